Background: an optimization exercise with open tools, aiming at small area. Do not read the settings as production practice.
Where RTL was checked, it was by simulation tests only, not by an equivalence proof against the original.
Order is by start time. A run may have started before the one above it ended, and the first run may already hold edits.
The series may have gaps, and a smaller design here may also do less where the tests do not look.
No functional check of the RTL was part of run 2.
The flow treats the clock pin as an ideal source, which a real chip does not have.
Power figures rest on the tool's default switching activity, not on a simulated workload.

File: design/flow/design.v
module regfile_param #(
    parameter int unsigned       WIDTH       = 32,
    parameter int unsigned       ADDR_W      = 5,
    parameter logic [WIDTH-1:0]  RESET_VALUE = '0,
    parameter int unsigned       ZERO_REG    = 1
) (
    input  logic              clk,
    input  logic              reset,
    input  logic              clear,
    input  logic              wr0_en,
    input  logic              wr1_en,
    input  logic [ADDR_W-1:0] wr0_addr,
    input  logic [ADDR_W-1:0] wr1_addr,
    input  logic [WIDTH-1:0]  wr0_data,
    input  logic [WIDTH-1:0]  wr1_data,
    input  logic [ADDR_W-1:0] rd0_addr,
    input  logic [ADDR_W-1:0] rd1_addr,
    output logic [WIDTH-1:0]  rd0_data,
    output logic [WIDTH-1:0]  rd1_data,
    output logic              busy
);
    localparam int unsigned DEPTH = 2 ** ADDR_W;
    localparam logic [0:0] IDLE  = 1'b0;
    localparam logic [0:0] CLEAR = 1'b1;
    logic [0:0]        state_q, state_d;
    logic [ADDR_W-1:0] ptr_q, ptr_d;
    logic [WIDTH-1:0]  mem_q [DEPTH];
    logic [WIDTH-1:0]  rd0_c, rd1_c;
    always_comb begin
        state_d = state_q;
        ptr_d   = ptr_q;
        if (state_q == CLEAR) begin
            ptr_d = ptr_q + ADDR_W'(1);
            if (ptr_q == ADDR_W'(DEPTH - 1)) begin
                state_d = IDLE;
            end
        end else if (clear) begin
            state_d = CLEAR;
            ptr_d   = '0;
        end
    end
    always_ff @(posedge clk) begin
        if (reset) begin
            state_q <= CLEAR;
            ptr_q   <= '0;
        end else begin
            state_q <= state_d;
            ptr_q   <= ptr_d;
        end
    end
    always_ff @(posedge clk) begin
        if (!reset) begin
            if (state_q == CLEAR) begin
                mem_q[ptr_q] <= RESET_VALUE;
            end else begin
                if (wr0_en) mem_q[wr0_addr] <= wr0_data;
                if (wr1_en) mem_q[wr1_addr] <= wr1_data;
            end
        end
    end
    always_comb begin
        rd0_c = mem_q[rd0_addr];
        rd1_c = mem_q[rd1_addr];
        if ((ZERO_REG != 0) && (rd0_addr == '0)) rd0_c = '0;
        if ((ZERO_REG != 0) && (rd1_addr == '0)) rd1_c = '0;
    end
    assign rd0_data = rd0_c;
    assign rd1_data = rd1_c;
    assign busy     = (state_q == CLEAR);
endmodule
File: design/flow/config.mk
export PLATFORM = sky130hd
export DESIGN_NAME = regfile_param
export DESIGN_NICKNAME = regfile_param
export VERILOG_FILES = /design/flow/design.v
export SDC_FILE = /design/flow/constraint.sdc
export NUM_CORES = 4
export LEC_CHECK = 0
export CAP_MARGIN = 20
export CORE_MARGIN = 2
export CORE_UTILIZATION = 40
export SLEW_MARGIN = 20
File: design/flow/constraint.sdc
create_clock -name core_clock -period 7.0 [get_ports {clk}]
set_input_delay 1.4000 -clock core_clock [delete_from_list [all_inputs] [get_ports {clk}]]
set_output_delay 1.4000 -clock core_clock [all_outputs]
set_load 0.01 [all_outputs]
File: design/flow/run.sh
#!/bin/bash
# synth_recipe.tcl (not shown) runs the flow's synth.tcl, then flattens the netlist and writes it again
# the make line also repeats each setting of config.mk as NAME=value (left out here)
make -C /OpenROAD-flow-scripts/flow DESIGN_CONFIG=/design/flow/config.mk WORK_HOME=/design/flow/orfs CLKGATE_MAP_FILE= SYNTH_SCRIPT=/design/flow/synth_recipe.tcl finish
==> impl_metrics.env, run 1 <==
export IMPL_run_status="complete, no violations"
export IMPL_drt_first_iter_violations=6125
export IMPL_clk_pin_slew_worst_paths_ps=50
export IMPL_gate_count_of_the_mapped_netlist=4379
export IMPL_internal_power_uw=10700
export IMPL_finalHoldViolCount=0
export IMPL_synthFlopType="sky130_fd_sc_hd__edfxtp_1"
export IMPL_portBuffers=153
export IMPL_cts_htree_levels=3
export IMPL_cts_tree="done"
export IMPL_fin_skew_ps=43.2
export IMPL_p_switching_uw=3530
export IMPL_timing_final_crit_share_pct=86.6
export IMPL_crit_path_end_kind="primary output"
export IMPL_worst_vdd_ir_v=0.000246
export IMPL_ant_nets=0
export IMPL_grt_antenna_before_repair=9
export IMPL_timing_critical_path_fanout_max=35
export IMPL_grt_max_degree=80
export IMPL_globalRouteTotalUtil_pct=29.5
export IMPL_max_slew_margin_pct=18.9
export IMPL_hold_path_class="reg -> reg"
export IMPL_remaining_drc_errors=0
export IMPL_post_cts_resized=0
export IMPL_wirelength_um=228000
export IMPL_synth_nets=4470
export IMPL_drv_slew=0
export IMPL_io_pins=154
export IMPL_clock_sinks=1030
export IMPL_globalRouteOverflowTotal=0
export IMPL_detailed_place_hpwl_um=132000
export IMPL_initial_core_util_pct=40.2
export IMPL_max_clock_path_buffers=3
export IMPL_synth_yosys_seq_area_share_pct=51.3
export IMPL_finalSetupViolCount=0
export IMPL_max_cap_viol_count=0
export IMPL_crit_type="in -> out"
export IMPL_yosysTopAreaCell="sky130_fd_sc_hd__edfxtp_1"
export IMPL_synth_ff_latch_count=1030
export IMPL_row_count=142
export IMPL_worstMarginPinSlew_ps=1210
export IMPL_dp_slack_ps=979
export IMPL_synthDistinctLibCells=45
export IMPL_rsz0062_at_grt="no"
export IMPL_netSwitchingFraction_pct=24.8
export IMPL_max_freq_mhz=165
export IMPL_design_area_um2=67600
export IMPL_first_pass_iters=6
export IMPL_combinationalPowerShare_pct=8.6
export IMPL_post_cts_setup_buffers=0
export IMPL_cts_root_buffer="sky130_fd_sc_hd__clkbuf_16"
export IMPL_grt_pass1_vias=41100
export IMPL_pwr_density_cell_nw_per_um2=210
export IMPL_area_contributors_post_synth="sky130_fd_sc_hd__edfxtp_1, sky130_fd_sc_hd__mux4_2, sky130_fd_sc_hd__mux2_2"
export IMPL_design_final_nets=4357
export IMPL_post_route_worst_setup_slack_ps=936
export IMPL_gp_congestion=0.860
export IMPL_setup_tns_final_ps=0
export IMPL_dieArea_um2=154000
export IMPL_leakagePower_uw=0.0241
export IMPL_insertion_delay_ps=790
export IMPL_p_seq_share_pct=47.3
export IMPL_wl_per_cell_um=35.7
export IMPL_areaGrowthSynthToFinish_pct=12.3
export IMPL_chipHeight_um=392
export IMPL_core_area_um2=150000
export IMPL_routed_via_count=42100
export IMPL_avg_inst_size_synth_um2=13.7
export IMPL_routed_via_density=6.59
export IMPL_cp_arrival_ps=4660
export IMPL_power_share_clock_pct=44.1
export IMPL_yosys_area_top_type_share_pct=51.1
export IMPL_synth_enable_flop_cells=1024
export IMPL_layout_drive_gt1_share_pct=34.8
export IMPL_fin_crit_ps=6060
export IMPL_setup_worst_path_start_class="input pin"
export IMPL_cts_made_buffers=115
export IMPL_synthArstFlopShare_pct=0
export IMPL_synth_cell_area_um2=60200
export IMPL_die_w_um=392
export IMPL_yosysWarnings=1
export IMPL_grt_pass1_wl_um=320000
export IMPL_p_total_uw=14200
export IMPL_standard_cell_area_after_detailed_placement_um2=63800
export IMPL_cts_hold_buf=0
export IMPL_worstPathRequired_ps=5600
==> area by class of cell <==
class	instances	area, um2
diodes	4	10.0
clock buffers	127	2920
clock inverters	92	903
fillers	13300	82000
inverters	3	16.3
multi-input cells	2808	27500
flip-flops and latches	1030	30900
well taps	2016	2520
repair buffers	308	2900
==> power groups by stage <==
stage          Clock (uW)  Combinational [uW]  Sequential (uW)
2_1_floorplan           0                 679             6860
6_report             6280                1220             6730
4_1_cts              6280                1210             6730
5_1_grt              6520                1260             6730
3_5_place_dp            0                1210             6860
3_3_place_gp            0                1200             6860
==> worst paths after layout <==
check | from | end | slack, ps | depth (start not counted)
setup reg to reg | state_q$_SDFF_PP1_ | mem_q[13][15]$_DFFE_PP_ | 3070 | 5
hold reg to reg | ptr_q[0]$_SDFFE_PP0P_ | ptr_q[0]$_SDFFE_PP0P_ | 540 | 2
setup / recovery | rd0_addr[0] | rd0_data[17] | 940 | 7
hold / removal | ptr_q[0]$_SDFFE_PP0P_ | ptr_q[0]$_SDFFE_PP0P_ | 540 | 2
==> per-stage QoR <==
stage,utilization (%),hold WS [ps],cells
after floorplan,-,486,4379
after global placement,42.6,512,6161
after detailed placement,42.7,539,6164
after CTS,45.2,547,6383
after global routing,45.2,603,6387
final,45.2,542,6388
==> worst max-delay path: stages <==
cell and delay [ps]:
sky130_fd_sc_hd__buf_6 500, sky130_fd_sc_hd__nor2_4 310, sky130_fd_sc_hd__buf_4 340, sky130_fd_sc_hd__a221oi_1 500
sky130_fd_sc_hd__o21ai_0 220, sky130_fd_sc_hd__a311oi_1 670, sky130_fd_sc_hd__clkdlybuf4s50_1 680
==> Yosys cell counts (10+ instances only) <==
cell type                   instances
sky130_fd_sc_hd__nor2b_1           69
sky130_fd_sc_hd__and2_0            29
sky130_fd_sc_hd__o2111ai_1         17
sky130_fd_sc_hd__mux2_2           615
sky130_fd_sc_hd__nand2_1          550
sky130_fd_sc_hd__a211oi_1          64
sky130_fd_sc_hd__a311oi_1          64
sky130_fd_sc_hd__o21ai_0          595
sky130_fd_sc_hd__a22oi_1           64
sky130_fd_sc_hd__buf_6             18
sky130_fd_sc_hd__o21bai_1          16
sky130_fd_sc_hd__clkbuf_1         343
sky130_fd_sc_hd__mux2i_1          133
sky130_fd_sc_hd__and3_1            16
sky130_fd_sc_hd__a221oi_1          47
sky130_fd_sc_hd__edfxtp_1        1024
sky130_fd_sc_hd__buf_2            162
sky130_fd_sc_hd__nor2_1            10
sky130_fd_sc_hd__mux2_1            11
sky130_fd_sc_hd__mux4_2           448
==> placed cells by master, fill, tap and decap left out, types with 10 or more instances in the layout <==
| cell | n |
|---|---|
| sky130_fd_sc_hd__buf_2 | 27 |
| sky130_fd_sc_hd__nand2_1 | 542 |
| sky130_fd_sc_hd__and2_0 | 29 |
| sky130_fd_sc_hd__a221oi_1 | 47 |
| sky130_fd_sc_hd__clkbuf_16 | 115 |
| sky130_fd_sc_hd__buf_12 | 20 |
| sky130_fd_sc_hd__edfxtp_1 | 1024 |
| sky130_fd_sc_hd__o2111ai_1 | 17 |
| sky130_fd_sc_hd__mux2i_1 | 133 |
| sky130_fd_sc_hd__a311oi_1 | 64 |
| sky130_fd_sc_hd__o21ai_0 | 578 |
| sky130_fd_sc_hd__a22oi_1 | 64 |
| sky130_fd_sc_hd__o21bai_4 | 16 |
| sky130_fd_sc_hd__clkinv_2 | 31 |
| sky130_fd_sc_hd__mux2_1 | 11 |
| sky130_fd_sc_hd__nand2_2 | 10 |
| sky130_fd_sc_hd__o21ai_4 | 16 |
| sky130_fd_sc_hd__clkinv_1 | 29 |
| sky130_fd_sc_hd__clkbuf_1 | 12 |
| sky130_fd_sc_hd__clkdlybuf4s50_1 | 120 |
| sky130_fd_sc_hd__mux2_2 | 615 |
| sky130_fd_sc_hd__a211oi_1 | 64 |
| sky130_fd_sc_hd__nor2b_1 | 65 |
| sky130_fd_sc_hd__mux4_2 | 448 |
| sky130_fd_sc_hd__bufinv_16 | 13 |
| sky130_fd_sc_hd__buf_4 | 131 |
| sky130_fd_sc_hd__and3_4 | 10 |
==> flip-flops by register name, indices dropped and copies added (netlist names) <==
signal / flops
ptr_q: 5
state_q: 1
mem_q: 1024
==> metal layers <==
metal / part of all wire (%) / global-route usage [%] / vias to the layer above
met5: 0.015 / 0 / -
met4: 5.6 / 14.7 / 6
met3: 10 / 5.66 / 586
met2: 47 / 46.8 / 2657
met1: 37 / 38.7 / 21800
li1: - / - / 17100
==> logic make-up (layout without fill, tap and decap cells) <==
kind of cell	after synthesis	in the layout	synth area share (%)
adders and majority gates	2	2	0.0416
DFF	1030	1030	51.3
and+or+nand+nor	723	723	5.31
muxes	1207	1207	30.7
AOI/OAI and AO/OA	876	876	8.69
buffers and inverters	541	530	3.99
other	0	4	0
==> run 2: changes to the inputs <==
==> design/flow/design.v (replaced) <==
module regfile_bit (
    input  logic clk,
    input  logic e0,
    input  logic e1,
    input  logic h,
    input  logic d0,
    input  logic d1,
    output logic q
);
    always_ff @(posedge clk) begin
        q <= (e0 & d0) | (e1 & d1) | (h & q);
    end
endmodule
module regfile_row #(
    parameter int unsigned WIDTH = 32
) (
    input  logic             clk,
    input  logic             e0,
    input  logic             e1,
    input  logic             h,
    input  logic [WIDTH-1:0] d0,
    input  logic [WIDTH-1:0] d1,
    output logic [WIDTH-1:0] q
);
    for (genvar b = 0; b < WIDTH; b++) begin : g_bit
        regfile_bit u_bit (
            .clk(clk), .e0(e0), .e1(e1), .h(h), .d0(d0[b]), .d1(d1[b]), .q(q[b])
        );
    end
endmodule
module regfile_aoi3 (
    input  logic [2:0] a,
    input  logic [2:0] b,
    output logic       y
);
    assign y = ~|(a & b);
endmodule
module regfile_rdbit #(
    parameter int unsigned N = 31
) (
    input  logic [N-1:0] sel,
    input  logic [N-1:0] d,
    output logic         y
);
    localparam int unsigned G = N / 3;   
    localparam int unsigned R = N - 3 * G;
    logic [G-1:0] n;
    for (genvar g = 0; g < G; g++) begin : g_grp
        regfile_aoi3 u_aoi (.a(sel[3*g +: 3]), .b(d[3*g +: 3]), .y(n[g]));
    end
    if (R == 0) begin : g_r0
        assign y = ~&n;
    end else begin : g_rn
        assign y = ~&n | (|(sel[N-1:3*G] & d[N-1:3*G]));
    end
endmodule
module regfile_nand2 (input logic a, input logic b, output logic y);
    assign y = ~(a & b);
endmodule
module regfile_and2 (input logic a, input logic b, output logic y);
    assign y = a & b;
endmodule
module regfile_and3 (input logic a, input logic b, input logic c, output logic y);
    assign y = a & b & c;
endmodule
module regfile_inv (input logic a, output logic y);
    assign y = ~a;
endmodule
module regfile_param #(
    parameter int unsigned       WIDTH       = 32,
    parameter int unsigned       ADDR_W      = 5,
    parameter logic [WIDTH-1:0]  RESET_VALUE = '0,
    parameter int unsigned       ZERO_REG    = 1
) (
    input  logic              clk,
    input  logic              reset,
    input  logic              clear,
    input  logic              wr0_en,
    input  logic              wr1_en,
    input  logic [ADDR_W-1:0] wr0_addr,
    input  logic [ADDR_W-1:0] wr1_addr,
    input  logic [WIDTH-1:0]  wr0_data,
    input  logic [WIDTH-1:0]  wr1_data,
    input  logic [ADDR_W-1:0] rd0_addr,
    input  logic [ADDR_W-1:0] rd1_addr,
    output logic [WIDTH-1:0]  rd0_data,
    output logic [WIDTH-1:0]  rd1_data,
    output logic              busy
);
    localparam int unsigned DEPTH = 2 ** ADDR_W;
    localparam int unsigned N     = DEPTH - 1;   
    logic              busy_q;
    logic [ADDR_W-1:0] ptr_q;
    always_ff @(posedge clk) begin
        if (reset) begin
            busy_q <= 1'b1;
            ptr_q  <= '0;
        end else if (busy_q) begin
            ptr_q <= ptr_q + ADDR_W'(1);
            if (ptr_q == ADDR_W'(DEPTH - 1)) busy_q <= 1'b0;
        end else if (clear) begin
            busy_q <= 1'b1;
        end
    end
    logic wr_ok, sw_ok;
    assign wr_ok = !reset && !busy_q;
    assign sw_ok = !reset && busy_q;
    logic [3:0] w0_lo, w1_lo, sw_lo, r0_lo, r1_lo;
    logic [7:0] w0_hi, w1_hi, sw_hi, r0_hi, r1_hi;
    always_comb begin
        for (int j = 0; j < 4; j++) begin
            w0_lo[j] = wr_ok && wr0_en && (wr0_addr[1:0] == 2'(j));
            w1_lo[j] = wr_ok && wr1_en && (wr1_addr[1:0] == 2'(j));
            sw_lo[j] = sw_ok && (ptr_q[1:0] == 2'(j));
            r0_lo[j] = (rd0_addr[1:0] == 2'(j));
            r1_lo[j] = (rd1_addr[1:0] == 2'(j));
        end
        for (int k = 0; k < 8; k++) begin
            w0_hi[k] = (wr0_addr[4:2] == 3'(k));
            w1_hi[k] = (wr1_addr[4:2] == 3'(k));
            sw_hi[k] = (ptr_q[4:2] == 3'(k));
            r0_hi[k] = (rd0_addr[4:2] == 3'(k));
            r1_hi[k] = (rd1_addr[4:2] == 3'(k));
        end
    end
    logic [WIDTH-1:0] ent  [N];
    logic [N-1:0]     entT [WIDTH];
    logic [N-1:0]     sel0, sel1;
    for (genvar i = 0; i < N; i++) begin : g_ent
        localparam int unsigned A  = i + 1;
        localparam int unsigned LO = A % 4;
        localparam int unsigned HI = A / 4;
        logic nhit0, nhit1, nswp, hit0, e0, e1, h;
        regfile_nand2 u_nh0 (.a(w0_lo[LO]), .b(w0_hi[HI]), .y(nhit0));
        regfile_nand2 u_nh1 (.a(w1_lo[LO]), .b(w1_hi[HI]), .y(nhit1));
        regfile_nand2 u_nsw (.a(sw_lo[LO]), .b(sw_hi[HI]), .y(nswp));
        regfile_inv   u_e1  (.a(nhit1), .y(e1));
        regfile_inv   u_h0  (.a(nhit0), .y(hit0));
        regfile_and2  u_e0  (.a(hit0), .b(nhit1), .y(e0));
        regfile_and3  u_h   (.a(nhit0), .b(nhit1), .c(nswp), .y(h));
        regfile_row #(.WIDTH(WIDTH)) u_row (
            .clk(clk), .e0(e0), .e1(e1), .h(h), .d0(wr0_data), .d1(wr1_data), .q(ent[i])
        );
        regfile_and2 u_s0 (.a(r0_lo[LO]), .b(r0_hi[HI]), .y(sel0[i]));
        regfile_and2 u_s1 (.a(r1_lo[LO]), .b(r1_hi[HI]), .y(sel1[i]));
        for (genvar b = 0; b < WIDTH; b++) begin : g_t
            assign entT[b][i] = ent[i][b];
        end
    end
    for (genvar b = 0; b < WIDTH; b++) begin : g_rd
        regfile_rdbit #(.N(N)) u_rd0 (.sel(sel0), .d(entT[b]), .y(rd0_data[b]));
        regfile_rdbit #(.N(N)) u_rd1 (.sel(sel1), .d(entT[b]), .y(rd1_data[b]));
    end
    assign busy = busy_q;
endmodule
==> design/flow/flow/run.sh (new file) <==
#!/bin/bash
# Standard ORFS layout (standard.sh) with two changes: clock tree
# synthesis without dummy loads and with small clock buffers, and the port
# buffers made from the plain buffer cell (repair_design resizes them as needed).
set -euo pipefail
export CTS_ARGS="-sink_clustering_enable -repair_clock_nets -dont_use_dummy_load -sink_clustering_size 20 -sink_clustering_max_diameter 60 -buf_list {sky130_fd_sc_hd__clkbuf_2 sky130_fd_sc_hd__clkbuf_4 sky130_fd_sc_hd__clkbuf_8}"
export BUFFER_PORTS_ARGS="-buffer_cell sky130_fd_sc_hd__buf_1"
bash standard.sh finish > flow.log 2>&1
==> design/flow/standard.sh (new file) <==
#!/bin/bash
# synth_recipe.tcl (not shown) runs the flow's synth.tcl, then flattens the netlist and writes it again
# the make line also repeats each setting of config.mk as NAME=value (left out here)
make -C /OpenROAD-flow-scripts/flow DESIGN_CONFIG=/design/flow/config.mk WORK_HOME=/design/flow/orfs CLKGATE_MAP_FILE= SYNTH_SCRIPT=/design/flow/synth_recipe.tcl "${@:-finish}"
--- a/design/flow/config.mk
+++ b/design/flow/config.mk
@@ -5,7 +5,12 @@
 export SDC_FILE = /design/flow/constraint.sdc
 export NUM_CORES = 4
 export LEC_CHECK = 0
-export CAP_MARGIN = 20
+export CAP_MARGIN = 0
+export CELL_PAD_IN_SITES_DETAIL_PLACEMENT = 1
+export CELL_PAD_IN_SITES_GLOBAL_PLACEMENT = 1
 export CORE_MARGIN = 2
 export CORE_UTILIZATION = 40
-export SLEW_MARGIN = 20
+export MIN_ROUTING_LAYER = met2
+export PLACE_DENSITY = 0.45
+export SLEW_MARGIN = 0
+export SYNTH_HIERARCHICAL = 1
removed: design/flow/run.sh
==> run 2 against run 1 <==
  * The run now fails in global routing (5_1_grt)
  * Synthesized cell count fell by 2.9%
  * Area after synthesis shrank 27%
==> impl_metrics.env, run 2 <==
export IMPL_grt_max_degree=33
export IMPL_avg_inst_size_synth_um2=10.3
export IMPL_row_count=121
export IMPL_yosysTopAreaCell="sky130_fd_sc_hd__dfxtp_1"
export IMPL_synth_enable_flop_cells=0
export IMPL_yosys_area_top_type_share_pct=45.6
export IMPL_gate_count_of_the_mapped_netlist=4252
export IMPL_io_pins=154
export IMPL_standard_cell_area_after_detailed_placement_um2=47600
export IMPL_cts_hold_buf=0
export IMPL_chipHeight_um=335
export IMPL_dp_slack_ps=1450
export IMPL_cts_htree_levels=3
export IMPL_post_cts_setup_buffers=0
export IMPL_synth_yosys_seq_area_share_pct=45.6
export IMPL_post_cts_resized=0
export IMPL_run_status="stopped before the end"
export IMPL_ys_top_cells_by_count="sky130_fd_sc_hd__a222oi_1, sky130_fd_sc_hd__inv_1, sky130_fd_sc_hd__dfxtp_1"
export IMPL_yosysWarnings=11
export IMPL_portBuffers=153
export IMPL_first_error_message="[ERROR GRT-0116] Global routing finished with congestion. Check the congestion regions in the DRC Viewer."
export IMPL_die_w_um=335
export IMPL_grt_pass1_vias=74600
export IMPL_top_count_cell_post_synth="sky130_fd_sc_hd__a222oi_1"
export IMPL_synth_nets=4346
export IMPL_cts_made_buffers=108
export IMPL_synthDistinctLibCells=31
export IMPL_globalRouteTotalUtil_pct=82.5
export IMPL_cts_root_buffer="sky130_fd_sc_hd__clkbuf_8"
export IMPL_post_place_cells=5973
export IMPL_synthArstFlopShare_pct=0
export IMPL_initial_core_util_pct=40.3
export IMPL_globalRouteOverflowTotal=14
export IMPL_last_stage_the_flow_got_to="global routing (5_1_grt)"
export IMPL_gp_congestion=1.10
export IMPL_synth_cell_area_um2=43800
export IMPL_grt_pass1_wl_um=447000
export IMPL_area_contributors_post_synth="sky130_fd_sc_hd__dfxtp_1, sky130_fd_sc_hd__a222oi_1, sky130_fd_sc_hd__inv_1"
export IMPL_synth_ff_latch_count=998
export IMPL_detailed_place_hpwl_um=164000
export IMPL_clock_sinks=998
export IMPL_synthFlopType="sky130_fd_sc_hd__dfxtp_1"
export IMPL_max_clock_path_buffers=3
run 2: cell count changes after synthesis, sizes merged, moves of 396 or more:
cell and delta:
a222oi +1632, inv +1053, edfxtp -1024, dfxtp +992
mux2 -625, o21ai -595, mux4 -448, nand2 -396
run 2: logic make-up after synthesis:
kind of cell	after synthesis	share of synthesized area, %
adders and majority gates	5	0.143
buffers and inverters	1061	9.11
muxes	3	0.0799
xor gates and xnor gates	1	0.0200
AOI/OAI and AO/OA	1699	39.0
and+or+nand+nor	485	6.13
DFF	998	45.6
run 2: power groups by stage:
stage               Clock (uW)  Sequential, uW  Combinational (uW)
CTS                       3500            5800                 584
detailed placement           0            5930                 584
global placement             0            5930                 577
floorplan                    0            5910                 175
run 2: worst max-delay path by stage:
stage	to	slack, ps	depth (start not counted)	from
4_1_cts	rd0_data[16]	1440	8	rd0_addr[1]
3_5_place_dp	rd0_data[16]	1450	8	rd0_addr[1]
3_3_place_gp	rd0_data[16]	1530	8	rd0_addr[1]
2_1_floorplan	rd0_data[0]	2710	5	rd0_addr[0]
run 2: metrics by stage:
stage                     hold slack (ps)  utilization (%)
after CTS                             520             45.1
after detailed placement              505             43.7
after global placement                493             43.7
after floorplan                       477                -
run 2: routing by layer:
metal	global-route usage, %	overflow
met1	-	-
met2	86.6	0
met3	89.1	12
met4	65.3	0
met5	71.0	2
run 2: per-module statistics from Yosys (local to each module, per instance), excerpt:
module / area, um2 / copies in the design / cells / flops+latches
regfile_nand2: 3.75 / 93 / 1 / 0
regfile_inv: 3.75 / 62 / 1 / 0
regfile_bit: 33.8 / 992 / 3 / 1
regfile_and3: 6.26 / 31 / 1 / 0
regfile_param: 810 / 1 / 101 / 6
regfile_aoi3: 10.0 / 640 / 1 / 0
regfile_and2: 6.26 / 93 / 1 / 0
==> run 3: changes to the inputs <==
--- a/design/flow/design.v
+++ b/design/flow/design.v
@@ -8,7 +8,7 @@
     output logic q
 );
     always_ff @(posedge clk) begin
-        q <= (e0 & d0) | (e1 & d1) | (h & q);
+        q <= ~((e0 & d0) | (e1 & d1) | (h & q));
     end
 endmodule
 module regfile_row #(
@@ -40,28 +40,36 @@
 ) (
     input  logic [N-1:0] sel,
     input  logic [N-1:0] d,
+    input  logic         p,
     output logic         y
 );
     localparam int unsigned G = N / 3;   
-    localparam int unsigned R = N - 3 * G;
     logic [G-1:0] n;
     for (genvar g = 0; g < G; g++) begin : g_grp
         regfile_aoi3 u_aoi (.a(sel[3*g +: 3]), .b(d[3*g +: 3]), .y(n[g]));
     end
-    if (R == 0) begin : g_r0
-        assign y = ~&n;
-    end else begin : g_rn
-        assign y = ~&n | (|(sel[N-1:3*G] & d[N-1:3*G]));
-    end
+    logic m0, m1, m2, yn;
+    assign m0 = ~&n[3:0];
+    assign m1 = ~&n[7:4];
+    assign m2 = ~&n[G-1:8];
+    regfile_aoi2111 u_fin (.a1(sel[N-1]), .a2(d[N-1]), .b(m0), .c(m1), .d(m2), .y(yn));
+    assign y = yn ^ ~p;
+endmodule
+module regfile_aoi2111 (
+    input  logic a1,
+    input  logic a2,
+    input  logic b,
+    input  logic c,
+    input  logic d,
+    output logic y
+);
+    assign y = ~((a1 & a2) | b | c | d);
 endmodule
 module regfile_nand2 (input logic a, input logic b, output logic y);
     assign y = ~(a & b);
 endmodule
 module regfile_and2 (input logic a, input logic b, output logic y);
     assign y = a & b;
-endmodule
-module regfile_and3 (input logic a, input logic b, input logic c, output logic y);
-    assign y = a & b & c;
 endmodule
 module regfile_inv (input logic a, output logic y);
     assign y = ~a;
@@ -91,6 +99,7 @@
     localparam int unsigned N     = DEPTH - 1;   
     logic              busy_q;
     logic [ADDR_W-1:0] ptr_q;
+    logic              p_q;
     always_ff @(posedge clk) begin
         if (reset) begin
             busy_q <= 1'b1;
@@ -102,23 +111,35 @@
             busy_q <= 1'b1;
         end
     end
-    logic wr_ok, sw_ok;
-    assign wr_ok = !reset && !busy_q;
-    assign sw_ok = !reset && busy_q;
-    logic [3:0] w0_lo, w1_lo, sw_lo, r0_lo, r1_lo;
-    logic [7:0] w0_hi, w1_hi, sw_hi, r0_hi, r1_hi;
+    always_ff @(posedge clk) begin
+        if (reset) p_q <= 1'b0;
+        else       p_q <= ~p_q;
+    end
+    logic              en0x, en1x;
+    logic [ADDR_W-1:0] a0x;
+    logic [WIDTH-1:0]  d0x, d1x;
+    assign en0x = !reset && (busy_q || wr0_en);
+    assign en1x = !reset && !busy_q && wr1_en;
+    assign a0x  = busy_q ? ptr_q : wr0_addr;
+    logic [WIDTH-1:0] d0n, d1n;
+    assign d0n  = ~((busy_q ? '0 : wr0_data) ^ {WIDTH{p_q}});
+    assign d1n  = ~(wr1_data ^ {WIDTH{p_q}});
+    for (genvar b = 0; b < WIDTH; b++) begin : g_dd
+        regfile_inv u_d0 (.a(d0n[b]), .y(d0x[b]));
+        regfile_inv u_d1 (.a(d1n[b]), .y(d1x[b]));
+    end
+    logic [3:0] w0_lo, w1_lo, r0_lo, r1_lo;
+    logic [7:0] w0_hi, w1_hi, r0_hi, r1_hi;
     always_comb begin
         for (int j = 0; j < 4; j++) begin
-            w0_lo[j] = wr_ok && wr0_en && (wr0_addr[1:0] == 2'(j));
-            w1_lo[j] = wr_ok && wr1_en && (wr1_addr[1:0] == 2'(j));
-            sw_lo[j] = sw_ok && (ptr_q[1:0] == 2'(j));
+            w0_lo[j] = en0x && (a0x[1:0] == 2'(j));
+            w1_lo[j] = en1x && (wr1_addr[1:0] == 2'(j));
             r0_lo[j] = (rd0_addr[1:0] == 2'(j));
             r1_lo[j] = (rd1_addr[1:0] == 2'(j));
         end
         for (int k = 0; k < 8; k++) begin
-            w0_hi[k] = (wr0_addr[4:2] == 3'(k));
+            w0_hi[k] = (a0x[4:2] == 3'(k));
             w1_hi[k] = (wr1_addr[4:2] == 3'(k));
-            sw_hi[k] = (ptr_q[4:2] == 3'(k));
             r0_hi[k] = (rd0_addr[4:2] == 3'(k));
             r1_hi[k] = (rd1_addr[4:2] == 3'(k));
         end
@@ -130,16 +151,15 @@
         localparam int unsigned A  = i + 1;
         localparam int unsigned LO = A % 4;
         localparam int unsigned HI = A / 4;
-        logic nhit0, nhit1, nswp, hit0, e0, e1, h;
+        logic nhit0, nhit1, hit0, e0, e1, h;
         regfile_nand2 u_nh0 (.a(w0_lo[LO]), .b(w0_hi[HI]), .y(nhit0));
         regfile_nand2 u_nh1 (.a(w1_lo[LO]), .b(w1_hi[HI]), .y(nhit1));
-        regfile_nand2 u_nsw (.a(sw_lo[LO]), .b(sw_hi[HI]), .y(nswp));
+        regfile_inv   u_h0  (.a(nhit0), .y(hit0));
         regfile_inv   u_e1  (.a(nhit1), .y(e1));
-        regfile_inv   u_h0  (.a(nhit0), .y(hit0));
         regfile_and2  u_e0  (.a(hit0), .b(nhit1), .y(e0));
-        regfile_and3  u_h   (.a(nhit0), .b(nhit1), .c(nswp), .y(h));
+        regfile_and2  u_h   (.a(nhit0), .b(nhit1), .y(h));
         regfile_row #(.WIDTH(WIDTH)) u_row (
-            .clk(clk), .e0(e0), .e1(e1), .h(h), .d0(wr0_data), .d1(wr1_data), .q(ent[i])
+            .clk(clk), .e0(e0), .e1(e1), .h(h), .d0(d0x), .d1(d1x), .q(ent[i])
         );
         regfile_and2 u_s0 (.a(r0_lo[LO]), .b(r0_hi[HI]), .y(sel0[i]));
         regfile_and2 u_s1 (.a(r1_lo[LO]), .b(r1_hi[HI]), .y(sel1[i]));
@@ -147,9 +167,14 @@
             assign entT[b][i] = ent[i][b];
         end
     end
+    logic pr0, pr1, pr0n, pr1n;
+    assign pr0n = ~(p_q && (rd0_addr != '0));
+    assign pr1n = ~(p_q && (rd1_addr != '0));
+    regfile_inv u_pr0 (.a(pr0n), .y(pr0));
+    regfile_inv u_pr1 (.a(pr1n), .y(pr1));
     for (genvar b = 0; b < WIDTH; b++) begin : g_rd
-        regfile_rdbit #(.N(N)) u_rd0 (.sel(sel0), .d(entT[b]), .y(rd0_data[b]));
-        regfile_rdbit #(.N(N)) u_rd1 (.sel(sel1), .d(entT[b]), .y(rd1_data[b]));
+        regfile_rdbit #(.N(N)) u_rd0 (.sel(sel0), .d(entT[b]), .p(pr0), .y(rd0_data[b]));
+        regfile_rdbit #(.N(N)) u_rd1 (.sel(sel1), .d(entT[b]), .p(pr1), .y(rd1_data[b]));
     end
     assign busy = busy_q;
 endmodule
==> design/flow/flow/run.sh (replaced) <==
#!/bin/bash
# Standard ORFS layout (standard.sh) with these changes:
#  - clock tree synthesis without dummy loads and with larger sink clusters;
#  - port buffers made from the plain buffer cell;
#  - before repair_design, drivers of high-fanout nets get a stronger drive
#    (flow/upsize.tcl) instead of being split with buffers;
#  - global routing keeps more of met1/met2 free for pin access (flow/fastroute.tcl).
set -euo pipefail
here=$(pwd)
export CTS_ARGS="-sink_clustering_enable -repair_clock_nets -dont_use_dummy_load -sink_clustering_size 20 -sink_clustering_max_diameter 60 -buf_list {sky130_fd_sc_hd__clkbuf_8}"
export BUFFER_PORTS_ARGS="-buffer_cell sky130_fd_sc_hd__buf_1"
export PRE_RESIZE_TCL="$here/flow/upsize.tcl"
export FASTROUTE_TCL="$here/flow/fastroute.tcl"
bash standard.sh finish > flow.log 2>&1
==> design/flow/flow/fastroute.tcl (new file) <==
# Global-routing setup (FASTROUTE_TCL): as the platform's, but with more of
# met1 and met2 held back from the global router, so that the dense cell
# pins keep room for access in detailed routing.
set_global_routing_layer_adjustment $::env(MIN_ROUTING_LAYER)-$::env(MAX_ROUTING_LAYER) 0.2
set_global_routing_layer_adjustment met1 0.5
set_global_routing_layer_adjustment met2 0.3

set_routing_layers -clock $::env(MIN_CLK_ROUTING_LAYER)-$::env(MAX_ROUTING_LAYER)
set_routing_layers -signal $::env(MIN_ROUTING_LAYER)-$::env(MAX_ROUTING_LAYER)
==> design/flow/flow/upsize.tcl (new file) <==
# Sourced by ORFS before repair_design in the resize step (PRE_RESIZE_TCL).
# Nets with a large fanout (the per-entry enables, the read selects and the
# write-data lines) span the whole array. Instead of letting repair_design
# split them with extra buffers, give their drivers the _2 drive strength of
# the same cell, which meets the load and slew limits on its own. Cells that
# synthesis upsized but that drive a single nearby load go back to the
# smallest drive strength. repair_design and repair_timing run afterwards as usual.
set upsized 0
set downsized 0
foreach inst [get_cells *] {
  set ref [get_property $inst ref_name]
  if {![regexp {^(sky130_fd_sc_hd__[a-z0-9]+)_([0-9]+)$} $ref -> base drive]} continue
  if {[regexp {__(df|edf|sdf|dl)} $ref]} continue
  if {[string match "*buf*" $base] || [string match "*inv*" $base]} {
    set kind buf
  } else {
    set kind logic
  }
  set opins [get_pins -of_objects $inst -filter "direction==output"]
  if {[llength $opins] != 1} continue
  set net [get_nets -of_objects $opins]
  if {$net eq ""} continue
  set fo [llength [get_pins -of_objects $net -filter "direction==input"]]
  if {$fo >= 16 && $drive < 2} {
    set new [get_lib_cells -quiet */${base}_2]
    if {$new ne ""} { replace_cell $inst $new; incr upsized }
  } elseif {$fo <= 2 && $drive >= 2 && $kind eq "logic"} {
    foreach d {0 1} {
      set new [get_lib_cells -quiet */${base}_$d]
      if {$new ne ""} { replace_cell $inst $new; incr downsized; break }
    }
  }
}
puts "upsize.tcl: upsized $upsized drivers of high-fanout nets, downsized $downsized"
--- a/design/flow/config.mk
+++ b/design/flow/config.mk
@@ -10,7 +10,7 @@
 export CELL_PAD_IN_SITES_GLOBAL_PLACEMENT = 1
 export CORE_MARGIN = 2
 export CORE_UTILIZATION = 40
-export MIN_ROUTING_LAYER = met2
+export GPL_TIMING_DRIVEN = 0
 export PLACE_DENSITY = 0.45
 export SLEW_MARGIN = 0
 export SYNTH_HIERARCHICAL = 1
==> run 3 against run 2 <==
  * Area after synthesis decreased by 4.5%
  * The layout now fails its checks (max-capacitance violations, max-slew violations)
  * Synthesized cell count fell by 18%
==> impl_metrics.env, run 3 <==
export IMPL_finalHoldViolCount=0
export IMPL_cp_arrival_ps=5360
export IMPL_yosysWarnings=11
export IMPL_area_of_combinational_cells_with_multiple_inputs_um2=21100
export IMPL_synthDistinctLibCells=34
export IMPL_cts_hold_buf=0
export IMPL_crit_path_end_kind="primary output"
export IMPL_cpMostUsedCell="sky130_fd_sc_hd__buf_1"
export IMPL_critical_path_cell_chain="buf_1, and3b_1, and2_2, a222oi_1, nand4_1, a2111oi_0, xnor2_1, buf_1"
export IMPL_synth_ff_latch_count=999
export IMPL_yosysTopAreaCell="sky130_fd_sc_hd__dfxtp_1"
export IMPL_timing_reg2reg_setup_slack_ps=3230
export IMPL_hp_start="g_ent[30].u_row.g_bit[22].u_bit.q$_DFF_P_"
export IMPL_final_util_pct=43.8
export IMPL_worst_vdd_ir_v=0.000175
export IMPL_wl_per_cell_um=48.7
export IMPL_leakagePower_uw=0.0151
export IMPL_dp_slack_ps=588
export IMPL_combinationalPowerShare_pct=16.4
export IMPL_netSwitchingFraction_pct=31.1
export IMPL_grt_pass1_vias=50500
export IMPL_ff2ff_path_depth=8
export IMPL_path_delay_family="compound AO/OA/AOI/OAI gates"
export IMPL_synth_yosys_seq_area_share_pct=47.8
export IMPL_worstMarginPinSlew_ps=1560
export IMPL_die_w_um=327
export IMPL_grt_max_degree=33
export IMPL_timing_final_crit_share_pct=96.6
export IMPL_avg_inst_size_synth_um2=12.1
export IMPL_areaGrowthSynthToFinish_pct=8.42
export IMPL_crit_reg_reg_endpoint="g_ent[21].u_row.g_bit[28].u_bit.q$_DFF_P_"
export IMPL_synthFlopType="sky130_fd_sc_hd__dfxtp_1"
export IMPL_insertion_delay_ps=830
export IMPL_post_route_worst_setup_slack_ps=241
export IMPL_gate_count_of_the_mapped_netlist=3466
export IMPL_p_seq_share_pct=57.1
export IMPL_layout_drive_gt1_share_pct=9.29
export IMPL_synth_nets=3557
export IMPL_ant_nets=0
export IMPL_clock_sinks=999
export IMPL_portBuffers=153
export IMPL_first_pass_iters=15
export IMPL_hold_path_class="reg -> reg"
export IMPL_initial_core_util_pct=40.4
export IMPL_worst_r2r_startpoint="busy_q$_SDFF_PP1_"
export IMPL_globalRouteOverflowTotal=0
export IMPL_biggestRegsByFlops="g_ent.u_row.g_bit.u_bit.q x992, ptr_q x5"
export IMPL_core_area_um2=104000
export IMPL_failed_layout_checks="max-capacitance violations, max-slew violations"
export IMPL_pwr_density_cell_nw_per_um2=271
export IMPL_clk_pin_slew_worst_paths_ps=70
export IMPL_top_count_cell_post_synth="sky130_fd_sc_hd__a222oi_1"
export IMPL_yosys_area_top_type_share_pct=47.8
export IMPL_cts_htree_levels=3
export IMPL_max_clock_path_buffers=3
export IMPL_detailed_place_hpwl_um=136000
export IMPL_worstPathRequired_ps=5600
export IMPL_max_slew_margin_pct=-6.93
export IMPL_cts_tree="done"
export IMPL_power_share_clock_pct=26.5
export IMPL_run_status="finished with violations"
export IMPL_globalRouteTotalUtil_pct=53.3
export IMPL_hold_path_depth=1
export IMPL_cpPeakStageDelay_ps=1320
export IMPL_setup_worst_path_start_class="input pin"
export IMPL_post_cts_resized=0
export IMPL_hold_path_end="g_ent[30].u_row.g_bit[22].u_bit.q$_DFF_P_"
export IMPL_rsz0062_at_grt="no"
export IMPL_post_cts_setup_buffers=0
export IMPL_gp_congestion=1.01
export IMPL_finalSetupViolCount=0
export IMPL_design_final_nets=3819
export IMPL_fin_crit_ps=6760
export IMPL_critical_path_n_buffers_inverters=2
export IMPL_layout_area_seq_um2=20000
export IMPL_largest_register="g_ent.u_row.g_bit.u_bit.q"
export IMPL_max_freq_mhz=148
export IMPL_drv_slew=4
export IMPL_grt_antenna_before_repair=19
export IMPL_drt_first_iter_violations=10700
export IMPL_internal_power_uw=8460
export IMPL_ys_top_cells_by_count="sky130_fd_sc_hd__a222oi_1, sky130_fd_sc_hd__dfxtp_1, sky130_fd_sc_hd__nand2_1"
export IMPL_area_contributors_post_synth="sky130_fd_sc_hd__dfxtp_1, sky130_fd_sc_hd__a222oi_1, sky130_fd_sc_hd__xnor2_1"
export IMPL_layout_cells_non_filler=5123
export IMPL_cts_root_buffer="sky130_fd_sc_hd__clkbuf_8"
export IMPL_final_cell_mix="sky130_fd_sc_hd__a222oi_1, sky130_fd_sc_hd__dfxtp_1, sky130_fd_sc_hd__buf_1"
export IMPL_routed_via_count=47100
export IMPL_routed_via_density=9.20
export IMPL_number_of_flip_flops_in_the_largest_register=992
export IMPL_synthArstFlopShare_pct=0
export IMPL_remaining_drc_errors=0
export IMPL_worst_path_max_delay_cell="sky130_fd_sc_hd__a2111oi_0"
export IMPL_grt_pass1_wl_um=347000
export IMPL_synth_cell_area_um2=41900
export IMPL_synth_enable_flop_cells=0
export IMPL_row_count=118
export IMPL_post_place_cells=5005
export IMPL_fin_skew_ps=79.9
export IMPL_wirelength_um=249000
export IMPL_holdWs_ps=487
export IMPL_fillers=11100
export IMPL_cts_made_buffers=97
export IMPL_io_pins=154
export IMPL_crit_type="in -> out"
export IMPL_max_cap_viol_count=3
export IMPL_timing_critical_path_fanout_max=32
export IMPL_mostFrequentLayoutCell="sky130_fd_sc_hd__a222oi_1"
export IMPL_dieArea_um2=107000
export IMPL_p_switching_uw=3830
export IMPL_chipHeight_um=327
## run 3: cell types whose count changed after synthesis, moves of 31 or more
cell,before,now
sky130_fd_sc_hd__a2111o_1,64,0
sky130_fd_sc_hd__a2111oi_2,0,64
sky130_fd_sc_hd__and3_1,37,4
sky130_fd_sc_hd__inv_1,1056,128
sky130_fd_sc_hd__nand2_1,162,131
sky130_fd_sc_hd__nor2b_1,6,37
sky130_fd_sc_hd__xnor2_1,1,129
## run 3: cell families after synthesis
logic type,synth area share [%]
AO/OA/AOI/OAI,41.6
XOR/XNOR,2.70
adder cells (fa/ha/maj),0.0598
buffers and inverters,1.35
flip-flops,47.8
multiplexers,0.176
AND/OR/NAND/NOR,6.35
## run 3: cell type report
cell class	count	share of cell area, %
Multi-Input combinational cell	2324	46.4
Sequential cell	999	44.1
Tap cell	1380	3.80
Clock buffer	97	2.94
Timing Repair Buffer	163	1.41
Inverter	128	1.06
Buffer	15	0.187
Antenna cell	17	0.0937
## run 3: through the flow
| step | instance area [um2] | power [uW] | setup TNS [ps] |
|---|---|---|---|
| 6_report | 45400 | 12300 | 0 |
| 3_5_place_dp | 44000 | 9030 | 0 |
| 3_3_place_gp | 44200 | 8870 | -108 |
| 2_1_floorplan | 41900 | 8230 | 0 |
| 4_1_cts | 45300 | 12200 | 0 |
| 5_1_grt | 45400 | 12700 | 0 |
## run 3: metal layers
| metal | up-vias | track usage (%) | wire length, um |
|---|---|---|---|
| li1 | 17900 | - | - |
| met1 | 23300 | 66.3 | 81000 |
| met2 | 4659 | 71.9 | 102000 |
| met3 | 1180 | 37.6 | 46700 |
| met4 | 29 | 33.9 | 18500 |
| met5 | - | 4.84 | 828 |
## run 3: power by group through the flow
stage / Combinational, uW / Sequential [uW] / Clock, uW
5_1_grt: 2100 / 7090 / 3490
3_3_place_gp: 1860 / 7020 / 0
4_1_cts: 1920 / 6980 / 3270
3_5_place_dp: 1920 / 7110 / 0
2_1_floorplan: 1280 / 6950 / 0
6_report: 2020 / 7010 / 3260
## run 3: worst max-delay path by stage
stage,start,endpoint,depth (start not counted)
floorplan,rd0_addr[0],rd0_data[0],4
global placement,rd1_addr[0],rd1_data[7],8
detailed placement,rd0_addr[4],rd0_data[3],8
CTS,rd0_addr[4],rd0_data[3],8
global route,rd0_addr[4],rd0_data[17],8
finish,rd0_addr[4],rd0_data[1],8
## run 3: Yosys stat by module (local to each module, per instance), excerpt
module | flip-flops and latches | copies in the design | area (um2) | cells inside
regfile_aoi3 | 0 | 640 | 10.0 | 1
regfile_inv | 0 | 128 | 3.75 | 1
regfile_nand2 | 0 | 62 | 3.75 | 1
regfile_and2 | 0 | 124 | 6.26 | 1
regfile_bit | 1 | 992 | 30.0 | 2
regfile_param | 7 | 1 | 1610 | 208
regfile_aoi2111 | 0 | 64 | 15.0 | 1
==> run 4: changes to the inputs <==
==> design/flow/flow/run.sh (replaced) <==
#!/bin/bash
# Standard ORFS layout (standard.sh) with these changes:
#  - clock tree synthesis without dummy loads and with larger sink clusters,
#    then clkbuf_16 for the buffers whose loads see a slow edge (flow/post_cts.tcl);
#  - port buffers made from the plain buffer cell;
#  - before repair_design, drivers of high-fanout nets get a stronger drive
#    (flow/upsize.tcl) instead of being split with buffers;
#  - global routing keeps more of met1/met2 free for pin access (flow/fastroute.tcl).
# Each tool's log is in orfs/logs/; make's own output is in flow.log.
set -euo pipefail
here=$(pwd)
export CTS_ARGS="-sink_clustering_enable -repair_clock_nets -dont_use_dummy_load -sink_clustering_size 20 -sink_clustering_max_diameter 60 -buf_list {sky130_fd_sc_hd__clkbuf_8}"
export BUFFER_PORTS_ARGS="-buffer_cell sky130_fd_sc_hd__buf_1"
export PRE_RESIZE_TCL="$here/flow/upsize.tcl"
export POST_CTS_TCL="$here/flow/post_cts.tcl"
export FASTROUTE_TCL="$here/flow/fastroute.tcl"
bash standard.sh finish > flow.log 2>&1
==> design/flow/flow/post_cts.tcl (new file) <==
set_propagated_clock [all_clocks]
estimate_parasitics -placement
set big [get_lib_cells */sky130_fd_sc_hd__clkbuf_16]
set n 0
foreach inst [get_cells *] {
  if {[get_property $inst ref_name] ne "sky130_fd_sc_hd__clkbuf_8"} continue
  set opin [get_pins -of_objects $inst -filter "direction==output"]
  set net [get_nets -of_objects $opin]
  if {$net eq ""} continue
  set worst 0.0
  foreach p [get_pins -quiet -of_objects $net -filter "direction==input"] {
    foreach e {rise fall} {
      set s [get_property $p slew_max_$e]
      if {[string is double -strict $s] && $s > $worst} { set worst $s }
    }
  }
  if {$worst > 0.105} { replace_cell $inst $big; incr n }
}
puts "post_cts.tcl: upsized $n clock buffers"
if {$n > 0} {
  detailed_placement
  estimate_parasitics -placement
}
==> design/flow/flow/upsize.tcl (replaced) <==
# Sourced by ORFS before repair_design in the resize step (PRE_RESIZE_TCL).
# Nets with a large fanout (the per-entry enables, the read selects, the
# write-data lines and the address predecode) span much of the array. Instead
# of letting repair_design split them with extra buffers, give their drivers
# the _2 drive strength of the same cell, which meets the load and slew limits
# on its own. Logic cells that synthesis upsized but that drive one or two
# loads go back to drive strength 1. repair_design and repair_timing run
# afterwards as usual.
set upsized 0
set downsized 0
foreach inst [get_cells *] {
  set ref [get_property $inst ref_name]
  if {![regexp {^(sky130_fd_sc_hd__[a-z0-9]+)_([0-9]+)$} $ref -> base drive]} continue
  if {[regexp {__(df|edf|sdf|dl)} $ref]} continue
  set opins [get_pins -of_objects $inst -filter "direction==output"]
  if {[llength $opins] != 1} continue
  set net [get_nets -of_objects $opins]
  if {$net eq ""} continue
  set fo [llength [get_pins -of_objects $net -filter "direction==input"]]
  if {$fo >= 8 && $drive < 2} {
    set new [get_lib_cells -quiet */${base}_2]
    if {$new ne ""} { replace_cell $inst $new; incr upsized }
  } elseif {$fo <= 2 && $drive >= 2 && ![string match "*buf*" $base] && ![string match "*inv*" $base]} {
    set new [get_lib_cells -quiet */${base}_1]
    if {$new ne ""} { replace_cell $inst $new; incr downsized }
  }
}
puts "upsize.tcl: upsized $upsized drivers of high-fanout nets, downsized $downsized"
--- a/design/flow/config.mk
+++ b/design/flow/config.mk
@@ -5,12 +5,13 @@
 export SDC_FILE = /design/flow/constraint.sdc
 export NUM_CORES = 4
 export LEC_CHECK = 0
-export CAP_MARGIN = 0
+export CAP_MARGIN = 10
 export CELL_PAD_IN_SITES_DETAIL_PLACEMENT = 1
 export CELL_PAD_IN_SITES_GLOBAL_PLACEMENT = 1
 export CORE_MARGIN = 2
 export CORE_UTILIZATION = 40
 export GPL_TIMING_DRIVEN = 0
 export PLACE_DENSITY = 0.45
-export SLEW_MARGIN = 0
+export SETUP_SLACK_MARGIN = 0.2
+export SLEW_MARGIN = 10
 export SYNTH_HIERARCHICAL = 1
==> run 4 against run 3 <==
  * The run now finishes clean
  * Sequential share of layout area fell by 0.15 points
  * Via count is 0.36% lower
  * Clock power grew 6%
  * Global-route usage hardly changed
==> impl_metrics.env, run 4 <==
export IMPL_run_status="complete, no violations"
export IMPL_fin_crit_ps=6520
export IMPL_biggestRegsByFlops="g_ent.u_row.g_bit.u_bit.q x992, ptr_q x5"
export IMPL_globalRouteTotalUtil_pct=53.2
export IMPL_synthArstFlopShare_pct=0
export IMPL_remaining_drc_errors=0
export IMPL_top_count_cell_post_synth="sky130_fd_sc_hd__a222oi_1"
export IMPL_first_pass_iters=15
export IMPL_gate_count_of_the_mapped_netlist=3466
export IMPL_rsz0062_at_grt="no"
export IMPL_synth_enable_flop_cells=0
export IMPL_cpPeakStageDelay_ps=1270
export IMPL_synth_nets=3557
export IMPL_drt_first_iter_violations=10500
export IMPL_grt_max_degree=33
export IMPL_p_total_uw=12500
export IMPL_setup_tns_final_ps=0
export IMPL_core_area_um2=104000
export IMPL_grt_antenna_before_repair=14
export IMPL_mostFrequentLayoutCell="sky130_fd_sc_hd__a222oi_1"
export IMPL_pwr_density_cell_nw_per_um2=274
export IMPL_wl_per_cell_um=48.8
export IMPL_critical_path_cell_chain="buf_2, and3b_1, and2_2, a222oi_1, nand4_1, a2111oi_1, xnor2_1, buf_1"
export IMPL_max_freq_mhz=153
export IMPL_max_cap_viol_count=0
export IMPL_routed_via_count=47000
export IMPL_routed_via_density=9.21
export IMPL_grt_pass1_vias=50000
export IMPL_max_slew_margin_pct=7.08
export IMPL_layout_cells_non_filler=5100
export IMPL_io_pins=154
export IMPL_grt_pass1_wl_um=347000
export IMPL_wirelength_um=249000
export IMPL_finalSetupViolCount=0
export IMPL_crit_type="in -> out"
export IMPL_cts_tree="done"
export IMPL_synth_yosys_seq_area_share_pct=47.8
export IMPL_globalRouteOverflowTotal=0
export IMPL_gp_congestion=1.01
export IMPL_number_of_flip_flops_in_the_largest_register=992
export IMPL_detailed_place_hpwl_um=136000
export IMPL_final_cell_mix="sky130_fd_sc_hd__a222oi_1, sky130_fd_sc_hd__dfxtp_1, sky130_fd_sc_hd__buf_1"
export IMPL_fin_skew_ps=114
export IMPL_largest_register="g_ent.u_row.g_bit.u_bit.q"
export IMPL_setup_worst_path_start_class="input pin"
export IMPL_hold_path_class="reg -> reg"
export IMPL_clk_pin_slew_worst_paths_ps=50
export IMPL_yosysWarnings=11
export IMPL_synthFlopType="sky130_fd_sc_hd__dfxtp_1"
export IMPL_die_w_um=327
export IMPL_design_final_nets=3805
export IMPL_insertion_delay_ps=750
export IMPL_ys_top_cells_by_count="sky130_fd_sc_hd__a222oi_1, sky130_fd_sc_hd__dfxtp_1, sky130_fd_sc_hd__nand2_1"
export IMPL_timing_critical_path_fanout_max=32
export IMPL_drv_slew=0
export IMPL_synth_cell_area_um2=41900
export IMPL_worstPathRequired_ps=5600
export IMPL_clock_sinks=999
export IMPL_avg_inst_size_synth_um2=12.1
export IMPL_row_count=118
export IMPL_initial_core_util_pct=40.4
export IMPL_ant_nets=0
export IMPL_worst_path_max_delay_cell="sky130_fd_sc_hd__a2111oi_1"
export IMPL_area_contributors_post_synth="sky130_fd_sc_hd__dfxtp_1, sky130_fd_sc_hd__a222oi_1, sky130_fd_sc_hd__xnor2_1"
export IMPL_worstMarginPinSlew_ps=1390
export IMPL_timing_final_crit_share_pct=93.1
export IMPL_dieArea_um2=107000
export IMPL_layout_drive_gt1_share_pct=9.56
export IMPL_yosys_area_top_type_share_pct=47.8
export IMPL_portBuffers=153
export IMPL_leakagePower_uw=0.0152
export IMPL_areaGrowthSynthToFinish_pct=8.78
export IMPL_crit_path_end_kind="primary output"
export IMPL_cp_arrival_ps=5120
export IMPL_worst_vdd_ir_v=0.000181
export IMPL_synth_ff_latch_count=999
export IMPL_holdWs_ps=494
export IMPL_synthDistinctLibCells=34
export IMPL_finalHoldViolCount=0
export IMPL_chipHeight_um=327
export IMPL_yosysTopAreaCell="sky130_fd_sc_hd__dfxtp_1"
export IMPL_post_place_cells=4999
## run 4: cell counts after synthesis
Identical to the previous run, type by type.
## run 4: power breakdown
group	total, uW	internal, uW	leakage, uW	switching, uW
clock network	3440	1390	0.000751	2060
registers	7010	6440	0.00890	574
logic	2020	800	0.00553	1220
## run 4: routing by layer
metal / track usage (%) / vias up / part of all wire [%]
met2: 72.5 / 4476 / 41
li1: - / 17900 / -
met5: 2.88 / - / 0.19
met3: 36.4 / 1237 / 18
met1: 67.8 / 23300 / 33
met4: 32.5 / 20 / 7.4
## run 4: per-module statistics from Yosys, one instance, submodules excluded, a selection
| module | cells | flops+latches | copies in the design | cell area [um2] |
|---|---|---|---|---|
| regfile_inv | 1 | 0 | 128 | 3.75 |
| regfile_bit | 2 | 1 | 992 | 30.0 |
| regfile_aoi2111 | 1 | 0 | 64 | 15.0 |
| regfile_and2 | 1 | 0 | 124 | 6.26 |
| regfile_aoi3 | 1 | 0 | 640 | 10.0 |
| regfile_nand2 | 1 | 0 | 62 | 3.75 |
| regfile_param | 208 | 7 | 1 | 1610 |
## run 4: kinds of logic after synthesis
logic type	count (synthesis)	share of synthesized area, %
fa+ha+maj	2	0.0598
xor+xnor	129	2.70
simple gates	473	6.35
mux	7	0.176
flops	999	47.8
buf+inv	143	1.35
compound gates	1713	41.6
## run 4: area by class of cell
cell class,count,area (um2)
inverters,128,480
multi-input cells,2324,21200
clock buffers,93,1460
well taps,1380,1730
fillers,11100,58100
flip-flops and latches,999,20000
diodes,8,20.0
repair buffers,153,586
plain buffers,15,87.6
## run 4: stage by stage
stage	cell area [um2]	worst slack [ps]	utilization, %
floorplan	41900	2410	-
global placement	44200	-57.9	42.6
detailed placement	44100	845	42.5
global route	45500	492	43.9
finish	45500	482	43.9
## run 4: critical path, delay by kind of cell
kind	cells	cell delay, ps
AOI/OAI and AO/OA	2	1800
and+or+nand+nor	3	1250
buffers and inverters	2	410
xor gates and xnor gates	1	200
## run 4: final timing paths
path / startpoint / to / slack (ps) / cells past startpoint
min: g_ent[1].u_row.g_bit[17].u_bit.q$_DFF_P_ / g_ent[1].u_row.g_bit[17].u_bit.q$_DFF_P_ / 490 / 1
max reg2reg: busy_q$_SDFF_PP1_ / g_ent[0].u_row.g_bit[3].u_bit.q$_DFF_P_ / 3110 / 8
min reg2reg: g_ent[1].u_row.g_bit[17].u_bit.q$_DFF_P_ / g_ent[1].u_row.g_bit[17].u_bit.q$_DFF_P_ / 490 / 1
max: rd0_addr[4] / rd0_data[20] / 480 / 8
==> run 5: changes to the inputs <==
==> design/flow/run.sh (new file) <==
#!/bin/bash
# synth_recipe.tcl (not shown) runs the flow's synth.tcl, then flattens the netlist and writes it again
# the make line also repeats each setting of config.mk as NAME=value (left out here)
make -C /OpenROAD-flow-scripts/flow DESIGN_CONFIG=/design/flow/config.mk WORK_HOME=/design/flow/orfs CLKGATE_MAP_FILE= SYNTH_SCRIPT=/design/flow/synth_recipe.tcl finish
--- a/design/flow/config.mk
+++ b/design/flow/config.mk
@@ -10,8 +10,8 @@
 export CELL_PAD_IN_SITES_GLOBAL_PLACEMENT = 1
 export CORE_MARGIN = 2
 export CORE_UTILIZATION = 40
-export GPL_TIMING_DRIVEN = 0
 export PLACE_DENSITY = 0.45
-export SETUP_SLACK_MARGIN = 0.2
+export SETUP_SLACK_MARGIN = 0.5
 export SLEW_MARGIN = 10
 export SYNTH_HIERARCHICAL = 1
+export TNS_END_PERCENT = 100
removed: design/flow/flow/run.sh
removed: design/flow/flow/fastroute.tcl
removed: design/flow/flow/post_cts.tcl
removed: design/flow/flow/upsize.tcl
removed: design/flow/standard.sh
==> run 5 against run 4 <==
  * Still clean
  * Fmax decreased by 1.4%
  * Area after synthesis unchanged
  * Power is 24% higher
  * Hold slack got worse by 2.4 ps
  * Wire length rose by 1.0%
  * First-iteration DRC count rose by 47%
  * Via count increased by 4.0%
  * Setup slack worse by 94 ps
  * Sequential share of layout area is 4.6 points lower
  * Global-route usage shrank 8.8 points
  * Critical path depth rose by 1
==> impl_metrics.env, run 5 <==
export IMPL_run_status="complete, no violations"
export IMPL_number_of_flip_flops_in_the_largest_register=992
export IMPL_synth_enable_flop_cells=0
export IMPL_setup_tns_final_ps=0
export IMPL_synthArstFlopShare_pct=0
export IMPL_dieArea_um2=107000
export IMPL_holdWs_ps=492
export IMPL_insertion_delay_ps=730
export IMPL_clk_pin_slew_worst_paths_ps=60
export IMPL_crit_path_end_kind="primary output"
export IMPL_synth_ff_latch_count=999
export IMPL_p_total_uw=15500
export IMPL_netSwitchingFraction_pct=28.4
export IMPL_globalRouteOverflowTotal=0
export IMPL_detailed_place_hpwl_um=143000
export IMPL_setup_worst_path_start_class="input pin"
export IMPL_synthDistinctLibCells=34
export IMPL_row_count=118
export IMPL_io_pins=154
export IMPL_max_freq_mhz=151
export IMPL_die_w_um=327
export IMPL_hold_path_class="reg -> reg"
export IMPL_area_contributors_post_synth="sky130_fd_sc_hd__dfxtp_1, sky130_fd_sc_hd__a222oi_1, sky130_fd_sc_hd__xnor2_1"
export IMPL_ff2ff_path_depth=6
export IMPL_leakagePower_uw=0.0179
export IMPL_cts_tree="done"
export IMPL_ys_top_cells_by_count="sky130_fd_sc_hd__a222oi_1, sky130_fd_sc_hd__dfxtp_1, sky130_fd_sc_hd__nand2_1"
export IMPL_synth_yosys_seq_area_share_pct=47.8
export IMPL_clock_sinks=999
export IMPL_crit_type="in -> out"
export IMPL_cts_htree_levels=3
export IMPL_avg_inst_size_synth_um2=12.1
export IMPL_mostFrequentLayoutCell="sky130_fd_sc_hd__a222oi_1"
export IMPL_pwr_density_cell_nw_per_um2=304
export IMPL_worst_path_max_delay_cell="sky130_fd_sc_hd__nor3b_1"
export IMPL_cts_hold_buf=0
export IMPL_dp_slack_ps=437
export IMPL_grt_max_degree=44
export IMPL_synthFlopType="sky130_fd_sc_hd__dfxtp_1"
export IMPL_cts_made_buffers=110
export IMPL_worst_vdd_ir_v=0.000225
export IMPL_timing_reg2reg_setup_slack_ps=3010
export IMPL_grt_pass1_wl_um=351000
export IMPL_yosysTopAreaCell="sky130_fd_sc_hd__dfxtp_1"
export IMPL_layout_drive_gt1_share_pct=12.7
export IMPL_worstPathRequired_ps=5600
export IMPL_chipHeight_um=327
export IMPL_p_switching_uw=4390
export IMPL_post_route_worst_setup_slack_ps=388
export IMPL_finalSetupViolCount=0
export IMPL_grt_met2_usage_pct=66.6
export IMPL_critical_path_n_buffers_inverters=3
export IMPL_standard_cell_area_after_detailed_placement_um2=46800
export IMPL_power_share_clock_pct=39.6
export IMPL_remaining_drc_errors=0
export IMPL_synth_nets=3557
export IMPL_timing_final_crit_share_pct=94.5
export IMPL_routed_via_density=9.08
export IMPL_path_delay_family="simple AND/OR/NAND/NOR gates"
export IMPL_fin_skew_ps=20.2
export IMPL_hold_path_end="g_ent[22].u_row.g_bit[5].u_bit.q$_DFF_P_"
export IMPL_initial_core_util_pct=40.4
export IMPL_drt_first_iter_violations=15400
export IMPL_globalRouteTotalUtil_pct=44.4
export IMPL_largest_register="g_ent.u_row.g_bit.u_bit.q"
export IMPL_routed_via_count=48800
export IMPL_crit_reg_reg_endpoint="g_ent[17].u_row.g_bit[0].u_bit.q$_DFF_P_"
export IMPL_wirelength_um=252000
export IMPL_hp_start="g_ent[22].u_row.g_bit[5].u_bit.q$_DFF_P_"
export IMPL_drv_slew=0
export IMPL_gp_congestion=0.976
export IMPL_grt_most_used_layer="met2"
export IMPL_finalHoldViolCount=0
export IMPL_max_slew_margin_pct=9.46
export IMPL_top_count_cell_post_synth="sky130_fd_sc_hd__a222oi_1"
export IMPL_cts_root_buffer="sky130_fd_sc_hd__clkbuf_16"
export IMPL_cpPeakStageDelay_ps=800
export IMPL_final_cell_mix="sky130_fd_sc_hd__a222oi_1, sky130_fd_sc_hd__dfxtp_1, sky130_fd_sc_hd__buf_4"
export IMPL_design_area_um2=50900
export IMPL_max_cap_viol_count=0
export IMPL_ant_nets=0
export IMPL_grt_pass1_vias=48300
export IMPL_rsz0062_at_grt="yes"
export IMPL_cp_arrival_ps=5210
export IMPL_synth_cell_area_um2=41900
export IMPL_yosysWarnings=11
export IMPL_portBuffers=153
export IMPL_grt_met3_usage_pct=14.7
export IMPL_hold_path_depth=1
export IMPL_wl_per_cell_um=46.8
export IMPL_internal_power_uw=11100
export IMPL_yosys_area_top_type_share_pct=47.8
export IMPL_core_area_um2=104000
export IMPL_design_final_nets=3992
export IMPL_cpMostUsedCell="sky130_fd_sc_hd__clkdlybuf4s50_1"
export IMPL_grt_antenna_before_repair=4
export IMPL_first_pass_iters=15
export IMPL_areaGrowthSynthToFinish_pct=21.5
export IMPL_timing_critical_path_fanout_max=32
export IMPL_worst_r2r_startpoint="busy_q$_SDFF_PP1_"
export IMPL_worstMarginPinSlew_ps=1360
export IMPL_gate_count_of_the_mapped_netlist=3466
export IMPL_p_seq_share_pct=45.7
export IMPL_max_clock_path_buffers=3
export IMPL_biggestRegsByFlops="g_ent.u_row.g_bit.u_bit.q x992, ptr_q x5"
export IMPL_groute_layer_met1_usage_pct=55.5
export IMPL_combinationalPowerShare_pct=14.7
export IMPL_fin_crit_ps=6610
export IMPL_critical_path_cell_chain="clkdlybuf4s50_1, nor3b_1, and2_4, a222oi_1, nand4_1, a2111oi_2, xnor2_1, buf_4, clkdlybuf4s50_1"
[run 5: Yosys stat by module (local to each module, per instance), excerpt]
module           area (um2)  cells
regfile_aoi2111        15.0      1
regfile_nand2          3.75      1
regfile_and2           6.26      1
regfile_bit            30.0      2
regfile_inv            3.75      1
regfile_param          1610    208
regfile_aoi3           10.0      1
[run 5: how the worst max path moves through the flow]
| stage | endpoint | depth (start not counted) | from |
|---|---|---|---|
| floorplan | rd0_data[0] | 4 | rd0_addr[0] |
| global placement | rd0_data[12] | 9 | rd0_addr[4] |
| detailed placement | rd0_data[11] | 9 | rd0_addr[4] |
| CTS | rd0_data[12] | 9 | rd0_addr[4] |
| global route | rd0_data[11] | 9 | rd0_addr[4] |
| finish | rd0_data[11] | 9 | rd0_addr[4] |
[run 5: final cells by class]
type | count | area (um2)
sequential | 999 | 20000
fill | 10700 | 52800
multi-input combinational | 2324 | 21500
inverter | 128 | 480
tap | 1380 | 1730
timing repair buffer | 338 | 3320
clock inverter | 34 | 372
antenna | 1 | 2.50
clock buffer | 171 | 3410
[run 5: timing repair]
action                     in CTS  in global routing
pin swaps                       0                  3
setup buffers                   0                  0
gates cloned                    0                  0
gates resized for setup         7                 27
setup endpoints to repair      10                 57
[run 5: through the flow]
stage,utilization [%],instances
3_3_place_gp,45.2,5166
4_1_cts,48.9,5371
3_5_place_dp,45.2,5166
2_1_floorplan,-,3466
5_1_grt,49.1,5375
6_report,49.1,5375
[run 5: power groups by stage]
stage                     registers, uW  clock network [uW]  logic (uW)
after floorplan                    6950                   0        1280
after global placement             7050                   0        2060
after CTS                          7020                6140        2160
after detailed placement           7140                   0        2150
after global routing               7130                6380        2330
final                              7060                6120        2270
[run 5: cells by family (layout without fill, tap and decap cells)]
| family | Yosys count | count (layout) | share of synthesized area [%] |
|---|---|---|---|
| AO/OA/AOI/OAI | 1713 | 1713 | 41.6 |
| multiplexers | 7 | 7 | 0.176 |
| flip-flops | 999 | 999 | 47.8 |
| buffers and inverters | 143 | 671 | 1.35 |
| AND/OR/NAND/NOR | 473 | 473 | 6.35 |
| adder cells (fa/ha/maj) | 2 | 2 | 0.0598 |
| other | 0 | 1 | 0 |
| XOR/XNOR | 129 | 129 | 2.70 |
[run 5: worst register-to-register path, delay by kind of cell, from the launching register on]
kind                   cells  cell delay, ps
AOI/OAI and AO/OA          2            1150
muxes                      1             460
DFF                        1             960
buffers and inverters      1              90
and+or+nand+nor            2            1130
[run 5: metal layers]
metal | vias up | share of wire (%)
li1 | 18400 | -
met1 | 24400 | 35
met2 | 4795 | 42
met3 | 1206 | 15
met4 | 0 | 7.0
met5 | - | 0
==> run 6: changes to the inputs <==
==> design/flow/flow/run.sh (new file) <==
#!/bin/bash
# Standard ORFS layout (standard.sh) with these changes:
#  - clock tree synthesis without dummy loads and with larger sink clusters,
#    then clkbuf_16 for the buffers whose loads see a slow edge (flow/post_cts.tcl);
#  - port buffers made from the plain buffer cell;
#  - before repair_design, drivers of high-fanout nets get a stronger drive
#    (flow/upsize.tcl) instead of being split with buffers;
#  - global routing keeps more of met1/met2 free for pin access (flow/fastroute.tcl).
# Each tool's log is in orfs/logs/; make's own output is in flow.log.
set -euo pipefail
here=$(pwd)
export CTS_ARGS="-sink_clustering_enable -repair_clock_nets -dont_use_dummy_load -sink_clustering_size 24 -sink_clustering_max_diameter 60 -buf_list {sky130_fd_sc_hd__clkbuf_8}"
export BUFFER_PORTS_ARGS="-buffer_cell sky130_fd_sc_hd__buf_1"
export PRE_RESIZE_TCL="$here/flow/upsize.tcl"
export POST_CTS_TCL="$here/flow/post_cts.tcl"
export FASTROUTE_TCL="$here/flow/fastroute.tcl"
bash standard.sh finish > flow.log 2>&1
==> design/flow/flow/fastroute.tcl (new file) <==
# Global-routing setup (FASTROUTE_TCL): as the platform's, but with more of
# met1 and met2 held back from the global router, so that the dense cell
# pins keep room for access in detailed routing.
set_global_routing_layer_adjustment $::env(MIN_ROUTING_LAYER)-$::env(MAX_ROUTING_LAYER) 0.2
set_global_routing_layer_adjustment met1 0.5
set_global_routing_layer_adjustment met2 0.3

set_routing_layers -clock $::env(MIN_CLK_ROUTING_LAYER)-$::env(MAX_ROUTING_LAYER)
set_routing_layers -signal $::env(MIN_ROUTING_LAYER)-$::env(MAX_ROUTING_LAYER)
==> design/flow/flow/post_cts.tcl (new file) <==
set_propagated_clock [all_clocks]
estimate_parasitics -placement
set big [get_lib_cells */sky130_fd_sc_hd__clkbuf_16]
set n 0
foreach inst [get_cells *] {
  if {[get_property $inst ref_name] ne "sky130_fd_sc_hd__clkbuf_8"} continue
  set opin [get_pins -of_objects $inst -filter "direction==output"]
  set net [get_nets -of_objects $opin]
  if {$net eq ""} continue
  set worst 0.0
  foreach p [get_pins -quiet -of_objects $net -filter "direction==input"] {
    foreach e {rise fall} {
      set s [get_property $p slew_max_$e]
      if {[string is double -strict $s] && $s > $worst} { set worst $s }
    }
  }
  if {$worst > 0.105} { replace_cell $inst $big; incr n }
}
puts "post_cts.tcl: upsized $n clock buffers"
if {$n > 0} {
  detailed_placement
  estimate_parasitics -placement
}
==> design/flow/flow/upsize.tcl (new file) <==
# Sourced by ORFS before repair_design in the resize step (PRE_RESIZE_TCL).
# Nets with a large fanout (the per-entry enables, the read selects, the
# write-data lines and the address predecode) span much of the array. Instead
# of letting repair_design split them with extra buffers, give their drivers
# the _2 drive strength of the same cell, which meets the load and slew limits
# on its own. Logic cells that synthesis upsized but that drive one or two
# loads go back to drive strength 1. repair_design and repair_timing run
# afterwards as usual.
set upsized 0
set downsized 0
foreach inst [get_cells *] {
  set ref [get_property $inst ref_name]
  if {![regexp {^(sky130_fd_sc_hd__[a-z0-9]+)_([0-9]+)$} $ref -> base drive]} continue
  if {[regexp {__(df|edf|sdf|dl)} $ref]} continue
  set opins [get_pins -of_objects $inst -filter "direction==output"]
  if {[llength $opins] != 1} continue
  set net [get_nets -of_objects $opins]
  if {$net eq ""} continue
  set fo [llength [get_pins -of_objects $net -filter "direction==input"]]
  if {$fo >= 8 && $drive < 2} {
    set new [get_lib_cells -quiet */${base}_2]
    if {$new ne ""} { replace_cell $inst $new; incr upsized }
  } elseif {$fo <= 2 && $drive >= 2 && ![string match "*buf*" $base] && ![string match "*inv*" $base]} {
    set new [get_lib_cells -quiet */${base}_1]
    if {$new ne ""} { replace_cell $inst $new; incr downsized }
  }
}
puts "upsize.tcl: upsized $upsized drivers of high-fanout nets, downsized $downsized"
==> design/flow/standard.sh (new file) <==
#!/bin/bash
# synth_recipe.tcl (not shown) runs the flow's synth.tcl, then flattens the netlist and writes it again
# the make line also repeats each setting of config.mk as NAME=value (left out here)
make -C /OpenROAD-flow-scripts/flow DESIGN_CONFIG=/design/flow/config.mk WORK_HOME=/design/flow/orfs CLKGATE_MAP_FILE= SYNTH_SCRIPT=/design/flow/synth_recipe.tcl "${@:-finish}"
--- a/design/flow/config.mk
+++ b/design/flow/config.mk
@@ -9,9 +9,9 @@
 export CELL_PAD_IN_SITES_DETAIL_PLACEMENT = 1
 export CELL_PAD_IN_SITES_GLOBAL_PLACEMENT = 1
 export CORE_MARGIN = 2
-export CORE_UTILIZATION = 40
-export PLACE_DENSITY = 0.45
-export SETUP_SLACK_MARGIN = 0.5
+export CORE_UTILIZATION = 50
+export GPL_TIMING_DRIVEN = 0
+export PLACE_DENSITY = 0.55
+export SETUP_SLACK_MARGIN = 0.2
 export SLEW_MARGIN = 10
 export SYNTH_HIERARCHICAL = 1
-export TNS_END_PERCENT = 100
removed: design/flow/run.sh
==> run 6 against run 5 <==
  * Still clean
  * Power down 20%
  * Setup slack worse by 40 ps
  * Sequential power about the same
  * Register-to-register slack better by 160 ps
  * Global-route usage up 19 points
  * Die area down 20%
  * Combinational power down 11%
  * Largest cell class unchanged
  * Largest power group unchanged
==> impl_metrics.env, run 6 <==
export IMPL_row_count=106
export IMPL_grt_pass1_wl_um=335000
export IMPL_detailed_place_hpwl_um=128000
export IMPL_yosys_area_top_type_share_pct=47.8
export IMPL_area_of_combinational_cells_with_multiple_inputs_um2=21200
export IMPL_run_status="complete, no violations"
export IMPL_final_cell_mix="sky130_fd_sc_hd__a222oi_1, sky130_fd_sc_hd__dfxtp_1, sky130_fd_sc_hd__buf_1"
export IMPL_fin_skew_ps=128
export IMPL_synth_yosys_seq_area_share_pct=47.8
export IMPL_finalHoldViolCount=0
export IMPL_drv_slew=0
export IMPL_yosysTopAreaCell="sky130_fd_sc_hd__dfxtp_1"
export IMPL_final_util_pct=54.1
export IMPL_ys_top_cells_by_count="sky130_fd_sc_hd__a222oi_1, sky130_fd_sc_hd__dfxtp_1, sky130_fd_sc_hd__nand2_1"
export IMPL_largest_register="g_ent.u_row.g_bit.u_bit.q"
export IMPL_ant_nets=0
export IMPL_crit_reg_reg_endpoint="g_ent[12].u_row.g_bit[30].u_bit.q$_DFF_P_"
export IMPL_dp_slack_ps=944
export IMPL_portBuffers=153
export IMPL_synth_cell_area_um2=41900
export IMPL_drt_first_iter_violations=10800
export IMPL_ff2ff_path_depth=8
export IMPL_timing_final_crit_share_pct=95.0
export IMPL_max_freq_mhz=150
export IMPL_hold_path_depth=1
export IMPL_synth_ff_latch_count=999
export IMPL_clk_pin_slew_worst_paths_ps=70
export IMPL_gate_count_of_the_mapped_netlist=3466
export IMPL_post_route_worst_setup_slack_ps=348
export IMPL_clock_sinks=999
export IMPL_finalSetupViolCount=0
export IMPL_routed_via_density=10.0
export IMPL_synthFlopType="sky130_fd_sc_hd__dfxtp_1"
export IMPL_top_count_cell_post_synth="sky130_fd_sc_hd__a222oi_1"
export IMPL_grt_max_degree=33
export IMPL_setup_tns_final_ps=0
export IMPL_leakagePower_uw=0.0151
export IMPL_gp_congestion=0.986
export IMPL_rsz0062_at_grt="no"
export IMPL_timing_reg2reg_setup_slack_ps=3170
export IMPL_mostFrequentLayoutCell="sky130_fd_sc_hd__a222oi_1"
export IMPL_remaining_drc_errors=0
export IMPL_globalRouteTotalUtil_pct=63.0
export IMPL_worst_vdd_ir_v=0.000206
export IMPL_wirelength_um=236000
export IMPL_design_final_nets=3792
export IMPL_io_pins=154
export IMPL_grt_antenna_before_repair=16
export IMPL_wl_per_cell_um=49.3
export IMPL_fillers=8660
export IMPL_pwr_density_cell_nw_per_um2=273
export IMPL_layout_drive_gt1_share_pct=9.22
export IMPL_area_contributors_post_synth="sky130_fd_sc_hd__dfxtp_1, sky130_fd_sc_hd__a222oi_1, sky130_fd_sc_hd__xnor2_1"
export IMPL_insertion_delay_ps=730
export IMPL_first_pass_iters=20
export IMPL_dieArea_um2=86100
export IMPL_routed_via_count=48100
export IMPL_max_slew_margin_pct=9.14
export IMPL_initial_core_util_pct=50.3
export IMPL_synth_nets=3557
export IMPL_worstPathRequired_ps=5600
export IMPL_biggestRegsByFlops="g_ent.u_row.g_bit.u_bit.q x992, ptr_q x5"
export IMPL_cp_arrival_ps=5250
export IMPL_crit_end="rd1_data[8]"
export IMPL_max_cap_viol_count=0
export IMPL_die_w_um=293
export IMPL_worst_r2r_startpoint="busy_q$_SDFF_PP1_"
export IMPL_chipHeight_um=293
export IMPL_grt_pass1_vias=52400
export IMPL_crit_type="in -> out"
export IMPL_timing_critical_path_fanout_max=32
export IMPL_areaGrowthSynthToFinish_pct=7.63
export IMPL_synth_enable_flop_cells=0
export IMPL_fin_crit_ps=6650
export IMPL_synthDistinctLibCells=34
export IMPL_crit_path_end_kind="primary output"
export IMPL_setup_worst_path_start_class="input pin"
export IMPL_avg_inst_size_synth_um2=12.1
export IMPL_layout_area_seq_um2=20000
export IMPL_number_of_flip_flops_in_the_largest_register=992
export IMPL_timing_critical_path_from="rd1_addr[4]"
export IMPL_core_area_um2=83300
export IMPL_synthArstFlopShare_pct=0
export IMPL_cts_tree="done"
export IMPL_globalRouteOverflowTotal=0
export IMPL_worstMarginPinSlew_ps=1360
export IMPL_hold_path_class="reg -> reg"
export IMPL_yosysWarnings=11
[run 6: changes by cell type in the layout (fill, tap and decap cells not counted), moves of 26 or more]
| cell | previous run | this run |
|---|---|---|
| sky130_fd_sc_hd__a2111oi_1 | 0 | 64 |
| sky130_fd_sc_hd__a2111oi_2 | 54 | 0 |
| sky130_fd_sc_hd__and2_1 | 64 | 0 |
| sky130_fd_sc_hd__and2_2 | 40 | 126 |
| sky130_fd_sc_hd__buf_1 | 0 | 144 |
| sky130_fd_sc_hd__buf_12 | 28 | 0 |
| sky130_fd_sc_hd__buf_4 | 154 | 3 |
| sky130_fd_sc_hd__clkbuf_16 | 115 | 22 |
| sky130_fd_sc_hd__clkbuf_8 | 32 | 58 |
| sky130_fd_sc_hd__clkdlybuf4s50_1 | 153 | 0 |
| sky130_fd_sc_hd__inv_1 | 117 | 31 |
| sky130_fd_sc_hd__inv_2 | 2 | 97 |
[run 6: worst min path at each step]
stage	from	to
3_3_place_gp	g_ent[9].u_row.g_bit[17].u_bit.q$_DFF_P_	g_ent[9].u_row.g_bit[17].u_bit.q$_DFF_P_
6_report	g_ent[25].u_row.g_bit[21].u_bit.q$_DFF_P_	g_ent[25].u_row.g_bit[21].u_bit.q$_DFF_P_
3_5_place_dp	g_ent[12].u_row.g_bit[10].u_bit.q$_DFF_P_	g_ent[12].u_row.g_bit[10].u_bit.q$_DFF_P_
5_1_grt	g_ent[25].u_row.g_bit[8].u_bit.q$_DFF_P_	g_ent[25].u_row.g_bit[8].u_bit.q$_DFF_P_
2_1_floorplan	g_ent[0].u_row.g_bit[0].u_bit.q$_DFF_P_	g_ent[0].u_row.g_bit[0].u_bit.q$_DFF_P_
[run 6: cell type report]
type                       instances  share of cell area, %
buffer                            15                  0.194
timing repair buffer             153                   1.30
multi-input combinational       2324                   47.0
antenna                           12                 0.0666
sequential                       999                   44.4
clock buffer                      80                   2.99
tap                             1080                   3.00
inverter                         128                   1.07
[run 6: through the flow]
| step | std cells | cell area, um2 | hold WS, ps | power [uW] |
|---|---|---|---|---|
| floorplan | 3466 | 41900 | 466 | 8230 |
| finish | 4791 | 45100 | 499 | 12300 |
| global route | 4783 | 45000 | 505 | 12600 |
| detailed placement | 4699 | 43700 | 486 | 9010 |
| global placement | 4699 | 43800 | 472 | 8820 |
[run 6: routing by layer]
layer	track usage (%)	part of all wire, %	up-vias	wire length (um)
met4	48.9	9.4	38	22300
met5	12.7	0.46	-	1080
li1	-	-	17900	-
met2	80.1	39	5387	92700
met3	48.1	20	1762	48100
met1	74.3	30	23000	72000
[run 6: cells by family after synthesis]
logic type,Yosys count,share of synthesized area [%]
compound gates,1713,41.6
xor+xnor,129,2.70
fa+ha+maj,2,0.0598
buf+inv,143,1.35
flops,999,47.8
mux,7,0.176
simple gates,473,6.35
[run 6: power by group]
group          internal [uW]  total (uW)  switching [uW]
Clock                   1300        3260            1960
Sequential              6440        7030             596
Combinational            800        2010            1210
Total                   8540       12300            3770
[run 6: per-module statistics from Yosys, one instance, submodules excluded, excerpt]
module           times used  cell area (um2)
regfile_and2            124             6.26
regfile_aoi2111          64             15.0
regfile_aoi3            640             10.0
regfile_bit             992             30.0
regfile_inv             128             3.75
regfile_nand2            62             3.75
regfile_param             1             1610
[run 6: critical path, cell delays in order]
cell and delay, ps:
sky130_fd_sc_hd__buf_2 170, sky130_fd_sc_hd__and3b_1 310, sky130_fd_sc_hd__and2_2 630, sky130_fd_sc_hd__a222oi_1 610, sky130_fd_sc_hd__nand4_1 420, sky130_fd_sc_hd__a2111oi_1 1260, sky130_fd_sc_hd__xnor2_1 200, sky130_fd_sc_hd__buf_1 190

[re-timing with driven ports]
Ports are ideal in the flow. The routed layouts listed here were re-timed in OpenROAD.
Step 1 assumes that a clkbuf_16 drives the clock port and a buf_2 every other input.
Step 2 moves the port delays by t, midway between the first and last clock arrival at a register: inputs arrive t later, outputs are due t later. That takes back most of the time a late clock gives input paths.
Three values: no drivers, after step 1, after step 2; two values: the first two.
| run | t (ns) | setup WS [ns] | worst setup path after step 2 | worst data-port slew with drivers (ns) | cell pins on the clock port's net |
|---|---|---|---|---|---|
| run 1 | 0.849 | 0.936 / 0.803 / 0.803 | input to output | 0.17 | 1 |
| run 3 | 0.878 | 0.241 / 0.199 / 0.199 | input to output | 0.08 | 1 |
| run 4 | 0.755 | 0.482 / 0.439 / 0.439 | input to output | 0.07 | 1 |
| run 5 | 0.796 | 0.388 / 0.342 / 0.342 | input to output | 0.09 | 1 |
| run 6 | 0.736 | 0.348 / 0.288 / 0.288 | input to output | 0.06 | 1 |
For run 1, which loses most, drivers alone change the setup slack by -0.133 ns; drivers and shift together by -0.133 ns.
